What follows belongs to an exercise in optimizing a design on an open flow for a short achievable clock period and few clock cycles per item; a production flow would make more cautious choices.
The RTL was checked by simulation tests, not by an equivalence proof against the original design.
The runs stand in the order in which they began. Some may have run side by side, so a run need not build on the results above it, and the first need not be the original design.
Some runs may be left out. An edit can pass the tests and still lose a function that they never use.
Power figures rest on the tool's default switching activity, not on a simulated workload.

==> flow/design.v <==
package psfq_pkg;
  localparam int unsigned MaxResults = 16;
  localparam int unsigned ExpCntW = $clog2(MaxResults + 1);
  localparam logic [1:0] CmdEnqueue = 2'd0;
  localparam logic [1:0] CmdDequeue = 2'd1;
  localparam logic [1:0] CmdSweep   = 2'd2;
  localparam logic [2:0] EvQueued         = 3'd0;
  localparam logic [2:0] EvDropped        = 3'd1;
  localparam logic [2:0] EvQueueFull      = 3'd2;
  localparam logic [2:0] EvExpired        = 3'd3;
  localparam logic [2:0] EvDequeued       = 3'd4;
  localparam logic [2:0] EvDequeueEmpty   = 3'd5;
  localparam logic [2:0] EvNothingExpired = 3'd6;
  typedef struct packed {
    logic [1:0]  prio;
    logic [31:0] stamp;
    logic [15:0] src;
    logic [15:0] seq;
    logic [31:0] pay;
  } entry_t;
  typedef struct packed {
    logic        found;
    logic [1:0]  prio;
    logic [31:0] stamp;
  } best_t;
  typedef struct packed {
    logic dup;
    logic freeable;
    logic expired;
    logic better;
  } cmp_res_t;
endpackage
import psfq_pkg::*;
module psfq_store #(
  parameter int unsigned SLOTS = 16
) (
  input  logic                     clk_i,
  input  logic [SLOTS-1:0]         we_i,
  input  logic [1:0]               wpri_i,
  input  logic [31:0]              wst_i,
  input  logic [15:0]              wsrc_i,
  input  logic [15:0]              wseq_i,
  input  logic [31:0]              wpay_i,
  output logic [SLOTS-1:0][1:0]    pri_o,
  output logic [SLOTS-1:0][31:0]   st_o,
  output logic [SLOTS-1:0][15:0]   src_o,
  output logic [SLOTS-1:0][15:0]   seq_o,
  output logic [SLOTS-1:0][31:0]   pay_o
);
  logic [SLOTS-1:0][1:0]  pri_q;
  logic [SLOTS-1:0][31:0] st_q;
  logic [SLOTS-1:0][15:0] src_q;
  logic [SLOTS-1:0][15:0] seq_q;
  logic [SLOTS-1:0][31:0] pay_q;
  always_ff @(posedge clk_i) begin
    for (int i = 0; i < SLOTS; i++) begin
      if (we_i[i]) begin
        pri_q[i] <= wpri_i;
        st_q[i]  <= wst_i;
        src_q[i] <= wsrc_i;
        seq_q[i] <= wseq_i;
        pay_q[i] <= wpay_i;
      end
    end
  end
  assign pri_o = pri_q;
  assign st_o  = st_q;
  assign src_o = src_q;
  assign seq_o = seq_q;
  assign pay_o = pay_q;
endmodule
import psfq_pkg::*;
module psfq_cmp (
  input  logic        valid_i,
  input  logic [1:0]  pri_i,
  input  logic [31:0] st_i,
  input  logic [15:0] src_i,
  input  logic [15:0] seq_i,
  input  logic [31:0] now_i,
  input  logic [31:0] life_i,
  input  logic [15:0] isrc_i,
  input  logic [15:0] iseq_i,
  input  logic [1:0]  ipri_i,
  output logic        exp_o,      
  output logic        dup_o,      
  output logic        cand_o,     
  output logic        now_le_o,   
  output logic        st_le_o     
);
  logic [31:0] age;
  assign age      = now_i - st_i;
  assign exp_o    = age >= life_i;
  assign dup_o    = valid_i && (src_i == isrc_i) && (seq_i == iseq_i);
  assign cand_o   = pri_i >= ipri_i;
  assign now_le_o = now_i <= st_i;
  assign st_le_o  = st_i <= now_i;
endmodule
import psfq_pkg::*;
module priority_store_forward_queue_top #(
  parameter int unsigned SLOTS           = 16,
  parameter int unsigned PRIORITY_LEVELS = 4
) (
  input  logic        clk_i,
  input  logic        rst_ni,
  input  logic        in_valid_i,
  output logic        in_stall_o,
  input  logic [1:0]  command_i,
  input  logic [31:0] now_ms_i,
  input  logic        is_data_i,
  input  logic [15:0] source_id_i,
  input  logic [15:0] sequence_number_i,
  input  logic [1:0]  priority_req_i,
  input  logic [31:0] payload_handle_i,
  output logic        out_valid_o,
  input  logic        out_stall_i,
  output logic [2:0]  event_code_o,
  output logic        accepted_o,
  output logic [15:0] out_source_o,
  output logic [15:0] out_sequence_o,
  output logic [1:0]  out_priority_o,
  output logic [31:0] out_payload_o,
  output logic        last_o,
  input  logic        cfg_valid_i,
  output logic        cfg_ready_o,
  input  logic [31:0] cfg_data_i
);
  localparam int unsigned N      = SLOTS;
  localparam int unsigned ItemW  = 2 + 32 + 1 + 16 + 16 + 2 + 32;   
  localparam int unsigned ResW   = 3 + 1 + 16 + 16 + 2 + 32 + 1;    
  localparam int unsigned PriMax = (PRIORITY_LEVELS > 4) ? 3 : PRIORITY_LEVELS - 1;
  localparam logic [1:0] PH_FIRST = 2'd0;   
  localparam logic [1:0] PH_ECHO  = 2'd1;   
  localparam logic [1:0] PH_SWEEP = 2'd2;   
  logic             m_v_q, s_v_q;
  logic [ItemW-1:0] m_q, s_q, in_item;
  logic [1:0]       m_cmd, m_pri, pri_sat;
  logic [31:0]      m_now, m_pay;
  logic             m_data;
  logic [15:0]      m_src, m_seq;
  assign pri_sat = (32'(priority_req_i) > PriMax) ? PriMax[1:0] : priority_req_i;
  assign in_item = {command_i, now_ms_i, is_data_i, source_id_i, sequence_number_i,
                    pri_sat, payload_handle_i};
  assign {m_cmd, m_now, m_data, m_src, m_seq, m_pri, m_pay} = m_q;
  logic [N-1:0]        v_q;
  logic [31:0]         life_q;
  logic [1:0]          ph_q;
  logic [N-1:0]        swm_q;           
  logic [N-1:0][N-1:0] le_q;            
  logic [N-1:0]        we;
  logic [N-1:0][1:0]   sl_pri;
  logic [N-1:0][31:0]  sl_st;
  logic [N-1:0][15:0]  sl_src;
  logic [N-1:0][15:0]  sl_seq;
  logic [N-1:0][31:0]  sl_pay;
  psfq_store #(.SLOTS(N)) u_store (
    .clk_i  (clk_i),
    .we_i   (we),
    .wpri_i (m_pri),
    .wst_i  (m_now),
    .wsrc_i (m_src),
    .wseq_i (m_seq),
    .wpay_i (m_pay),
    .pri_o  (sl_pri),
    .st_o   (sl_st),
    .src_o  (sl_src),
    .seq_o  (sl_seq),
    .pay_o  (sl_pay)
  );
  logic [N-1:0] exp_s, dup_s, cand_s, now_le_s, st_le_s;
  for (genvar i = 0; i < N; i++) begin : g_cmp
    psfq_cmp u_cmp (
      .valid_i  (v_q[i]),
      .pri_i    (sl_pri[i]),
      .st_i     (sl_st[i]),
      .src_i    (sl_src[i]),
      .seq_i    (sl_seq[i]),
      .now_i    (m_now),
      .life_i   (life_q),
      .isrc_i   (m_src),
      .iseq_i   (m_seq),
      .ipri_i   (m_pri),
      .exp_o    (exp_s[i]),
      .dup_o    (dup_s[i]),
      .cand_o   (cand_s[i]),
      .now_le_o (now_le_s[i]),
      .st_le_o  (st_le_s[i])
    );
  end
  logic [N-1:0][N-1:0] older;
  always_comb begin
    for (int i = 0; i < N; i++) begin
      for (int j = 0; j < N; j++) begin
        if (i < j)      older[i][j] = le_q[i][j];
        else if (i > j) older[i][j] = !le_q[j][i];
        else            older[i][j] = 1'b0;
      end
    end
  end
  logic [N-1:0] vic, deq;
  always_comb begin
    for (int i = 0; i < N; i++) begin
      vic[i] = cand_s[i];
      deq[i] = v_q[i];
      for (int j = 0; j < N; j++) begin
        if (j != i) begin
          if (cand_s[j] && !((sl_pri[i] > sl_pri[j]) ||
                             ((sl_pri[i] == sl_pri[j]) && older[i][j])))
            vic[i] = 1'b0;
          if (v_q[j] && !((sl_pri[i] < sl_pri[j]) ||
                          ((sl_pri[i] == sl_pri[j]) && older[i][j])))
            deq[i] = 1'b0;
        end
      end
    end
  end
  function automatic logic [N-1:0] lowest(input logic [N-1:0] m);
    logic [N-1:0] r;
    logic         seen;
    r    = '0;
    seen = 1'b0;
    for (int k = 0; k < N; k++) begin
      if (m[k] && !seen) r[k] = 1'b1;
      seen = seen | m[k];
    end
    lowest = r;
  endfunction
  logic [N-1:0] fr, f1h, ex, e1h, s1h, tgt, sel;
  logic         dup, free, anyc, drop, full, store, tgt_valid, more, swp_last;
  assign fr        = ~v_q | exp_s;
  assign f1h       = lowest(fr);
  assign ex        = v_q & exp_s;
  assign e1h       = lowest(ex);
  assign s1h       = lowest(swm_q);
  assign dup       = |dup_s;
  assign free      = |fr;
  assign anyc      = |cand_s;
  assign drop      = !m_data || dup;
  assign full      = !free && !anyc;
  assign store     = !drop && !full;
  assign tgt       = free ? f1h : vic;
  assign tgt_valid = free ? |(f1h & v_q) : 1'b1;
  assign more      = |(ex & ~e1h);
  assign swp_last  = !(|(swm_q & ~s1h));
  logic [65:0]  msg;
  always_comb begin
    if (ph_q == PH_SWEEP)        sel = s1h;
    else if (m_cmd == CmdEnqueue) sel = tgt;
    else if (m_cmd == CmdDequeue) sel = deq;
    else                          sel = e1h;
    msg = '0;
    for (int i = 0; i < N; i++) begin
      if (sel[i]) msg = msg | {sl_pri[i], sl_src[i], sl_seq[i], sl_pay[i]};
    end
  end
  logic             go, push, done, adv;
  logic [ResW-1:0]  res;
  logic [N-1:0]     v_d, swm_d;
  logic [1:0]       ph_d;
  logic [2:0]       r_ev;
  logic             r_acc, r_last;
  logic [1:0]       r_kind;    
  logic             o_v_q, o2_v_q;
  logic [ResW-1:0]  o_q, o2_q;
  localparam logic [1:0] K_ECHO = 2'd0, K_MSG = 2'd1, K_ZERO = 2'd2;
  assign go = m_v_q && !o2_v_q;
  always_comb begin
    push   = 1'b0;
    done   = 1'b0;
    v_d    = v_q;
    swm_d  = swm_q;
    ph_d   = ph_q;
    we     = '0;
    r_ev   = EvQueued;
    r_acc  = 1'b0;
    r_last = 1'b1;
    r_kind = K_ECHO;
    if (go) begin
      unique case (ph_q)
        PH_ECHO: begin
          push  = 1'b1;
          done  = 1'b1;
          r_ev  = EvQueued;
          r_acc = 1'b1;
          ph_d  = PH_FIRST;
        end
        PH_SWEEP: begin
          push   = 1'b1;
          r_ev   = EvExpired;
          r_kind = K_MSG;
          r_last = swp_last;
          swm_d  = swm_q & ~s1h;
          if (swp_last) begin
            done = 1'b1;
            ph_d = PH_FIRST;
          end
        end
        default: begin
          unique case (m_cmd)
            CmdEnqueue: begin
              push = 1'b1;
              if (drop) begin
                r_ev = EvDropped;
                done = 1'b1;
              end else if (full) begin
                r_ev = EvQueueFull;
                done = 1'b1;
              end else begin
                we  = tgt;
                v_d = v_q | tgt;
                if (tgt_valid) begin
                  r_ev   = EvDropped;
                  r_kind = K_MSG;
                  r_last = 1'b0;
                  ph_d   = PH_ECHO;
                end else begin
                  r_ev  = EvQueued;
                  r_acc = 1'b1;
                  done  = 1'b1;
                end
              end
            end
            CmdDequeue: begin
              push = 1'b1;
              done = 1'b1;
              if (|v_q) begin
                r_ev   = EvDequeued;
                r_acc  = 1'b1;
                r_kind = K_MSG;
                v_d    = v_q & ~deq;
              end else begin
                r_ev   = EvDequeueEmpty;
                r_kind = K_ZERO;
              end
            end
            CmdSweep: begin
              push = 1'b1;
              if (|ex) begin
                r_ev   = EvExpired;
                r_kind = K_MSG;
                r_last = !more;
                v_d    = v_q & ~ex;
                swm_d  = ex & ~e1h;
                if (more) ph_d = PH_SWEEP;
                else      done = 1'b1;
              end else begin
                r_ev   = EvNothingExpired;
                r_kind = K_ZERO;
                done   = 1'b1;
              end
            end
            default: done = 1'b1;   
          endcase
        end
      endcase
    end
  end
  always_comb begin
    unique case (r_kind)
      K_MSG:   res = {r_ev, r_acc, msg[63:48], msg[47:32], msg[65:64], msg[31:0], r_last};
      K_ZERO:  res = {r_ev, r_acc, 16'd0, 16'd0, 2'd0, 32'd0, r_last};
      default: res = {r_ev, r_acc, m_src, m_seq, m_pri, m_pay, r_last};
    endcase
  end
  assign adv = !m_v_q || done;
  always_ff @(posedge clk_i or negedge rst_ni) begin
    if (!rst_ni) begin
      m_v_q  <= 1'b0;
      s_v_q  <= 1'b0;
      o_v_q  <= 1'b0;
      o2_v_q <= 1'b0;
      v_q    <= '0;
      ph_q   <= PH_FIRST;
      life_q <= 32'd60000;
    end else begin
      if (adv) m_v_q <= s_v_q || in_valid_i;
      if (s_v_q) begin
        if (adv) s_v_q <= 1'b0;
      end else if (!adv) begin
        s_v_q <= in_valid_i;
      end
      if (!o_v_q || !out_stall_i) begin
        if (o2_v_q) o2_v_q <= 1'b0;
        else        o_v_q  <= push;
      end else if (push) begin
        o2_v_q <= 1'b1;
      end
      v_q  <= v_d;
      ph_q <= ph_d;
      if (cfg_valid_i) life_q <= cfg_data_i;
    end
  end
  always_ff @(posedge clk_i) begin
    if (adv) m_q <= s_v_q ? s_q : in_item;
    if (!s_v_q && !adv) s_q <= in_item;
    if (!o_v_q || !out_stall_i) begin
      o_q <= o2_v_q ? o2_q : res;
    end else if (push) begin
      o2_q <= res;
    end
    swm_q <= swm_d;
    if (go && ph_q == PH_FIRST && m_cmd == CmdEnqueue && store) begin
      for (int i = 0; i < N; i++) begin
        for (int j = i + 1; j < N; j++) begin
          if (tgt[i])      le_q[i][j] <= now_le_s[j];
          else if (tgt[j]) le_q[i][j] <= st_le_s[i];
        end
      end
    end
  end
  assign in_stall_o     = s_v_q;
  assign cfg_ready_o    = 1'b1;
  assign out_valid_o    = o_v_q;
  assign {event_code_o, accepted_o, out_source_o, out_sequence_o, out_priority_o,
          out_payload_o, last_o} = o_q;
endmodule
==> flow/run.sh <==
#!/bin/bash
# synth_recipe.tcl (not shown) runs the flow's synth.tcl, then flattens the netlist and writes it again
# the make line also repeats each setting of config.mk as NAME=value (left out here)
make -C /OpenROAD-flow-scripts/flow DESIGN_CONFIG=/design/flow/config.mk WORK_HOME=/design/flow/orfs CLKGATE_MAP_FILE= SYNTH_SCRIPT=/design/flow/synth_recipe.tcl finish
==> flow/config.mk <==
export PLATFORM = sky130hd
export DESIGN_NAME = priority_store_forward_queue_top
export DESIGN_NICKNAME = priority_store_forward_queue_top
export VERILOG_FILES = /design/flow/design.v
export SDC_FILE = /design/flow/constraint.sdc
export NUM_CORES = 4
export LEC_CHECK = 0
export CAP_MARGIN = 20
export CORE_MARGIN = 2
export CORE_UTILIZATION = 40
export PLACE_DENSITY = 0.6
export SLEW_MARGIN = 20
==> flow/constraint.sdc <==
create_clock -name core_clock -period 10.0 [get_ports {clk_i}]
set_input_delay 2.0000 -clock core_clock [delete_from_list [all_inputs] [get_ports {clk_i}]]
set_output_delay 2.0000 -clock core_clock [all_outputs]
set_load 0.01 [all_outputs]
==> notes.md, run 1 <==
The run finished with no timing, DRC or antenna violations. The critical path is of the flip-flop to flip-flop type. The wire length per cell was 29.6 um; the max-cap check violation count was 0. For the pin with the worst max-slew slack, the measured transition is 1.30 ns. The register-to-register setup slack was 0.52 ns; the leakage power was 57.3 nW.

The count of cell types in the netlist was 103; the placer's final routability congestion estimate was 1.03. The slowest stage of the critical path belongs to the cell sky130_fd_sc_hd__a311oi_1. The run gives 10.28 ns as the worst endpoint data arrival time. The via count is 105,862.

The first global-routing pass estimated 718 mm of wire. The cell that appears most often on the critical path is sky130_fd_sc_hd__nand4_1. For this run, the slowest stage of the critical path takes 0.73 ns.

The clock transition time at the flip-flop clock pins of the worst setup and hold paths was 0.06 ns. The total overflow left after global routing is 0. The synthesized netlist occupies a cell area of 130,000 um2. The kind of cell adding the most delay to the critical path is compound AO/OA/AOI/OAI gates. For this design the ratio of total power to cell area is 346 nW/um2. In this run the worst path has a maximum fanout of 34. The number of cells on the worst hold path is 1. The fraction of synthesized cell area taken by the top area cell type is 47.1%. The tree is rooted in a sky130_fd_sc_hd__clkbuf_16.

A synthesized cell averages 10.8 um2. The die height is 575 um, and the max-slew headroom at the worst pin is 12.3%. The tools report the overall power consumption as 51.9 mW.

At the later pin of the worst-skew pair, clock insertion delay measures 1.01 ns. Final max-slew violation count: 0. Worst path buffer plus inverter count: 6. Of the cells placed in the final design, the portion with a size suffix greater than 1 is 8.88%. The worst path needs 9.48 ns of the cycle, external delays included. The H-tree depth is 4. The required time at the worst-slack endpoint was 10.80 ns.

STA classifies the critical path startpoint as a flip-flop. The logic depth of the worst register-to-register path was 35. In this run, the number of DRC markers left after iteration 0 of detailed routing was 14,703. Counting the buffers created by CTS gives 238. The number of hold violations in the final report came out at 0. The run gives 121 as the maximum number of pins on one net before global-route repair.

STA classifies the critical path endpoint as a flip-flop. After synthesis, the cell types taking the most area are sky130_fd_sc_hd__edfxtp_1 47%, sky130_fd_sc_hd__ha_1 13%, sky130_fd_sc_hd__a21oi_1 3.7%. No sink is reached through more buffers than the 4 on the longest clock path. After clock tree synthesis, the flow added hold-fix buffers numbering 0. The classification of the worst-slack hold path was flip-flop to flip-flop. The CTS sink count is 2,101. The logs give 97,616 for the number of global-route vias before repair and 360 mm for the HPWL after detailed placement. The worst ir drop on vdd was 0.000362 V.

In this run the most critical hold path is launched from s_q[3]$_DFFE_PP_. For the achievable frequency, the log shows 105 MHz. The total global routing track utilization was 29.9%. The number of enable flip-flop cells after synthesis works out to 2,047. Launch point of the worst reg-to-reg path: m_q[67]$_DFFE_PN_. Row generation in the floorplan step produced 209 rows.

The tools report the worst hold path endpoint as m_q[3]$_DFFE_PN_. The warning count from the yosys run is 2, and the core outline area is 324,000 um2. After technology mapping, the gate count stands at 12,131. Setup repair after global routing left no endpoint under its margin. The remaining number of nets flagged by the antenna check after routing is 0.

After synthesis, the share of flip-flops with an asynchronous set or reset is 2.57%. The x dimension of the die is 575 um. After detailed routing, the number of remaining DRC violations is 0. TritonCTS built the clock tree. The run gives 0 ns as the total negative slack for setup checks. Synthesis produced a netlist with a net count of 13,589. For the detailed-router iteration count before antenna repair, the log shows 10. The run gives 14,160 as the post-layout net count. The effective utilization at floorplan came out at 40.2%. The tools report the I/O pin total as 212. Setup violations remaining at the end of the flow were counted as 0. The number of port buffers was 210; the number of vias per cell after detailed routing was 6.14.

The register area share after synthesis was 48.2%. The area of the die was 331,000 um2. Counting flops and latches in the post-synthesis netlist gives 2,101. The number of antenna violations at the first check in global routing is 32. The run gives 0.142 ns as the final setup skew.

After layout, the worst path uses 94.8% of the clock period. The area overhead of the layout relative to synthesis was 14.9%. The largest total area in the synthesized netlist belongs to sky130_fd_sc_hd__edfxtp_1.

The end of the worst register-to-register path is o_q[35]$_DFFE_PN_. For this block, the routed nets add up to 511 mm of wire. Among all flip-flop cells after synthesis, the most frequent one is sky130_fd_sc_hd__edfxtp_1.
==> final cells by class <==
cell class,count,area [um2]
Inverter,844,3170
Sequential cell,2101,62800
Clock buffer,310,6490
Fill cell,29991,174000
Antenna cell,11,27.5
Tap cell,4325,5410
Timing Repair Buffer,702,6730
Clock inverter,131,1320
Multi-Input combinational cell,8815,63900
==> registers in the layout, indices dropped and copies added (netlist names), 71 cells and up <==
name / cells
le_q: 120
u_store.seq_q: 256
u_store.src_q: 256
s_q: 101
u_store.st_q: 512
u_store.pay_q: 512
o_q: 71
m_q: 101
o2_q: 71
==> cell families after synthesis <==
kind of cell	synth area share, %
mux	0.993
fa+ha+maj	12.8
xor+xnor	6.42
compound gates	16.2
simple gates	11.9
buf+inv	3.60
other cells	0.00287
flops	48.2
==> synthesized netlist by cell type, types with 39 or more instances <==
master and number:
sky130_fd_sc_hd__a211oi_1 65, sky130_fd_sc_hd__a21boi_0 42, sky130_fd_sc_hd__a21o_1 231, sky130_fd_sc_hd__a21oi_1 974, sky130_fd_sc_hd__a221oi_1 89, sky130_fd_sc_hd__a222oi_1 110
sky130_fd_sc_hd__a22oi_1 230, sky130_fd_sc_hd__a31oi_1 132, sky130_fd_sc_hd__and2_1 64, sky130_fd_sc_hd__and3_1 102, sky130_fd_sc_hd__buf_2 55, sky130_fd_sc_hd__clkbuf_1 271
sky130_fd_sc_hd__dfrtp_1 47, sky130_fd_sc_hd__edfxtp_1 2047, sky130_fd_sc_hd__ha_1 1304, sky130_fd_sc_hd__inv_1 840, sky130_fd_sc_hd__mux2_2 107, sky130_fd_sc_hd__nand2_1 890
sky130_fd_sc_hd__nand2b_1 210, sky130_fd_sc_hd__nand3_1 333, sky130_fd_sc_hd__nand4_1 226, sky130_fd_sc_hd__nor2_1 509, sky130_fd_sc_hd__nor2b_1 130, sky130_fd_sc_hd__nor3_1 307
sky130_fd_sc_hd__nor4_1 156, sky130_fd_sc_hd__o21a_1 70, sky130_fd_sc_hd__o21ai_0 677, sky130_fd_sc_hd__o21ai_1 125, sky130_fd_sc_hd__o21bai_1 91, sky130_fd_sc_hd__o22ai_1 39
sky130_fd_sc_hd__or3_1 55, sky130_fd_sc_hd__xnor2_1 481, sky130_fd_sc_hd__xor2_1 475
==> worst max-delay path by stage <==
| stage | end | cells past startpoint | slack [ns] | start |
|---|---|---|---|---|
| finish | o_q[35]$_DFFE_PN_ | 35 | 0.52 | m_q[67]$_DFFE_PN_ |
| CTS | o_q[22]$_DFFE_PN_ | 36 | 0.32 | m_q[67]$_DFFE_PN_ |
| global route | o_q[35]$_DFFE_PN_ | 36 | 0.07 | m_q[67]$_DFFE_PN_ |
| global placement | o_q[10]$_DFFE_PN_ | 34 | 0.24 | m_q[67]$_DFFE_PN_ |
| floorplan | s_q[0]$_DFFE_PP_ | 27 | -2.09 | m_q[68]$_DFFE_PN_ |
| detailed placement | o_q[37]$_DFFE_PN_ | 33 | 0.30 | m_q[67]$_DFFE_PN_ |
==> per-layer routing <==
metal,track usage (%),vias to the layer above,part of all wire [%]
met5,0,-,0.014
met4,13.6,10,5.3
met3,5.57,1129,10
met2,44.5,5871,42
met1,42.1,51698,42
li1,-,47154,-
==> placed cells by master, fill, tap and decap left out, types with 41 or more instances in the layout <==
master / count
sky130_fd_sc_hd__a22oi_1: 229
sky130_fd_sc_hd__inv_1: 839
sky130_fd_sc_hd__nor3_1: 306
sky130_fd_sc_hd__a21o_1: 231
sky130_fd_sc_hd__nand4_1: 226
sky130_fd_sc_hd__buf_4: 415
sky130_fd_sc_hd__clkinv_1: 45
sky130_fd_sc_hd__nor2b_1: 128
sky130_fd_sc_hd__nor2_1: 488
sky130_fd_sc_hd__and2_1: 64
sky130_fd_sc_hd__xor2_1: 475
sky130_fd_sc_hd__o21ai_1: 130
sky130_fd_sc_hd__nand3_1: 329
sky130_fd_sc_hd__and3_1: 102
sky130_fd_sc_hd__mux2_2: 107
sky130_fd_sc_hd__a211oi_1: 58
sky130_fd_sc_hd__o21a_1: 70
sky130_fd_sc_hd__xnor2_1: 481
sky130_fd_sc_hd__nand2_1: 886
sky130_fd_sc_hd__clkinv_2: 43
sky130_fd_sc_hd__o21ai_0: 666
sky130_fd_sc_hd__dfrtp_1: 41
sky130_fd_sc_hd__nand2b_1: 210
sky130_fd_sc_hd__a221oi_1: 86
sky130_fd_sc_hd__a21oi_1: 955
sky130_fd_sc_hd__a31oi_1: 125
sky130_fd_sc_hd__nor4_1: 150
sky130_fd_sc_hd__o21bai_1: 91
sky130_fd_sc_hd__ha_1: 1302
sky130_fd_sc_hd__or3_1: 55
sky130_fd_sc_hd__a222oi_1: 110
sky130_fd_sc_hd__edfxtp_1: 2047
sky130_fd_sc_hd__clkdlybuf4s50_1: 208
sky130_fd_sc_hd__clkbuf_1: 53
sky130_fd_sc_hd__clkbuf_16: 245
sky130_fd_sc_hd__buf_12: 73
==> per-stage QoR <==
| step | hold slack, ns | std cells | util (%) | cell area, um2 | worst slack, ns |
|---|---|---|---|---|---|
| 6_report | 0.502 | 17239 | 46.2 | 150000 | 0.516 |
| 5_1_grt | 0.514 | 17231 | 46.2 | 150000 | 0.0684 |
| 4_1_cts | 0.494 | 17220 | 46.2 | 150000 | 0.319 |
| 3_5_place_dp | 0.501 | 16779 | 43.8 | 142000 | 0.299 |
| 3_3_place_gp | 0.491 | 16775 | 43.8 | 142000 | 0.240 |
| 2_1_floorplan | 0.497 | 12131 | - | 131000 | -2.09 |
==> power breakdown <==
part | total (mW) | leakage (nW) | internal, mW | switching, mW
registers | 13.4 | 19.3 | 12.2 | 1.14
logic | 29.6 | 34.2 | 10.6 | 19.0
clock network | 8.95 | 3.81 | 5.09 | 3.86
==> timing repair <==
item,in CTS,in global routing
resized for setup,0,2
setup endpoints to repair,0,221
setup buffers,0,5
Testbench counts, summed over its fixed seeds: cycles 5,289, items 4,800.
==> run 2, diff against run 1 <==
--- a/flow/design.v
+++ b/flow/design.v
@@ -71,8 +71,6 @@
 endmodule
 import psfq_pkg::*;
 module psfq_cmp (
-  input  logic        valid_i,
-  input  logic [1:0]  pri_i,
   input  logic [31:0] st_i,
   input  logic [15:0] src_i,
   input  logic [15:0] seq_i,
@@ -80,18 +78,15 @@
   input  logic [31:0] life_i,
   input  logic [15:0] isrc_i,
   input  logic [15:0] iseq_i,
-  input  logic [1:0]  ipri_i,
   output logic        exp_o,      
   output logic        dup_o,      
-  output logic        cand_o,     
   output logic        now_le_o,   
   output logic        st_le_o     
 );
   logic [31:0] age;
   assign age      = now_i - st_i;
   assign exp_o    = age >= life_i;
-  assign dup_o    = valid_i && (src_i == isrc_i) && (seq_i == iseq_i);
-  assign cand_o   = pri_i >= ipri_i;
+  assign dup_o    = (src_i == isrc_i) && (seq_i == iseq_i);
   assign now_le_o = now_i <= st_i;
   assign st_le_o  = st_i <= now_i;
 endmodule
@@ -131,16 +126,19 @@
   localparam logic [1:0] PH_FIRST = 2'd0;   
   localparam logic [1:0] PH_ECHO  = 2'd1;   
   localparam logic [1:0] PH_SWEEP = 2'd2;   
-  logic             m_v_q, s_v_q;
-  logic [ItemW-1:0] m_q, s_q, in_item;
+  logic             m_v_q, r_v_q, s_v_q;
+  logic [ItemW-1:0] m_q, r_q, s_q, in_item;
   logic [1:0]       m_cmd, m_pri, pri_sat;
-  logic [31:0]      m_now, m_pay;
+  logic [31:0]      m_now, m_pay, r_now;
   logic             m_data;
-  logic [15:0]      m_src, m_seq;
+  logic [15:0]      m_src, m_seq, r_src, r_seq;
   assign pri_sat = (32'(priority_req_i) > PriMax) ? PriMax[1:0] : priority_req_i;
   assign in_item = {command_i, now_ms_i, is_data_i, source_id_i, sequence_number_i,
                     pri_sat, payload_handle_i};
   assign {m_cmd, m_now, m_data, m_src, m_seq, m_pri, m_pay} = m_q;
+  assign r_now = r_q[98:67];
+  assign r_src = r_q[65:50];
+  assign r_seq = r_q[49:34];
   logic [N-1:0]        v_q;
   logic [31:0]         life_q;
   logic [1:0]          ph_q;
@@ -166,26 +164,32 @@
     .seq_o  (sl_seq),
     .pay_o  (sl_pay)
   );
-  logic [N-1:0] exp_s, dup_s, cand_s, now_le_s, st_le_s;
-  for (genvar i = 0; i < N; i++) begin : g_cmp
+  logic [N:0]   p_exp, p_dup, p_nle, p_sle;
+  logic [N-1:0] q_exp, q_dup, q_nle, q_sle, we_q;
+  logic         q_exp_w, q_dup_w, q_nle_w, q_sle_w;
+  for (genvar i = 0; i <= N; i++) begin : g_cmp
     psfq_cmp u_cmp (
-      .valid_i  (v_q[i]),
-      .pri_i    (sl_pri[i]),
-      .st_i     (sl_st[i]),
-      .src_i    (sl_src[i]),
-      .seq_i    (sl_seq[i]),
-      .now_i    (m_now),
+      .st_i     ((i < N) ? sl_st[i % N]  : m_now),
+      .src_i    ((i < N) ? sl_src[i % N] : m_src),
+      .seq_i    ((i < N) ? sl_seq[i % N] : m_seq),
+      .now_i    (r_now),
       .life_i   (life_q),
-      .isrc_i   (m_src),
-      .iseq_i   (m_seq),
-      .ipri_i   (m_pri),
-      .exp_o    (exp_s[i]),
-      .dup_o    (dup_s[i]),
-      .cand_o   (cand_s[i]),
-      .now_le_o (now_le_s[i]),
-      .st_le_o  (st_le_s[i])
+      .isrc_i   (r_src),
+      .iseq_i   (r_seq),
+      .exp_o    (p_exp[i]),
+      .dup_o    (p_dup[i]),
+      .now_le_o (p_nle[i]),
+      .st_le_o  (p_sle[i])
     );
   end
+  logic [N-1:0] exp_s, dup_s, cand_s, now_le_s, st_le_s;
+  for (genvar i = 0; i < N; i++) begin : g_fix
+    assign exp_s[i]    = we_q[i] ? q_exp_w : q_exp[i];
+    assign dup_s[i]    = v_q[i] && (we_q[i] ? q_dup_w : q_dup[i]);
+    assign now_le_s[i] = we_q[i] ? q_nle_w : q_nle[i];
+    assign st_le_s[i]  = we_q[i] ? q_sle_w : q_sle[i];
+    assign cand_s[i]   = sl_pri[i] >= m_pri;
+  end
   logic [N-1:0][N-1:0] older;
   always_comb begin
     for (int i = 0; i < N; i++) begin
@@ -252,7 +256,7 @@
       if (sel[i]) msg = msg | {sl_pri[i], sl_src[i], sl_seq[i], sl_pay[i]};
     end
   end
-  logic             go, push, done, adv;
+  logic             go, push, done, adv, r_free;
   logic [ResW-1:0]  res;
   logic [N-1:0]     v_d, swm_d;
   logic [1:0]       ph_d;
@@ -361,10 +365,12 @@
       default: res = {r_ev, r_acc, m_src, m_seq, m_pri, m_pay, r_last};
     endcase
   end
-  assign adv = !m_v_q || done;
+  assign adv    = !m_v_q || done;
+  assign r_free = !r_v_q || adv;
   always_ff @(posedge clk_i or negedge rst_ni) begin
     if (!rst_ni) begin
       m_v_q  <= 1'b0;
+      r_v_q  <= 1'b0;
       s_v_q  <= 1'b0;
       o_v_q  <= 1'b0;
       o2_v_q <= 1'b0;
@@ -372,10 +378,11 @@
       ph_q   <= PH_FIRST;
       life_q <= 32'd60000;
     end else begin
-      if (adv) m_v_q <= s_v_q || in_valid_i;
+      if (adv) m_v_q <= r_v_q;
+      if (r_free) r_v_q <= s_v_q || in_valid_i;
       if (s_v_q) begin
-        if (adv) s_v_q <= 1'b0;
-      end else if (!adv) begin
+        if (r_free) s_v_q <= 1'b0;
+      end else if (!r_free) begin
         s_v_q <= in_valid_i;
       end
       if (!o_v_q || !out_stall_i) begin
@@ -390,8 +397,20 @@
     end
   end
   always_ff @(posedge clk_i) begin
-    if (adv) m_q <= s_v_q ? s_q : in_item;
-    if (!s_v_q && !adv) s_q <= in_item;
+    if (adv) begin
+      m_q     <= r_q;
+      q_exp   <= p_exp[N-1:0];
+      q_dup   <= p_dup[N-1:0];
+      q_nle   <= p_nle[N-1:0];
+      q_sle   <= p_sle[N-1:0];
+      q_exp_w <= p_exp[N];
+      q_dup_w <= p_dup[N];
+      q_nle_w <= p_nle[N];
+      q_sle_w <= p_sle[N];
+      we_q    <= we;
+    end
+    if (r_free) r_q <= s_v_q ? s_q : in_item;
+    if (!s_v_q && !r_free) s_q <= in_item;
     if (!o_v_q || !out_stall_i) begin
       o_q <= o2_v_q ? o2_q : res;
     end else if (push) begin
--- a/flow/config.mk
+++ b/flow/config.mk
@@ -5,8 +5,11 @@
 export SDC_FILE = /design/flow/constraint.sdc
 export NUM_CORES = 4
 export LEC_CHECK = 0
+export ABC_CLOCK_PERIOD_IN_PS = 3000
 export CAP_MARGIN = 20
 export CORE_MARGIN = 2
 export CORE_UTILIZATION = 40
 export PLACE_DENSITY = 0.6
+export SETUP_SLACK_MARGIN = 5
 export SLEW_MARGIN = 20
+export TNS_END_PERCENT = 100
==> notes.md, run 2 <==
Along the worst path, the maximum fanout reaches 30. Setup slack closes at 4.74 ns. The number of vias per cell after detailed routing works out to 6.39. The clock latency of the later-clocked register in the worst-skew pair is 0.96 ns, and the number of enable flip-flop cells after synthesis is 2,230. At the pin with the least slew margin, the transition time is 1.24 ns. The floorplan has 217 rows. The worst pin sits at a relative slew slack of 16.4%.

TritonCTS built the clock tree. The library cell used most frequently in the layout, excluding fill and tap cells, is sky130_fd_sc_hd__edfxtp_1. The worst setup path is launched from a flip-flop. After layout, the worst path uses 52.6% of the clock period. The ratio of cells with drive above 1 in the final layout is 14.0%, and the number of hold violations in the final report is 0. Fraction of power consumed by the clock network: 16.1%.

In this run the remaining antenna-violating nets after routing total 0. For this block, the routed nets add up to 613 mm of wire. Once placement completed, the tool counted placed cells totaling 17,251. The hold slack is 0.410 ns, and the achievable frequency is 190 MHz.

In the post-synthesis netlist, the biggest area contributors are sky130_fd_sc_hd__edfxtp_1 48%, sky130_fd_sc_hd__ha_1 12%, sky130_fd_sc_hd__xor2_1 4.2%. For the warning count from the yosys run, the log shows 2. In the synthesized netlist the dominant register cell turns out to be sky130_fd_sc_hd__edfxtp_1. Entering global routing, the biggest net connects 100 pins. The clock transition time at the flip-flop clock pins of the worst setup and hold paths is 0.06 ns. Cell internal power was estimated by the tool at 32.9 mW. The worst endpoint data arrival time is 5.92 ns, and the initial DRC count is 17,979. The analysis attributes to net switching a power of 29.4 mW. The flow ran to the end and the layout has no timing, DRC or antenna violations.

In this run, distinct cell masters in the synthesized netlist total 98. The via count was 116,054; the synthesized area was 140,000 um2. The biggest area contributor in the post-synthesis netlist is sky130_fd_sc_hd__edfxtp_1. The max-cap check violation count is 0, and the core outline area is 349,000 um2. The run gives 5 as the H-tree depth. Combinational cells account for 59.4% of the total power. The first global-routing pass estimated 833 mm of wire. The effective utilization at floorplan is 40.1%, and the number of cells produced by synthesis is 12,484.

Of the post-synthesis cell area, the dominant cell type holds 47.9%. Setup repair after global routing could not meet its margin everywhere. The leakage power came out at 63.9 nW. For the net count of the mapped netlist, the log shows 14,007. After synthesis, the share of flip-flops with an asynchronous set or reset is 2.41%. After detailed routing, the average wire length per cell comes to 33.8 um. Input and output buffers added on the ports amount to 210. Counting every sink on the clock net gives 2,285.

The run gives 0 as the DRC violations left. With fillers left out, the area of the finished cells amounts to 166,000 um2. The cell sitting at the root of the clock tree is a sky130_fd_sc_hd__clkbuf_16. By startpoint and endpoint, the worst setup path is classified as flip-flop to flip-flop. The top cell types in the final layout, fill and taps aside, are 2,230 x sky130_fd_sc_hd__edfxtp_1, 1,348 x sky130_fd_sc_hd__ha_1, 929 x sky130_fd_sc_hd__a21oi_1. Each instance of the synthesized netlist takes up on average 11.2 um2. The number of antenna violations at the first check in global routing was 37. The logs give 0 for the final max-slew violation count and 0.000309 V for the worst ir drop on vdd. The area overhead of the layout relative to synthesis was 18.6%. The most common cell in the synthesized netlist is sky130_fd_sc_hd__edfxtp_1.

Net switching fraction of the power: 47.2%. After routing, the total negative slack on setup checks comes to 0 ns. STA classifies the critical path endpoint as a flip-flop.

The area of the die is 355,000 um2, and the power density relative to cell area is 376 nW/um2. For the worst setup path, the data required time is 10.66 ns. The post-synthesis register bit count is 2,285.

The tools report the placer's final routability congestion estimate as 1.07. The total global routing track utilization is 33.1%, and the setup slack after placement is 3.03 ns. For the finished layout, the period the worst path requires is 5.26 ns.

The die is 595 um wide. Across the routed clock network, the largest skew measured is 0.106 ns. In this run the vertical extent of the chip is 595 um.

For this design, the CTS-stage hold fixing added 0 buffers. The register area share after synthesis is 48.8%, and the total congestion overflow is 0. The HPWL after detailed placement came out at 409 mm.

Per report_power, the sequential group accounts for 24.4% of the total. The path class of the tightest hold or removal check is flip-flop to flip-flop. For the largest buffer count on any clock path, the log shows 4. At the end of the flow, the number of nets in the layout was 14,855.

The detailed-router iteration count before antenna repair was 9; the I/O pin total was 212. Setup violations remaining at the end of the flow were counted as 0. TritonCTS created 268 clock buffers. Counting the fill cells in the layout gives 31,625. In the synthesized netlist, the cells that appear most often are 2,230 x sky130_fd_sc_hd__edfxtp_1, 1,368 x sky130_fd_sc_hd__ha_1, 1,024 x sky130_fd_sc_hd__a21oi_1. The area after detailed placement was 150,000 um2.

The number of global-route vias before repair was 105,654; the non-filler instance count after layout was 18,156.
run 2: cell types whose count changed after synthesis, moves of 125 or more:
| cell | change |
|---|---|
| sky130_fd_sc_hd__nand2_1 | -332 |
| sky130_fd_sc_hd__xor2_1 | +190 |
| sky130_fd_sc_hd__edfxtp_1 | +183 |
| sky130_fd_sc_hd__nor3_1 | -164 |
| sky130_fd_sc_hd__a21o_1 | +152 |
| sky130_fd_sc_hd__xnor2_1 | -138 |
| sky130_fd_sc_hd__nand3_1 | -125 |
run 2: area by class of cell:
cell class              instances  area, um2  share of cell area, %
clock buffers                 322       7140                   4.30
well taps                    4599       5750                   3.47
repair buffers                950       9170                   5.52
inverters                     791       3040                   1.83
multi-input cells            9036      70800                   42.7
diodes                         14       35.0                 0.0211
clock inverters               159       1630                  0.981
flip-flops and latches       2285      68400                   41.2
run 2: power groups by stage:
stage               clock network (mW)  logic (mW)  registers (mW)
finish                            10.1        37.1            15.2
global route                      10.5        38.9            15.3
CTS                               10.1        34.1            15.2
detailed placement                   0        31.0            15.5
global placement                     0        30.9            15.5
floorplan                            0        19.2            15.1
run 2: critical path, cell delays in order (launching register included):
cell	delay, ns
sky130_fd_sc_hd__dfrtp_1	0.35
sky130_fd_sc_hd__buf_4	0.39
sky130_fd_sc_hd__clkinvlp_4	0.67
sky130_fd_sc_hd__nor3_1	0.86
sky130_fd_sc_hd__a211oi_2	0.22
sky130_fd_sc_hd__a41oi_1	0.31
sky130_fd_sc_hd__o21ai_1	0.14
sky130_fd_sc_hd__buf_4	0.22
sky130_fd_sc_hd__and2_4	0.20
sky130_fd_sc_hd__buf_6	0.23
sky130_fd_sc_hd__a222oi_1	0.63
sky130_fd_sc_hd__and4_1	0.29
sky130_fd_sc_hd__a31oi_1	0.12
sky130_fd_sc_hd__mux2_2	0.29
run 2: path summary, 6_finish.rpt:
kind                                    startpoint                    end  slack (ns)  cells past startpoint
max in group asynchronous                   rst_ni        s_v_q$_DFF_PN0_        7.70                      2
worst min register to register   r_q[10]$_DFFE_PN_      m_q[10]$_DFFE_PP_        0.41                      0
worst max register to register  v_q[1]$_DFFE_PN0P_      o_q[30]$_DFFE_PN_        4.74                     13
worst min-delay path             r_q[10]$_DFFE_PN_      m_q[10]$_DFFE_PP_        0.41                      0
min in group asynchronous                   rst_ni  life_q[4]$_DFFE_PN0P_        1.03                      1
worst max-delay path            v_q[1]$_DFFE_PN0P_      o_q[30]$_DFFE_PN_        4.74                     13
run 2: per-stage QoR:
stage / util, % / power [mW]
after floorplan: - / 34.3
after global routing: 47.5 / 64.7
final: 47.5 / 62.3
after detailed placement: 42.9 / 46.5
after CTS: 46.7 / 59.5
after global placement: 42.8 / 46.4
run 2: cell families after synthesis:
| family | count (synthesis) | share of synthesized area [%] |
|---|---|---|
| XOR/XNOR | 1008 | 6.31 |
| multiplexers | 200 | 1.57 |
| AND/OR/NAND/NOR | 2895 | 10.8 |
| adder cells (fa/ha/maj) | 1390 | 12.5 |
| buffers and inverters | 1177 | 3.24 |
| AO/OA/AOI/OAI | 3528 | 16.7 |
| flip-flops | 2285 | 48.8 |
| other | 1 | 0.00268 |
run 2: repair_timing:
item,in CTS,in global routing
cloned,21,9
resized for setup,537,338
setup buffers,237,142
pin swaps,182,254
endpoints found under the setup margin,2303,715
run 2: per-layer routing:
metal | vias to the layer above | track usage [%] | routed length (um) | share of wire [%]
li1 | 49785 | - | - | -
met1 | 56797 | 45.1 | 243000 | 40
met2 | 7757 | 47.8 | 252000 | 41
met3 | 1691 | 8.51 | 76000 | 12
met4 | 24 | 18.5 | 42000 | 6.9
met5 | - | 0 | 158 | 0.026
Testbench counts for the RTL of run 2, summed over its fixed seeds: cycles 5,297, items 4,800.
==> run 3, diff against run 2 <==
==> flow/design.v (replaced) <==
package psfq_pkg;
  localparam int unsigned MaxResults = 16;
  localparam int unsigned ExpCntW = $clog2(MaxResults + 1);
  localparam logic [1:0] CmdEnqueue = 2'd0;
  localparam logic [1:0] CmdDequeue = 2'd1;
  localparam logic [1:0] CmdSweep   = 2'd2;
  localparam logic [2:0] EvQueued         = 3'd0;
  localparam logic [2:0] EvDropped        = 3'd1;
  localparam logic [2:0] EvQueueFull      = 3'd2;
  localparam logic [2:0] EvExpired        = 3'd3;
  localparam logic [2:0] EvDequeued       = 3'd4;
  localparam logic [2:0] EvDequeueEmpty   = 3'd5;
  localparam logic [2:0] EvNothingExpired = 3'd6;
  typedef struct packed {
    logic [1:0]  prio;
    logic [31:0] stamp;
    logic [15:0] src;
    logic [15:0] seq;
    logic [31:0] pay;
  } entry_t;
  typedef struct packed {
    logic        found;
    logic [1:0]  prio;
    logic [31:0] stamp;
  } best_t;
  typedef struct packed {
    logic dup;
    logic freeable;
    logic expired;
    logic better;
  } cmp_res_t;
endpackage
import psfq_pkg::*;
module psfq_store #(
  parameter int unsigned SLOTS = 16
) (
  input  logic                     clk_i,
  input  logic [SLOTS-1:0]         we_i,
  input  logic [1:0]               wpri_i,
  input  logic [31:0]              wst_i,
  input  logic [15:0]              wsrc_i,
  input  logic [15:0]              wseq_i,
  input  logic [31:0]              wpay_i,
  output logic [SLOTS-1:0][1:0]    pri_o,
  output logic [SLOTS-1:0][31:0]   st_o,
  output logic [SLOTS-1:0][15:0]   src_o,
  output logic [SLOTS-1:0][15:0]   seq_o,
  output logic [SLOTS-1:0][31:0]   pay_o
);
  logic [SLOTS-1:0][1:0]  pri_q;
  logic [SLOTS-1:0][31:0] st_q;
  logic [SLOTS-1:0][15:0] src_q;
  logic [SLOTS-1:0][15:0] seq_q;
  logic [SLOTS-1:0][31:0] pay_q;
  always_ff @(posedge clk_i) begin
    for (int i = 0; i < SLOTS; i++) begin
      if (we_i[i]) begin
        pri_q[i] <= wpri_i;
        st_q[i]  <= wst_i;
        src_q[i] <= wsrc_i;
        seq_q[i] <= wseq_i;
        pay_q[i] <= wpay_i;
      end
    end
  end
  assign pri_o = pri_q;
  assign st_o  = st_q;
  assign src_o = src_q;
  assign seq_o = seq_q;
  assign pay_o = pay_q;
endmodule
import psfq_pkg::*;
module psfq_cmp (
  input  logic [31:0] st_i,
  input  logic [31:0] hi_i,       
  input  logic [1:0]  pri_i,
  input  logic [15:0] src_i,
  input  logic [15:0] seq_i,
  input  logic [31:0] now_i,
  input  logic [1:0]  ipri_i,
  input  logic [15:0] isrc_i,
  input  logic [15:0] iseq_i,
  output logic [7:0]  pst_o,      
  output logic [7:0]  phi_o,      
  output logic        dup_o,      
  output logic        cand_o      
);
  function automatic logic [1:0] order8(input logic [7:0] a, input logic [7:0] b);
    logic [7:0] gt, lt;
    logic       g, l;
    gt = a & ~b;
    lt = ~a & b;
    for (int d = 1; d < 8; d = d * 2) begin
      for (int i = 7; i >= d; i--) begin
        g     = gt[i] | (~lt[i] & gt[i-d]);
        l     = lt[i] | (~gt[i] & lt[i-d]);
        gt[i] = g;
        lt[i] = l;
      end
    end
    order8 = {gt[7], lt[7]};
  endfunction
  for (genvar g = 0; g < 4; g++) begin : g_grp
    assign pst_o[2*g+1:2*g] = order8(now_i[8*g+7:8*g], st_i[8*g+7:8*g]);
    assign phi_o[2*g+1:2*g] = order8(now_i[8*g+7:8*g], hi_i[8*g+7:8*g]);
  end
  assign dup_o  = (src_i == isrc_i) && (seq_i == iseq_i);
  assign cand_o = (pri_i[1] & ~ipri_i[1]) | (~(pri_i[1] ^ ipri_i[1]) & ~(ipri_i[0] & ~pri_i[0]));
endmodule
import psfq_pkg::*;
module priority_store_forward_queue_top #(
  parameter int unsigned SLOTS           = 16,
  parameter int unsigned PRIORITY_LEVELS = 4
) (
  input  logic        clk_i,
  input  logic        rst_ni,
  input  logic        in_valid_i,
  output logic        in_stall_o,
  input  logic [1:0]  command_i,
  input  logic [31:0] now_ms_i,
  input  logic        is_data_i,
  input  logic [15:0] source_id_i,
  input  logic [15:0] sequence_number_i,
  input  logic [1:0]  priority_req_i,
  input  logic [31:0] payload_handle_i,
  output logic        out_valid_o,
  input  logic        out_stall_i,
  output logic [2:0]  event_code_o,
  output logic        accepted_o,
  output logic [15:0] out_source_o,
  output logic [15:0] out_sequence_o,
  output logic [1:0]  out_priority_o,
  output logic [31:0] out_payload_o,
  output logic        last_o,
  input  logic        cfg_valid_i,
  output logic        cfg_ready_o,
  input  logic [31:0] cfg_data_i
);
  localparam int unsigned N      = SLOTS;
  localparam int unsigned ItemW  = 2 + 32 + 1 + 16 + 16 + 2 + 32;   
  localparam int unsigned MsgW   = 16 + 16 + 2 + 32;                
  localparam int unsigned PriMax = (PRIORITY_LEVELS > 4) ? 3 : PRIORITY_LEVELS - 1;
  localparam logic [1:0] PH_FIRST = 2'd0;   
  localparam logic [1:0] PH_ECHO  = 2'd1;   
  localparam logic [1:0] PH_SWEEP = 2'd2;   
  function automatic logic gt2(input logic [1:0] a, input logic [1:0] b);
    gt2 = (a[1] & ~b[1]) | (~(a[1] ^ b[1]) & a[0] & ~b[0]);
  endfunction
  function automatic logic [N-1:0] lowest(input logic [N-1:0] m);
    logic [N-1:0] r;
    logic         seen;
    r    = '0;
    seen = 1'b0;
    for (int k = 0; k < N; k++) begin
      if (m[k] && !seen) r[k] = 1'b1;
      seen = seen | m[k];
    end
    lowest = r;
  endfunction
  function automatic logic [1:0] order32(input logic [31:0] a, input logic [31:0] b);
    logic [31:0] gt, lt;
    logic        g, l;
    gt = a & ~b;
    lt = ~a & b;
    for (int d = 1; d < 32; d = d * 2) begin
      for (int i = 31; i >= d; i--) begin
        g     = gt[i] | (~lt[i] & gt[i-d]);
        l     = lt[i] | (~gt[i] & lt[i-d]);
        gt[i] = g;
        lt[i] = l;
      end
    end
    order32 = {gt[31], lt[31]};
  endfunction
  function automatic logic [32:0] add32(input logic [31:0] a, input logic [31:0] b);
    logic [31:0] g, p, h;
    logic        gn, pn;
    g = a & b;
    p = a ^ b;
    h = p;
    for (int d = 1; d < 32; d = d * 2) begin
      for (int i = 31; i >= d; i--) begin
        gn   = g[i] | (p[i] & g[i-d]);
        pn   = p[i] & p[i-d];
        g[i] = gn;
        p[i] = pn;
      end
    end
    add32 = {g[31], h ^ {g[30:0], 1'b0}};
  endfunction
  logic             m_v_q, r_v_q, s_v_q;
  logic             stall_q;          
  logic             accept, s_v_d;
  logic [ItemW-1:0] m_q, r_q, s_q, in_item, r_in;
  logic [31:0]      m_hi_q;           
  logic             m_hc_q;           
  logic [1:0]       m_cmd, m_pri, pri_sat, r_pri, i_pri;
  logic [31:0]      i_now;
  logic [15:0]      i_src, i_seq;
  logic [31:0]      m_now, m_pay, r_now;
  logic             m_data;
  logic [15:0]      m_src, m_seq, r_src, r_seq;
  logic [31:0]      life_q;
  assign pri_sat = (32'(priority_req_i) > PriMax) ? PriMax[1:0] : priority_req_i;
  assign in_item = {command_i, now_ms_i, is_data_i, source_id_i, sequence_number_i,
                    pri_sat, payload_handle_i};
  assign r_in    = s_v_q ? s_q : in_item;
  assign {m_cmd, m_now, m_data, m_src, m_seq, m_pri, m_pay} = m_q;
  assign r_now   = r_q[98:67];
  assign r_src   = r_q[65:50];
  assign r_seq   = r_q[49:34];
  assign r_pri   = r_q[33:32];
  assign i_now   = r_in[98:67];
  assign i_src   = r_in[65:50];
  assign i_seq   = r_in[49:34];
  assign i_pri   = r_in[33:32];
  logic [N-1:0]        v_q;
  logic [1:0]          ph_q;
  logic [N-1:0]        swm_q;           
  logic [N-1:0][N-1:0] vb_q;            
  logic [N-1:0][N-1:0] db_q;            
  logic [N-1:0][31:0]  hi_q;            
  logic [N-1:0]        hc_q;            
  logic                cfg_upd_q;       
  logic [N-1:0]        we;
  logic [N-1:0][1:0]   sl_pri;
  logic [N-1:0][31:0]  sl_st;
  logic [N-1:0][15:0]  sl_src;
  logic [N-1:0][15:0]  sl_seq;
  logic [N-1:0][31:0]  sl_pay;
  psfq_store #(.SLOTS(N)) u_store (
    .clk_i  (clk_i),
    .we_i   (we),
    .wpri_i (m_pri),
    .wst_i  (m_now),
    .wsrc_i (m_src),
    .wseq_i (m_seq),
    .wpay_i (m_pay),
    .pri_o  (sl_pri),
    .st_o   (sl_st),
    .src_o  (sl_src),
    .seq_o  (sl_seq),
    .pay_o  (sl_pay)
  );
  logic [N:0][7:0]  c_pst, c_phi, r_pst, r_phi;
  logic [N:0]       c_dup, c_cand, r_dup, r_cand;
  logic [N-1:0]     r_wprev;           
  for (genvar i = 0; i <= N; i++) begin : g_cmp
    psfq_cmp u_cmp (
      .st_i     ((i < N) ? sl_st[i % N]  : m_now),
      .hi_i     ((i < N) ? hi_q[i % N]   : m_hi_q),
      .pri_i    ((i < N) ? sl_pri[i % N] : m_pri),
      .src_i    ((i < N) ? sl_src[i % N] : m_src),
      .seq_i    ((i < N) ? sl_seq[i % N] : m_seq),
      .now_i    (i_now),
      .ipri_i   (i_pri),
      .isrc_i   (i_src),
      .iseq_i   (i_seq),
      .pst_o    (c_pst[i]),
      .phi_o    (c_phi[i]),
      .dup_o    (c_dup[i]),
      .cand_o   (c_cand[i])
    );
  end
  logic [1:0] x_st, x_hi;
  logic       x_dup, x_cand;
  assign x_st   = order32(r_now, m_now);
  assign x_hi   = order32(r_now, m_hi_q);
  assign x_dup  = (m_src == r_src) && (m_seq == r_seq);
  assign x_cand = !gt2(r_pri, m_pri);
  function automatic logic [1:0] join4(input logic [7:0] p);
    logic g, l;
    g = p[7] | (~p[6] & (p[5] | (~p[4] & (p[3] | (~p[2] & p[1])))));
    l = p[6] | (~p[7] & (p[4] | (~p[5] & (p[2] | (~p[3] & p[0])))));
    join4 = {g, l};
  endfunction
  logic [N:0]   p_exp, p_dup, p_cand, p_nle, p_sle;
  always_comb begin
    for (int i = 0; i <= N; i++) begin
      logic [7:0] pst, phi;
      logic [1:0] ost, ohi;
      logic       hc, ge_st, lt_hi;
      if (i < N && r_wprev[i % N]) begin
        pst       = r_pst[N];
        phi       = r_phi[N];
        p_dup[i]  = r_dup[N];
        p_cand[i] = r_cand[N];
      end else begin
        pst       = r_pst[i];
        phi       = r_phi[i];
        p_dup[i]  = r_dup[i];
        p_cand[i] = r_cand[i];
      end
      hc        = (i < N) ? hc_q[i % N] : m_hc_q;
      ost       = (i < N) ? join4(pst) : x_st;
      ohi       = (i < N) ? join4(phi) : x_hi;
      if (i == N) begin
        p_dup[i]  = x_dup;
        p_cand[i] = x_cand;
      end
      ge_st     = !ost[0];
      lt_hi     = ohi[0];
      p_exp[i]  = hc ? !(ge_st || lt_hi) : !(ge_st && lt_hi);
      p_nle[i]  = !ost[1];
      p_sle[i]  = ge_st;
    end
  end
  logic [N-1:0] q_exp, q_dup, q_cand, q_nle, q_sle;
  logic [N-1:0] exp_s, dup_s, cand_s, now_le_s, st_le_s;
  assign exp_s    = q_exp;
  assign dup_s    = v_q & q_dup;
  assign now_le_s = q_nle;
  assign st_le_s  = q_sle;
  assign cand_s   = q_cand;
  logic [N-1:0] vic, deq;
  always_comb begin
    for (int i = 0; i < N; i++) begin
      vic[i] = cand_s[i];
      deq[i] = v_q[i];
      for (int j = 0; j < N; j++) begin
        if (j != i) begin
          if (cand_s[j] && !((i < j) ? vb_q[i][j] : !vb_q[j][i])) vic[i] = 1'b0;
          if (v_q[j]    && !((i < j) ? db_q[i][j] : !db_q[j][i])) deq[i] = 1'b0;
        end
      end
    end
  end
  logic [N-1:0] fr, f1h, ex, e1h, s1h, tgt;
  logic         dup, free, anyc, drop, full, store, tgt_valid, more, swp_last;
  assign fr        = ~v_q | exp_s;
  assign f1h       = lowest(fr);
  assign ex        = v_q & exp_s;
  assign e1h       = lowest(ex);
  assign s1h       = lowest(swm_q);
  assign dup       = |dup_s;
  assign free      = |fr;
  assign anyc      = |cand_s;
  assign drop      = !m_data || dup;
  assign full      = !free && !anyc;
  assign store     = !drop && !full;
  assign tgt       = free ? f1h : vic;
  assign tgt_valid = free ? |(f1h & v_q) : 1'b1;
  assign more      = |(ex & ~e1h);
  assign swp_last  = !(|(swm_q & ~s1h));
  logic             go, push, adv, r_free;
  logic [N-1:0]     v_d, swm_d, sel;
  logic [1:0]       ph_d;
  logic [2:0]       r_ev;
  logic             r_acc, r_last, sel_echo, sel_pend;
  logic [MsgW-1:0]  echo_q, res_msg;
  logic [4:0]       res_ctl;           
  logic             o_v_q, o2_v_q;
  logic [MsgW-1:0]  o_msg_q, o2_msg_q;
  logic [4:0]       o_ctl_q, o2_ctl_q;
  assign go = m_v_q && !o2_v_q && (ph_q == PH_FIRST);
  always_comb begin
    push     = 1'b0;
    v_d      = v_q;
    swm_d    = swm_q;
    ph_d     = ph_q;
    we       = '0;
    sel      = '0;
    sel_echo = 1'b0;
    sel_pend = 1'b0;
    r_ev     = EvQueued;
    r_acc    = 1'b0;
    r_last   = 1'b1;
    if (!o2_v_q) begin
      unique case (ph_q)
        PH_ECHO: begin
          push     = 1'b1;
          sel_pend = 1'b1;
          r_ev     = EvQueued;
          r_acc    = 1'b1;
          ph_d     = PH_FIRST;
        end
        PH_SWEEP: begin
          push   = 1'b1;
          sel    = s1h;
          r_ev   = EvExpired;
          r_last = swp_last;
          swm_d  = swm_q & ~s1h;
          if (swp_last) ph_d = PH_FIRST;
        end
        default: if (m_v_q) begin
          unique case (m_cmd)
            CmdEnqueue: begin
              push     = 1'b1;
              sel      = store ? (tgt & v_q) : '0;
              sel_echo = !(store && tgt_valid);
              if (drop) begin
                r_ev = EvDropped;
              end else if (full) begin
                r_ev = EvQueueFull;
              end else begin
                we  = tgt;
                v_d = v_q | tgt;
                if (tgt_valid) begin
                  r_ev   = EvDropped;
                  r_last = 1'b0;
                  ph_d   = PH_ECHO;
                end else begin
                  r_ev  = EvQueued;
                  r_acc = 1'b1;
                end
              end
            end
            CmdDequeue: begin
              push = 1'b1;
              sel  = deq;
              if (|v_q) begin
                r_ev  = EvDequeued;
                r_acc = 1'b1;
                v_d   = v_q & ~deq;
              end else begin
                r_ev  = EvDequeueEmpty;
              end
            end
            CmdSweep: begin
              push = 1'b1;
              sel  = e1h;
              if (|ex) begin
                r_ev   = EvExpired;
                r_last = !more;
                v_d    = v_q & ~ex;
                swm_d  = ex & ~e1h;
                if (more) ph_d = PH_SWEEP;
              end else begin
                r_ev   = EvNothingExpired;
              end
            end
            default: ;   
          endcase
        end
      endcase
    end
  end
  always_comb begin
    res_msg = '0;
    for (int i = 0; i < N; i++) begin
      if (sel[i]) res_msg = res_msg | {sl_src[i], sl_seq[i], sl_pri[i], sl_pay[i]};
    end
    if (sel_echo) res_msg = res_msg | {m_src, m_seq, m_pri, m_pay};
    if (sel_pend) res_msg = res_msg | echo_q;
    if (o2_v_q)   res_msg = res_msg | o2_msg_q;
    res_ctl = o2_v_q ? o2_ctl_q : {r_ev, r_acc, r_last};
  end
  assign adv    = !m_v_q || go;
  assign r_free = !r_v_q || adv;
  assign accept = in_valid_i && !stall_q;
  assign s_v_d  = s_v_q ? !r_free : (accept && !r_free);
  always_ff @(posedge clk_i or negedge rst_ni) begin
    if (!rst_ni) begin
      m_v_q  <= 1'b0;
      r_v_q  <= 1'b0;
      s_v_q  <= 1'b0;
      stall_q <= 1'b0;
      o_v_q  <= 1'b0;
      o2_v_q <= 1'b0;
      v_q    <= '0;
      ph_q   <= PH_FIRST;
      life_q <= 32'd60000;
      cfg_upd_q <= 1'b0;
    end else begin
      cfg_upd_q <= cfg_valid_i;
      if (adv) m_v_q <= r_v_q;
      if (r_free) r_v_q <= s_v_q || accept;
      s_v_q   <= s_v_d;
      stall_q <= s_v_d || cfg_valid_i;
      if (!o_v_q || !out_stall_i) begin
        o_v_q  <= push || o2_v_q;
        o2_v_q <= 1'b0;
      end else if (push) begin
        o2_v_q <= 1'b1;
      end
      v_q  <= v_d;
      ph_q <= ph_d;
      if (cfg_valid_i) life_q <= cfg_data_i;
    end
  end
  always_ff @(posedge clk_i) begin
    if (adv) begin
      m_q     <= r_q;
      for (int i = 0; i < N; i++) begin
        q_exp[i]  <= we[i] ? p_exp[N]  : p_exp[i];
        q_dup[i]  <= we[i] ? p_dup[N]  : p_dup[i];
        q_nle[i]  <= we[i] ? p_nle[N]  : p_nle[i];
        q_sle[i]  <= we[i] ? p_sle[N]  : p_sle[i];
        q_cand[i] <= we[i] ? p_cand[N] : p_cand[i];
      end
      {m_hc_q, m_hi_q} <= add32(r_now, life_q);
    end
    if (r_free) begin
      r_q     <= r_in;
      r_pst   <= c_pst;
      r_phi   <= c_phi;
      r_dup   <= c_dup;
      r_cand  <= c_cand;
      r_wprev <= we;
    end
    if (!s_v_q && !r_free) s_q <= in_item;
    if (!o_v_q || !out_stall_i) begin
      o_msg_q <= res_msg;
      o_ctl_q <= res_ctl;
    end else if (push) begin
      o2_msg_q <= res_msg;
      o2_ctl_q <= res_ctl;
    end
    swm_q <= swm_d;
    if (go) echo_q <= {m_src, m_seq, m_pri, m_pay};
    if (go && m_cmd == CmdEnqueue && store) begin
      for (int i = 0; i < N; i++) begin
        for (int j = i + 1; j < N; j++) begin
          if (tgt[i]) begin
            vb_q[i][j] <= gt2(m_pri, sl_pri[j]) || ((m_pri == sl_pri[j]) && now_le_s[j]);
            db_q[i][j] <= gt2(sl_pri[j], m_pri) || ((m_pri == sl_pri[j]) && now_le_s[j]);
          end else if (tgt[j]) begin
            vb_q[i][j] <= gt2(sl_pri[i], m_pri) || ((m_pri == sl_pri[i]) && st_le_s[i]);
            db_q[i][j] <= gt2(m_pri, sl_pri[i]) || ((m_pri == sl_pri[i]) && st_le_s[i]);
          end
        end
      end
    end
    for (int i = 0; i < N; i++) begin
      if (we[i])          {hc_q[i], hi_q[i]} <= {m_hc_q, m_hi_q};
      else if (cfg_upd_q) {hc_q[i], hi_q[i]} <= add32(sl_st[i], life_q);
    end
  end
  assign in_stall_o     = stall_q;
  assign cfg_ready_o    = 1'b1;
  assign out_valid_o    = o_v_q;
  assign {out_source_o, out_sequence_o, out_priority_o, out_payload_o} = o_msg_q;
  assign {event_code_o, accepted_o, last_o} = o_ctl_q;
endmodule
==> flow/flow/run.sh (new file) <==
#!/bin/bash
set -euo pipefail
MARGIN=${PSFQ_SETUP_MARGIN:-6.5}
bash standard.sh synth > synth.log 2>&1
sed "s|\"\\\${@:-finish}\"|SETUP_SLACK_MARGIN=${MARGIN} \"\${@:-finish}\"|" standard.sh > standard_margin.sh
grep -q "SETUP_SLACK_MARGIN=${MARGIN}" standard_margin.sh
bash standard_margin.sh finish > layout.log 2>&1
==> flow/standard.sh (new file) <==
#!/bin/bash
# synth_recipe.tcl (not shown) runs the flow's synth.tcl, then flattens the netlist and writes it again
# the make line also repeats each setting of config.mk as NAME=value (left out here)
make -C /OpenROAD-flow-scripts/flow DESIGN_CONFIG=/design/flow/config.mk WORK_HOME=/design/flow/orfs CLKGATE_MAP_FILE= SYNTH_SCRIPT=/design/flow/synth_recipe.tcl "${@:-finish}"
--- a/flow/config.mk
+++ b/flow/config.mk
@@ -5,11 +5,10 @@
 export SDC_FILE = /design/flow/constraint.sdc
 export NUM_CORES = 4
 export LEC_CHECK = 0
-export ABC_CLOCK_PERIOD_IN_PS = 3000
+export ABC_CLOCK_PERIOD_IN_PS = 1000
 export CAP_MARGIN = 20
 export CORE_MARGIN = 2
 export CORE_UTILIZATION = 40
 export PLACE_DENSITY = 0.6
-export SETUP_SLACK_MARGIN = 5
 export SLEW_MARGIN = 20
 export TNS_END_PERCENT = 100
removed: flow/run.sh
==> notes.md, run 3 <==
The flow ran to the end and the layout has no timing, DRC or antenna violations. The run gives 48.2% as the global-route met1 utilization. For the sequential group share of total power, the log shows 38.4%.

The HPWL after detailed placement was 490 mm. The cell type of the slowest stage on the worst timing path was sky130_fd_sc_hd__a222oi_1. For the total clock buffers created by CTS, the log shows 377. Input and output buffers added on the ports amount to 210. The number of antenna violations at the first check in global routing is 71. The detailed-router iteration count before antenna repair came out at 14. The CTS sink count is 3,334, and the warning count from the yosys run is 3. In this run the register-to-register setup slack is 5.63 ns. Setup repair after global routing could not meet its margin everywhere. The share of total power dissipated in the clock network is 24.6%.

Leaving out fill and tap cells, the most frequent cells in the layout are 3,277 x sky130_fd_sc_hd__edfxtp_1, 1,254 x sky130_fd_sc_hd__a21oi_1, 1,025 x sky130_fd_sc_hd__nand2_1. The die height works out to 672 um. Global routing consumed, on the met2 layer, 48.8% of the routing resources. The final critical-path required period is 4.37 ns. Counting stages on the worst path, the most repeated cell is sky130_fd_sc_hd__buf_6. The die is 672 um wide. The fraction of synthesized cell area taken by the top area cell type is 55.1%. The run gives 245 as the number of rows in the core area.

Summed over all cells, the static leakage comes to 84.3 nW. The internal cell power is 34.7 mW, and the adder and majority gate portion of the synthesized area is 9.22%. Setup violations remaining at the end of the flow were counted as 0. STA classifies the critical path startpoint as a flip-flop. Synthesis inferred 3,334 register bits.

TritonCTS built the clock tree. Number of global-route vias before repair: 139,424. Data on the critical path arrives at its endpoint at 5.14 ns. The power density relative to cell area was 241 nW/um2. At the end of the flow the core is filled with cells to 54.0%. The H-tree was split into 5 levels. The logs give 0 for the remaining number of nets flagged by the antenna check after routing and 3.46% for the max-slew headroom at the worst pin. I/O pin total: 212. The clock transition time at the flip-flop clock pins of the worst setup and hold paths came out at 0.06 ns. The register area share after synthesis was 55.9%. The most numerous cell in the Yosys netlist was sky130_fd_sc_hd__edfxtp_1. The synthesized netlist devotes 17.4% of its cell area to compound gates. Among all flip-flop cells after synthesis, the most frequent one is sky130_fd_sc_hd__edfxtp_1. The dominant combinational cell family by area after synthesis was compound AO/OA/AOI/OAI gates. The number of cells on the worst reg-to-reg path is 15.

The placer's final routability congestion estimate is 1.03, and the max-cap check violation count is 0. Derived from the worst setup path, the maximum achievable clock frequency is 229 MHz. Of the available clock period, the critical path in the final layout requires 43.7%. The total negative slack for setup checks is 0 ns, and the DRC violations left is 0. The global routing met3 resource utilization is 13.6%, and the area of the die is 452,000 um2. The hold slack came out at 0.416 ns. In the synthesized netlist, mux cells make up 1.21% of the area.

The type of the worst setup path was flip-flop to flip-flop. Counting flops with a built-in enable in the synthesized netlist gives 3,277. For the net count of the mapped netlist, the log shows 16,291. For the pin with the worst max-slew slack, the measured transition is 1.44 ns.

The number of hold violations in the final report is 0. Data on the critical path is required at its endpoint by 10.78 ns. The synthesized area was 179,000 um2; the final wirelength was 922 mm. The number of vias per cell after detailed routing is 6.77.

The post-route netlist has 26.4% of its cells at a drive strength greater than 1. Busiest layer in global routing: met2. For the maximum number of pins on one net before global-route repair, the log shows 122.

The worst hold path passes through 0 cells. Leaving out fill and tap cells, the most frequent cell in the layout is sky130_fd_sc_hd__edfxtp_1. The commonest cells after synthesis are 3,277 x sky130_fd_sc_hd__edfxtp_1, 1,544 x sky130_fd_sc_hd__a21oi_1, 1,392 x sky130_fd_sc_hd__o21ai_0. OpenSTA, run right after detailed placement, puts the worst setup slack at 3.93 ns.

The logs give 0 for the final max-slew violation count and 1.06 ns for the clock latency of the later-clocked register in the worst-skew pair. The run gives 161,060 as the via count. First-pass GRT wire length: 1140 mm. The logs give 36.1% for the total global routing track utilization and 23.1 mW for the switching power. The tools report the total congestion overflow as 0. Clock skew on the completed layout was measured at 0.105 ns. Summing internal, switching and leakage power gives 57.8 mW. The effective utilization at floorplan came out at 40.1%.

From synthesis to final layout, the design area changed by 34.5%. Largest area contributor in the synthesized netlist: sky130_fd_sc_hd__edfxtp_1. After synthesis, the mean cell area works out to 11.5 um2. The post-synthesis xor/xnor area fraction is 4.98%, and the core outline area is 445,000 um2. The net count of the finished layout is 18,262.

The power share of the combinational group came out at 37.0%. The longest clock path from root to sink contains 4 buffers. In this run, distinct cell masters in the synthesized netlist total 108. The net switching fraction of the power is 40.0%, and the worst ir drop on vdd is 0.000248 V.

Hold repair after CTS inserted 0 buffers. In this run the worst path has a maximum fanout of 6. Counting flops with an async set or reset pin after synthesis yields a share of 1.71%. The cell sitting at the root of the clock tree is a sky130_fd_sc_hd__clkbuf_16. Walking the worst path, the cells encountered are nand4bb_4, nor4_4, nand2b_4, buf_6, buf_8, o311ai_4, buf_4, buf_6, buf_6, o31ai_4, a22o_4, buf_6, a222oi_1, and4_1, nand3_2. Dividing the detail-routed wire length by the instance count gives 38.7 um.

The min-delay analysis places its worst path in the category flip-flop to flip-flop. The first routing iteration left 32,345 violations. STA classifies the critical path endpoint as a flip-flop. After Yosys synthesis, and, or, nand and nor cells account for 8.48% of the synthesized area. For this run, the slowest stage of the critical path takes 0.84 ns. Number of cells produced by synthesis: 15,535. Setup slack closes at 5.63 ns.

After synthesis, the cell types taking the most area are sky130_fd_sc_hd__edfxtp_1 55%, sky130_fd_sc_hd__maj3_1 4.8%, sky130_fd_sc_hd__a21oi_1 4.3%.
run 3: changes by cell type in the layout (fill, tap and decap cells not counted), sizes merged, moves of 608 or more:
cell | before | now
maj3 | 5 | 859
ha | 1368 | 601
edfxtp | 2230 | 3277
o21ai | 664 | 1415
buf | 729 | 2081
nand2 | 560 | 1168
run 3: kinds of logic after synthesis:
group,Yosys count
xor gates and xnor gates,1015
other,1
DFF,3334
and+or+nand+nor,3258
adders and majority gates,1477
AOI/OAI and AO/OA,5005
buffers and inverters,1240
muxes,205
run 3: power groups by stage:
stage / Combinational [mW] / Sequential (mW) / Clock [mW]
after floorplan: 8.64 / 21.7 / 0
after global placement: 15.9 / 22.5 / 0
after detailed placement: 16.0 / 22.5 / 0
after CTS: 18.6 / 22.0 / 14.1
after global routing: 21.7 / 22.3 / 14.7
final: 21.4 / 22.2 / 14.2
run 3: layout make-up:
type / instances / area [um2]
diodes: 55 / 138
clock buffers: 460 / 9940
clock inverters: 229 / 2250
fillers: 36537 / 205000
inverters: 377 / 1750
multi-input cells: 10987 / 85400
flip-flops and latches: 3334 / 99900
well taps: 5928 / 7420
repair buffers: 2382 / 32400
repair inverters: 47 / 1130
run 3: critical path: cells and delay by family (launching register included):
family,cells,cell delay (ns)
compound gates,4,1.53
simple gates,5,1.34
buf+inv,6,0.75
flops,1,0.51
run 3: metrics by stage:
step,cells,cell area [um2]
after global placement,21222,189000
after detailed placement,21222,189000
final,23799,240000
after global routing,23754,240000
after floorplan,15535,179000
after CTS,22986,224000
run 3: per-layer routing:
metal  routed length (um)  up-vias  share of wire [%]
li1                     -    63828                  -
met1               326000    78397                 35
met2               348000    15075                 38
met4                82000       63                8.9
met3               164000     3697                 18
met5                 2410        -               0.26
run 3: repair_timing:
item / CTS / global route
pin swaps: 744 / 782
setup buffers: 876 / 554
gates resized for setup: 2524 / 1800
gates cloned: 199 / 202
endpoints found under the setup margin: 3870 / 2978
run 3: worst paths after layout:
path / start / endpoint
setup / recovery: q_exp[1]$_DFFE_PP_ / o2_msg_q[39]$_DFFE_PP_
hold / removal: r_q[21]$_DFFE_PN_ / m_q[21]$_DFFE_PP_
setup reg to reg: q_exp[1]$_DFFE_PP_ / o2_msg_q[39]$_DFFE_PP_
min in group asynchronous: rst_ni / life_q[8]$_DFFE_PN0P_
max in group asynchronous: rst_ni / cfg_upd_q$_DFF_PN0_
hold reg to reg: r_q[21]$_DFFE_PN_ / m_q[21]$_DFFE_PP_
Testbench counts for the RTL of run 3, summed over its fixed seeds: cycles 5,305, items 4,800.

afterwards: timing with drivers on the ports:
The results above use ideal ports. As a check the final layouts listed here were re-extracted and re-timed, cells and wires unchanged. Step 1 sets driving cells, clkbuf_16 on the clock port and buf_2 on the other inputs (assumed; they add their load-dependent delay and slew). Step 2, shift: input delay + t, output delay - t, t = (earliest + latest rising clock arrival at the registers) / 2. This alone moves slack from input paths to output paths. a / b / c = no drivers / after step 1 / after step 2; a / b = the first two.
run | shift t [ns] | setup slack, ns | latest minus earliest clock arrival (ns) | worst data-port slew with drivers (ns) | pins driven straight from the clock port
run 1 | 1.029 | 0.516 / 0.516 / 0.516 | 0.142 / 0.142 | 0.08 | 1
run 2 | 1.020 | 4.741 / 4.741 / 4.741 | 0.109 / 0.109 | 0.13 | 1
run 3 | 1.121 | 5.631 / 5.631 / 4.974 | 0.117 / 0.117 | 0.12 | 1
After both steps every run listed still meets setup and hold. For run 3, which loses most, drivers alone change the setup slack by 0.000 ns; drivers and shift together by -0.657 ns.
